Background: an optimization exercise with open tools, aiming at small area and few clock cycles per item. Do not read the settings as production practice. In this exercise RTL edits were held to simulation tests only and were not proved equivalent to the original. The runs stand in the order in which they began. Some may have run side by side, so a run need not build on the results above it, and the first need not be the original design. The series may have gaps, and a smaller design here may also do less where the tests do not look. No activity file was given, so power comes from the tool's default toggle rates.

===== flow/run.sh =====
#!/bin/bash
# synth_recipe.tcl (not shown) runs the flow's synth.tcl, then flattens the netlist and writes it again
# the make line also repeats each setting of config.mk as NAME=value (left out here)
make -C /OpenROAD-flow-scripts/flow DESIGN_CONFIG=/design/flow/config.mk WORK_HOME=/design/flow/orfs CLKGATE_MAP_FILE= SYNTH_SCRIPT=/design/flow/synth_recipe.tcl finish

===== flow/config.mk =====
export PLATFORM = sky130hd
export DESIGN_NAME = cnn_pool_layer
export DESIGN_NICKNAME = cnn_pool_layer
export VERILOG_FILES = /design/flow/design.v
export SDC_FILE = /design/flow/constraint.sdc
export NUM_CORES = 4
export LEC_CHECK = 0
export CAP_MARGIN = 20
export CORE_MARGIN = 2
export CORE_UTILIZATION = 50
export SLEW_MARGIN = 20
export SYNTH_MEMORY_MAX_BITS = 8192

===== flow/constraint.sdc =====
create_clock -name core_clock -period 8.0 [get_ports {clk}]
set_input_delay 1.6000 -clock core_clock [delete_from_list [all_inputs] [get_ports {clk}]]
set_output_delay 1.6000 -clock core_clock [all_outputs]
set_load 0.01 [all_outputs]

===== flow/design.v =====
`default_nettype none
`timescale 1ns/100ps
module fm_window_feeder (
    input  wire logic                         clk,
    input  wire logic                         rst,
    input  wire logic                         fm_wr_en,
    input  wire logic [3-1:0]    fm_wr_row,
    input  wire logic [3-1:0]    fm_wr_col,
    input  wire logic [64-1:0]      fm_wr_data,   
    input  wire logic                         start_req,
    input  wire logic [5-1:0]        start_cfg,    
    input  wire logic                         hold,         
    input  wire logic                         layer_end,    
    output logic                              start_ack,
    output logic                              layer_ready,
    output logic                              relu_en,
    output logic                              win_valid,
    output logic                              win_last,     
    output logic [2-1:0]        win_row,
    output logic [2-1:0]        win_col,
    output logic [64-1:0]           px_tl,        
    output logic [64-1:0]           px_tr,        
    output logic [64-1:0]           px_bl,        
    output logic [64-1:0]           px_br         
);
    logic [64-1:0] fm_mem [0:8*8-1];
    logic [3:0] cfg_fm_size;     
    logic cfg_relu_en;
    logic issuing;                            
    logic [2-1:0] row_cnt;      
    logic [2-1:0] col_cnt;      
    logic [3-1:0] out_last_idx;  
    logic last_col;
    logic last_pos;
    logic start_take;
    logic [3-1:0] top_row;
    logic [3-1:0] bot_row;
    logic [3-1:0] left_col;
    logic [3-1:0] right_col;
    assign relu_en      = cfg_relu_en;
    assign out_last_idx = cfg_fm_size[3:1] - 1'b1;
    assign last_col     = col_cnt == out_last_idx[2-1:0];
    assign last_pos     = last_col && (row_cnt == out_last_idx[2-1:0]);
    assign start_take   = layer_ready && start_req && !start_ack;  
    assign top_row   = {row_cnt, 1'b0};
    assign bot_row   = {row_cnt, 1'b1};
    assign left_col  = {col_cnt, 1'b0};
    assign right_col = {col_cnt, 1'b1};
    always_ff @(posedge clk) begin
        if (fm_wr_en && layer_ready)
            fm_mem[{fm_wr_row, fm_wr_col}] <= fm_wr_data;
    end
    always_ff @(posedge clk) begin
        if (rst) begin
            start_ack   <= 1'b0;
            layer_ready <= 1'b1;
            issuing     <= 1'b0;
            cfg_fm_size <= '0;
            cfg_relu_en <= 1'b0;
            row_cnt     <= '0;
            col_cnt     <= '0;
        end else begin
            if (start_take) begin
                start_ack   <= 1'b1;
                layer_ready <= 1'b0;
                issuing     <= 1'b1;
                cfg_fm_size <= start_cfg[5-1:1];
                cfg_relu_en <= start_cfg[0];
                row_cnt     <= '0;
                col_cnt     <= '0;
            end else if (start_ack && !start_req) begin
                start_ack <= 1'b0;  
            end
            if (issuing && !hold) begin
                if (last_col) begin
                    col_cnt <= '0;
                    if (last_pos)
                        issuing <= 1'b0;  
                    else
                        row_cnt <= row_cnt + 1'b1;
                end else begin
                    col_cnt <= col_cnt + 1'b1;
                end
            end
            if (layer_end)
                layer_ready <= 1'b1;
        end
    end
    always_ff @(posedge clk) begin
        win_last <= last_pos;
        win_row  <= row_cnt;
        win_col  <= col_cnt;
        px_tl    <= fm_mem[{top_row, left_col}];
        px_tr    <= fm_mem[{top_row, right_col}];
        px_bl    <= fm_mem[{bot_row, left_col}];
        px_br    <= fm_mem[{bot_row, right_col}];
        if (rst)
            win_valid <= 1'b0;
        else
            win_valid <= issuing && !hold;
    end
endmodule
`default_nettype wire
`default_nettype none
`timescale 1ns/100ps
module pool_lane (
    input  wire logic                        clk,
    input  wire logic                        rst,
    input  wire logic                        relu_en,
    input  wire logic                        win_valid,
    input  wire logic                        win_last,    
    input  wire logic [2-1:0]  win_row,
    input  wire logic [2-1:0]  win_col,
    input  wire logic [16-1:0]      win_tl,      
    input  wire logic [16-1:0]      win_tr,      
    input  wire logic [16-1:0]      win_bl,      
    input  wire logic [16-1:0]      win_br,      
    output logic                             res_valid,
    output logic                             res_last,
    output logic [2-1:0]       res_row,
    output logic [2-1:0]       res_col,
    output logic [16-1:0]           res_value
);
    logic s1_valid;
    logic s1_last;
    logic [2-1:0] s1_row;
    logic [2-1:0] s1_col;
    logic [16-1:0] s1_top;
    logic [16-1:0] s1_bot;
    logic [16-1:0] s2_max;
    logic [16-1:0] s2_out;
    function automatic logic [16-1:0] fp16_max(input logic [16-1:0] a,
                                                        input logic [16-1:0] b);
        logic [16-2:0] a_mag;      
        logic [16-2:0] b_mag;
        logic a_sign;
        logic b_sign;
        logic b_wins;
        a_mag  = a[16-2:0];
        b_mag  = b[16-2:0];
        a_sign = a[16-1];
        b_sign = b[16-1];
        if (a_mag == '0 && b_mag == '0)
            b_wins = 1'b0;                  
        else if (a_sign != b_sign)
            b_wins = a_sign;                
        else if (a_sign)
            b_wins = b_mag < a_mag;         
        else
            b_wins = b_mag > a_mag;
        fp16_max = b_wins ? b : a;
    endfunction
    always_ff @(posedge clk) begin
        s1_last <= win_last;
        s1_row  <= win_row;
        s1_col  <= win_col;
        s1_top  <= fp16_max(win_tl, win_tr);
        s1_bot  <= fp16_max(win_bl, win_br);
        if (rst)
            s1_valid <= 1'b0;
        else
            s1_valid <= win_valid;
    end
    always_comb begin
        s2_max = fp16_max(s1_top, s1_bot);
        if (relu_en && s2_max[16-1])
            s2_out = '0;                    
        else
            s2_out = s2_max;
    end
    always_ff @(posedge clk) begin
        res_last  <= s1_last;
        res_row   <= s1_row;
        res_col   <= s1_col;
        res_value <= s2_out;
        if (rst)
            res_valid <= 1'b0;
        else
            res_valid <= s1_valid;
    end
endmodule
`default_nettype wire
`default_nettype none
`timescale 1ns/100ps
module result_drain (
    input  wire logic                          clk,
    input  wire logic                          rst,
    input  wire logic                          issue,         
    input  wire logic                          res_valid,
    input  wire logic                          res_last,
    input  wire logic [2-1:0]    res_row,
    input  wire logic [2-1:0]    res_col,
    input  wire logic [64-1:0]       res_values,    
    input  wire logic                          out_ack,
    output logic                               hold,
    output logic                               layer_end,
    output logic                               out_req,
    output logic [68-1:0]           out_data       
);
    logic [68-1:0] fifo_data [0:4-1];
    logic fifo_last [0:4-1];      
    logic [2-1:0] wr_ptr;
    logic [2-1:0] rd_ptr;
    logic [3-1:0] occupancy;
    logic [3-1:0] inflight;   
    logic [3:0] committed;    
    logic push;
    logic pop;
    logic [68-1:0] packed_entry;
    assign push = res_valid;
    assign pop  = out_req && out_ack;        
    assign packed_entry = {res_row, res_col, res_values};
    assign committed = {1'b0, occupancy} + {1'b0, inflight} +
                       {{3{1'b0}}, issue};
    assign hold      = committed >= (3+1)'(4);
    assign out_data  = fifo_data[rd_ptr];  
    always_ff @(posedge clk) begin
        if (push) begin
            fifo_data[wr_ptr] <= packed_entry;
            fifo_last[wr_ptr] <= res_last;
        end
    end
    always_ff @(posedge clk) begin
        if (rst) begin
            wr_ptr    <= '0;
            rd_ptr    <= '0;
            occupancy <= '0;
            inflight  <= '0;
            out_req   <= 1'b0;
            layer_end <= 1'b0;
        end else begin
            if (push)
                wr_ptr <= wr_ptr + 1'b1;
            if (pop)
                rd_ptr <= rd_ptr + 1'b1;
            case ({push, pop})
                2'b10:   occupancy <= occupancy + 1'b1;
                2'b01:   occupancy <= occupancy - 1'b1;
                default: ;
            endcase
            case ({issue, push})
                2'b10:   inflight <= inflight + 1'b1;
                2'b01:   inflight <= inflight - 1'b1;
                default: ;
            endcase
            layer_end <= pop && fifo_last[rd_ptr];
            if (pop)
                out_req <= 1'b0;
            else if (!out_req && !out_ack && occupancy != '0)
                out_req <= 1'b1;  
        end
    end
endmodule
`default_nettype wire
`default_nettype none
`timescale 1ns/100ps
module cnn_pool_layer (
    input  wire logic                       clk,
    input  wire logic                       rst,
    input  wire logic                       fm_wr_en,
    input  wire logic [3-1:0]  fm_wr_row,
    input  wire logic [3-1:0]  fm_wr_col,
    input  wire logic [64-1:0]    fm_wr_data,   
    input  wire logic                       start_req,
    input  wire logic [5-1:0]      start_cfg,    
    output logic                            start_ack,
    output logic                            layer_ready,
    output logic                            out_req,
    input  wire logic                       out_ack,
    output logic [68-1:0]        out_data      
);
    logic win_valid;
    logic win_last;
    logic [2-1:0] win_row;
    logic [2-1:0] win_col;
    logic [64-1:0] px_tl;
    logic [64-1:0] px_tr;
    logic [64-1:0] px_bl;
    logic [64-1:0] px_br;
    logic [4-1:0] lane_valid;
    logic [4-1:0] lane_last;
    logic [4*2-1:0] lane_row;
    logic [4*2-1:0] lane_col;
    logic [64-1:0] lane_values;
    logic hold;
    logic layer_end;
    logic relu_en;
    fm_window_feeder u_feeder (
        .clk         (clk),
        .rst         (rst),
        .fm_wr_en    (fm_wr_en),
        .fm_wr_row   (fm_wr_row),
        .fm_wr_col   (fm_wr_col),
        .fm_wr_data  (fm_wr_data),
        .start_req   (start_req),
        .start_cfg   (start_cfg),
        .hold        (hold),
        .layer_end   (layer_end),
        .start_ack   (start_ack),
        .layer_ready (layer_ready),
        .relu_en     (relu_en),
        .win_valid   (win_valid),
        .win_last    (win_last),
        .win_row     (win_row),
        .win_col     (win_col),
        .px_tl       (px_tl),
        .px_tr       (px_tr),
        .px_bl       (px_bl),
        .px_br       (px_br)
    );
    for (genvar l = 0; l < 4; l++) begin : g_lane
        pool_lane u_lane (
            .clk       (clk),
            .rst       (rst),
            .relu_en   (relu_en),
            .win_valid (win_valid),
            .win_last  (win_last),
            .win_row   (win_row),
            .win_col   (win_col),
            .win_tl    (px_tl[l*16 +: 16]),
            .win_tr    (px_tr[l*16 +: 16]),
            .win_bl    (px_bl[l*16 +: 16]),
            .win_br    (px_br[l*16 +: 16]),
            .res_valid (lane_valid[l]),
            .res_last  (lane_last[l]),
            .res_row   (lane_row[l*2 +: 2]),
            .res_col   (lane_col[l*2 +: 2]),
            .res_value (lane_values[l*16 +: 16])
        );
    end
    result_drain u_drain (
        .clk        (clk),
        .rst        (rst),
        .issue      (win_valid),
        .res_valid  (lane_valid[0]),
        .res_last   (lane_last[0]),
        .res_row    (lane_row[2-1:0]),
        .res_col    (lane_col[2-1:0]),
        .res_values (lane_values),
        .out_ack    (out_ack),
        .hold       (hold),
        .layer_end  (layer_end),
        .out_req    (out_req),
        .out_data   (out_data)
    );
endmodule
`default_nettype wire

==> flow_summary.yaml, run 1 <==
status:
  outcome: "complete, no violations"
global_route:
  grt_start_max_net_pins: 130
  grt_pass1_wl_mm: 657.1
  grt_usage: 0.2502
  grt_pass1_vias: 87169
  overflow: 0
  antenna_found_initial: 61
clock_network:
  post_cts_buffers: 0
  numCtsBuffers: 476
  cts_resized: 0
  insertion_delay_ps: 990
  h-tree-depth: 5
  cts_tree: "done"
  clock_path_buffers: 4
  ctsHoldBuffers: 0
  cts-root-buf: "clkbuf_16"
  cts_sinks: 4862
  clk_pin_slew_ps: 60
power_and_ir_drop:
  leakagePower_nw: 65.21
  intPower_mw: 42.65
  switching_power_mw: 11.85
  pwr-share-comb: 0.056
  power_density_nw_per_um2: 262.0
  seqPwrFrac: 0.528
  peakVddDrop_mv: 0.2171
  sw_frac_of_total: 0.2174
  pwr-share-clk: 0.416
logic_synthesis:
  syn-cell-area_um2: 183600
  yosys_warnings: 3
  synth_area_leaders: "edfxtp_1 (72%), mux4_2 (17%), dfxtp_1 (5.3%)"
  netlist_top_cells_count: "edfxtp_1 (4372), mux4_2 (1348), dfxtp_1 (490)"
  seq_area_frac_synth: 0.7686
  yosysMostFrequentCell: "edfxtp_1"
  yosysUniqueCellTypes: 67
  ys_ff_latch: 4862
  synth_top_area_cell: "edfxtp_1"
  synthFlopType: "edfxtp_1"
  async_reset_ff_frac: 0
  synth_nets: 8375
  yosysTopAreaCellShare: 0.7152
  synthCells: 8104
  synth_edf_count: 4372
  syn_area_per_cell_um2: 22.65
floorplanning:
  placementRows: 222
  core_area_um2: 365500
  ios: 151
  dieWidth_um: 609.9
  start_util: 0.5022
  die_h_um: 609.9
  design.die.area_um2: 372000
detailed_routing:
  drt_iter0_markers: 10630
  vias: 86043
  post_drt_wl_per_cell_um: 33.71
  vias_per_cell: 6.218
  drc_errors: 0
  finalWirelength_mm: 466.4
  antenna_left: 0
  dr.pass1.iters: 5
sta:
  setup_viol: 0
  worstMarginPinSlew_ps: 1098
  worst_slack_ps: 2748
  clock.fmax_mhz: 190.4
  max_slew_margin: 0.2469
  fin_crit_sh: 0.6565
  fin_skew_ps: 49.24
  maxSlewViolCount: 0
  fin_crit_ps: 5252
  setup_tns_ps: 0
  rsz0062_at_grt: "no"
  hold_viol: 0
layout:
  multiInputGateArea_um2: 40470
  fillers: 26576
  drive_above_1_share: 0.2763
  area_delta_synth_final_pct: 13.31
  layout.nets: 8853
  final-seq-area_um2: 141100
placed_design:
  dp_hpwl_mm: 264.4
  io_buffers: 148
  pre_cts_slack_ps: 2131
  place_congestion: 0.8437
min_path:
  hold_class: "reg2reg"
worst_setup_path:
  crit_type: "reg2out"
  startpoint_type: "register"
  slowest_delay_ps: 780
  cp-end-kind: "output pin"
  worst-endpoint-required_ps: 6400
  critPathSlowestCell: "dfxtp_4"
  crit_arrival_ps: 3650
  cp_max_fo: 38
  path_cells: "buf_4 -> mux4_2 -> clkdlybuf4s50_1"
run:
  max-cap-violations: 0
-- placed cells by master (no fill, tap or decap), types with 65 or more instances in the layout --
master / n
clkbuf_8: 69
inv_1: 194
dfxtp_1: 484
nand2_1: 237
nor4_1: 85
clkbuf_1: 127
nor2_1: 79
buf_4: 211
clkinv_2: 92
mux4_2: 1348
ha_1: 189
clkbuf_16: 484
a21oi_1: 66
mux2_1: 65
clkdlybuf4s50_1: 84
edfxtp_1: 4372
-- metal layers --
metal,share of wire,GRT usage,wire [um],vias up
li1,-,-,-,35165
met1,0.41,0.3560,191300,46832
met2,0.49,0.4108,229800,3456
met3,0.075,0.04142,34840,576
met4,0.022,0.05629,10390,14
met5,0.00021,0,96,-
-- flip-flops by register name (all words and copies together) (netlist names), 3 cells and up, named ones only --
register / cells
g_lane.u_lane.res_value: 64
g_lane.u_lane.s1_bot: 64
g_lane.u_lane.s1_top: 64
u_drain.fifo_data: 272
u_drain.fifo_last: 4
u_drain.inflight: 3
u_drain.occupancy: 3
u_feeder.fm_mem: 4096
u_feeder.px_bl: 64
u_feeder.px_br: 64
u_feeder.px_tl: 64
u_feeder.px_tr: 64
-- final timing paths --
path / startpoint / to / slack [ps] / cells past startpoint
hold reg to reg: g_lane[0].u_lane.s1_row[1] / g_lane[0].u_lane.res_row[1] / 320 / 0
setup / recovery: register / out_data[1] / 2750 / 3
hold / removal: g_lane[0].u_lane.s1_row[1] / g_lane[0].u_lane.res_row[1] / 320 / 0
setup reg to reg: u_feeder.layer_ready / u_feeder.fm_mem[21][30] / 3770 / 4
-- layout make-up --
cell class | instances | share of cell area
Multi-Input combinational cell | 2671 | 0.1945
Clock buffer | 680 | 0.06509
Sequential cell | 4862 | 0.6784
Inverter | 196 | 0.003537
Antenna cell | 17 | 0.0002045
Timing Repair Buffer | 375 | 0.01740
Tap cell | 4816 | 0.02897
Clock inverter | 221 | 0.01183
-- through the flow --
| step | area [um2] | hold WS, ps | utilization | cells | power, mW |
|---|---|---|---|---|---|
| after CTS | 207700 | 326.5 | 0.5683 | 13815 | 54.96 |
| after global routing | 208000 | 329.7 | 0.5690 | 13829 | 56.16 |
| after global placement | 191700 | 310.8 | 0.5244 | 12911 | 32.34 |
| after detailed placement | 191700 | 312.1 | 0.5246 | 12914 | 32.42 |
| final | 208000 | 323.3 | 0.5690 | 13838 | 54.50 |
| after floorplan | 183600 | 309.6 | - | 8104 | 30.90 |
-- power by group through the flow --
stage | registers (mW) | logic (mW) | clock network (mW)
finish | 28.8 | 3.06 | 22.7
detailed placement | 29.3 | 3.10 | 0
CTS | 28.8 | 3.10 | 23.1
global placement | 29.3 | 3.04 | 0
floorplan | 29.0 | 1.92 | 0
global route | 28.8 | 3.32 | 24.0
-- logic make-up (layout without fill, tap and decap cells) --
family	Yosys count	in the layout	synth area share
simple gates	664	664	0.01764
compound gates	318	318	0.01258
mux	1489	1489	0.1736
xor+xnor	9	9	0.0004294
fa+ha+maj	191	191	0.01310
other cells	0	17	0
flops	4862	4862	0.7686
buf+inv	571	1472	0.01401
-- critical path: cells and delay by family (launching register included) --
family,cells,cell delay (ps)
buffers and inverters,2,1220
flip-flops,1,780
multiplexers,1,600
Testbench counts, summed over its fixed seeds: cycles 7,471, results 1,136.
==> run 2, diff against run 1 <==
==> flow/design.v (replaced) <==
`default_nettype none
`timescale 1ns/100ps
module fm_window_feeder (
    input  wire logic                         clk,
    input  wire logic                         wr_en,        
    input  wire logic [3-1:0]    wr_row,
    input  wire logic [3-1:0]    wr_col,
    input  wire logic [64-1:0]      wr_data,      
    input  wire logic [2-1:0]   rd_row,       
    input  wire logic [2-1:0]   rd_col,       
    output logic [64-1:0]           px_tl,        
    output logic [64-1:0]           px_tr,        
    output logic [64-1:0]           px_bl,        
    output logic [64-1:0]           px_br         
);
    logic [64-1:0] bank_tl [0:15];
    logic [64-1:0] bank_tr [0:15];
    logic [64-1:0] bank_bl [0:15];
    logic [64-1:0] bank_br [0:15];
    logic [3:0] wr_idx;
    logic [3:0] rd_idx;
    assign wr_idx = {wr_row[2:1], wr_col[2:1]};
    assign rd_idx = {rd_row, rd_col};
    always_ff @(posedge clk) begin
        if (wr_en) begin
            case ({wr_row[0], wr_col[0]})
                2'b00: bank_tl[wr_idx] <= wr_data;
                2'b01: bank_tr[wr_idx] <= wr_data;
                2'b10: bank_bl[wr_idx] <= wr_data;
                default: bank_br[wr_idx] <= wr_data;
            endcase
        end
    end
    assign px_tl = bank_tl[rd_idx];
    assign px_tr = bank_tr[rd_idx];
    assign px_bl = bank_bl[rd_idx];
    assign px_br = bank_br[rd_idx];
endmodule
`default_nettype wire
`default_nettype none
`timescale 1ns/100ps
module pool_lane (
    input  wire logic                        relu_en,
    input  wire logic [16-1:0]      win_tl,      
    input  wire logic [16-1:0]      win_tr,      
    input  wire logic [16-1:0]      win_bl,      
    input  wire logic [16-1:0]      win_br,      
    output logic [16-1:0]           res_value
);
    logic [16-1:0] top;
    logic [16-1:0] bot;
    logic [16-1:0] win_max;
    function automatic logic [16-1:0] fp16_max(input logic [16-1:0] a,
                                                        input logic [16-1:0] b);
        logic [16-2:0] a_mag;      
        logic [16-2:0] b_mag;
        logic a_sign;
        logic b_sign;
        logic b_wins;
        a_mag  = a[16-2:0];
        b_mag  = b[16-2:0];
        a_sign = a[16-1];
        b_sign = b[16-1];
        if (a_mag == '0 && b_mag == '0)
            b_wins = 1'b0;                  
        else if (a_sign != b_sign)
            b_wins = a_sign;                
        else if (a_sign)
            b_wins = b_mag < a_mag;         
        else
            b_wins = b_mag > a_mag;
        fp16_max = b_wins ? b : a;
    endfunction
    assign top     = fp16_max(win_tl, win_tr);
    assign bot     = fp16_max(win_bl, win_br);
    assign win_max = fp16_max(top, bot);
    assign res_value = (relu_en && win_max[16-1]) ? '0 : win_max;
endmodule
`default_nettype wire
`default_nettype none
`timescale 1ns/100ps
module result_drain (
    input  wire logic                          clk,
    input  wire logic                          rst,
    input  wire logic                          start_req,
    input  wire logic [5-1:0]         start_cfg,    
    input  wire logic                          out_ack,
    output logic                               start_ack,
    output logic                               layer_ready,
    output logic                               out_req,
    output logic                               relu_en,
    output logic [2-1:0]         row_cnt,      
    output logic [2-1:0]         col_cnt       
);
    logic [2-1:0] last_idx;    
    logic start_take;
    logic pop;
    logic last_col;
    logic last_pos;
    assign start_take = layer_ready && start_req && !start_ack;
    assign pop        = out_req && out_ack;
    assign last_col   = col_cnt == last_idx;
    assign last_pos   = last_col && (row_cnt == last_idx);
    always_ff @(posedge clk) begin
        if (rst) begin
            start_ack   <= 1'b0;
            layer_ready <= 1'b1;
            out_req     <= 1'b0;
            relu_en     <= 1'b0;
            last_idx    <= '0;
            row_cnt     <= '0;
            col_cnt     <= '0;
        end else begin
            if (start_take) begin
                start_ack   <= 1'b1;
                layer_ready <= 1'b0;
                out_req     <= !out_ack;           
                relu_en     <= start_cfg[0];
                last_idx    <= start_cfg[5-1:2] - 1'b1;
                row_cnt     <= '0;
                col_cnt     <= '0;
            end else begin
                if (start_ack && !start_req)
                    start_ack <= 1'b0;             
                if (pop) begin
                    out_req <= 1'b0;
                    if (last_pos) begin
                        layer_ready <= 1'b1;       
                    end else if (last_col) begin
                        col_cnt <= '0;
                        row_cnt <= row_cnt + 1'b1;
                    end else begin
                        col_cnt <= col_cnt + 1'b1;
                    end
                end else if (!layer_ready && !out_req && !out_ack) begin
                    out_req <= 1'b1;               
                end
            end
        end
    end
endmodule
`default_nettype wire
`default_nettype none
`timescale 1ns/100ps
module cnn_pool_layer (
    input  wire logic                       clk,
    input  wire logic                       rst,
    input  wire logic                       fm_wr_en,
    input  wire logic [3-1:0]  fm_wr_row,
    input  wire logic [3-1:0]  fm_wr_col,
    input  wire logic [64-1:0]    fm_wr_data,   
    input  wire logic                       start_req,
    input  wire logic [5-1:0]      start_cfg,    
    output logic                            start_ack,
    output logic                            layer_ready,
    output logic                            out_req,
    input  wire logic                       out_ack,
    output logic [68-1:0]        out_data      
);
    logic [64-1:0] px_tl;
    logic [64-1:0] px_tr;
    logic [64-1:0] px_bl;
    logic [64-1:0] px_br;
    logic [64-1:0] values;
    logic [2-1:0] row_cnt;
    logic [2-1:0] col_cnt;
    logic relu_en;
    result_drain u_ctrl (
        .clk         (clk),
        .rst         (rst),
        .start_req   (start_req),
        .start_cfg   (start_cfg),
        .out_ack     (out_ack),
        .start_ack   (start_ack),
        .layer_ready (layer_ready),
        .out_req     (out_req),
        .relu_en     (relu_en),
        .row_cnt     (row_cnt),
        .col_cnt     (col_cnt)
    );
    fm_window_feeder u_map (
        .clk     (clk),
        .wr_en   (fm_wr_en && layer_ready),
        .wr_row  (fm_wr_row),
        .wr_col  (fm_wr_col),
        .wr_data (fm_wr_data),
        .rd_row  (row_cnt),
        .rd_col  (col_cnt),
        .px_tl   (px_tl),
        .px_tr   (px_tr),
        .px_bl   (px_bl),
        .px_br   (px_br)
    );
    for (genvar l = 0; l < 4; l++) begin : g_lane
        pool_lane u_lane (
            .relu_en   (relu_en),
            .win_tl    (px_tl[l*16 +: 16]),
            .win_tr    (px_tr[l*16 +: 16]),
            .win_bl    (px_bl[l*16 +: 16]),
            .win_br    (px_br[l*16 +: 16]),
            .res_value (values[l*16 +: 16])
        );
    end
    assign out_data = {row_cnt, col_cnt, values};
endmodule
`default_nettype wire
==> flow_summary.yaml, run 2 <==
placed_design:
  dp_hpwl_mm: 297.2
  place_congestion: 0.9233
  io_buffers: 148
  pre_cts_slack_ps: -1054
  dp_cells: 13318
sta:
  clock.fmax_mhz: 109.6
  max_slew_margin: 0.2095
  fin_crit_ps: 9121
  setup_viol: 62
  fin_crit_sh: 1.140
  worstMarginPinSlew_ps: 1183
  worst_slack_ps: -1121
  hold_viol: 0
  fin_skew_ps: 44.65
  maxSlewViolCount: 0
  rsz0062_at_grt: "yes"
logic_synthesis:
  synth_area_leaders: "edfxtp_1 (75%), mux4_2 (14%), mux2i_1 (1.4%)"
  synth_edf_count: 4096
  netlist_top_cells_count: "edfxtp_1 (4096), mux4_2 (1028), nand2_1 (272)"
  synth_nets: 8127
  seq_area_frac_synth: 0.7485
  synth_top_area_cell: "edfxtp_1"
  yosys_warnings: 3
  synthCells: 7883
  yosysMostFrequentCell: "edfxtp_1"
  async_reset_ff_frac: 0
  yosysTopAreaCellShare: 0.7473
  ys_ff_latch: 4106
  syn_area_per_cell_um2: 20.88
  synthFlopType: "edfxtp_1"
  yosysUniqueCellTypes: 98
  syn-cell-area_um2: 164600
clock_network:
  cts_tree: "done"
  numCtsBuffers: 419
  cts_sinks: 4106
  insertion_delay_ps: 970
  clock_path_buffers: 4
  clk_pin_slew_ps: 60
  h-tree-depth: 5
  cts-root-buf: "clkbuf_16"
layout:
  finalNonFillerCells: 14320
  layout_common_cells: "edfxtp_1 (4096), buf_4 (1341), mux4_2 (1028)"
  final_common_cell: "edfxtp_1"
  fillers: 23281
  layout.nets: 9885
  drive_above_1_share: 0.3835
  area_delta_synth_final_pct: 21.62
detailed_routing:
  finalWirelength_mm: 516.8
  vias: 92049
  drc_errors: 0
  drt_iter0_markers: 13091
  vias_per_cell: 6.428
  post_drt_wl_per_cell_um: 36.09
  antenna_left: 0
  dr.pass1.iters: 5
global_route:
  overflow: 0
  grt_start_max_net_pins: 65
  grt_pass1_wl_mm: 711.1
  grt_pass1_vias: 90821
  grt_usage: 0.3078
  antenna_found_initial: 31
worst_setup_path:
  slowest_delay_ps: 650
  cp_common_cell: "buf_12"
  cp-end-kind: "output pin"
  crit_type: "reg2out"
  rr_startpoint: "u_ctrl.layer_ready"
  worst-endpoint-required_ps: 6400
  critPathSlowestCell: "nor2_1"
  crit_arrival_ps: 7520
  startpoint: "u_ctrl.col_cnt[0]"
  startpoint_type: "register"
  cp_max_fo: 8
power_and_ir_drop:
  leakagePower_nw: 65.60
  peakVddDrop_mv: 0.2017
  power_density_nw_per_um2: 221.2
floorplanning:
  core_area_um2: 327400
  dieWidth_um: 577.7
  placementRows: 210
  design.die.area_um2: 333800
  start_util: 0.5027
  ios: 151
  die_h_um: 577.7
min_path:
  min_from: "u_ctrl.start_ack"
  hold_class: "reg2reg"
run:
  max-cap-violations: 0
status:
  outcome: "finished with violations"
  failed_checks: "negative setup slack"
## run 2: final timing paths
check                          to  slack [ps]  cells past startpoint
min reg2reg      u_ctrl.start_ack         530                      2
min              u_ctrl.start_ack         530                      2
max                  out_data[46]       -1120                     32
max reg2reg  u_map.bank_tl[4][21]        4540                      5
## run 2: kinds of logic after synthesis
group,count (synthesis),share of synthesized area
xor gates and xnor gates,15,0.0007982
and+or+nand+nor,908,0.02612
muxes,1323,0.1591
DFF,4106,0.7485
AOI/OAI and AO/OA,834,0.03523
buffers and inverters,532,0.01770
adders and majority gates,165,0.01253
## run 2: final cells by class
cell class	count	area, um2	area share
clock inverters	228	2046	0.01022
multi-input cells	3245	41350	0.2066
flip-flops and latches	4106	123200	0.6155
well taps	4346	5438	0.02717
diodes	12	30.03	0.0001500
inverters	133	519.2	0.002594
clock buffers	514	10970	0.05479
repair buffers	1736	16610	0.08298
## run 2: power breakdown
part / switching [mW] / internal (mW) / total, mW
clock network: 8.11 / 10.7 / 18.8
logic: 1.01 / 0.655 / 1.66
registers: 0.0182 / 23.7 / 23.8
## run 2: layer usage
metal | vias to the layer above | share of wire | wire length (um) | global-route usage
met5 | - | 0.000074 | 38 | 0
li1 | 36802 | - | - | -
met2 | 4953 | 0.47 | 245000 | 0.4886
met1 | 49400 | 0.40 | 207100 | 0.4436
met3 | 888 | 0.086 | 44340 | 0.04289
met4 | 6 | 0.039 | 20260 | 0.1040
## run 2: what timing repair did
item	4_1_cts	5_1_grt
pin swaps	136	70
gates resized for setup	719	109
hold buffers	0	0
gates cloned	30	3
endpoints found under the setup margin	64	64
setup buffers	165	58
## run 2: critical path: cells and delay by family, from the launching register on
kind,cells,cell delay [ps]
AOI/OAI and AO/OA,10,1530
buffers and inverters,10,1500
and+or+nand+nor,6,1310
muxes,4,1200
adders and majority gates,2,610
DFF,1,360
## run 2: through the flow
stage | setup TNS, ps | hold WS, ps | util | total power [mW] | instance area (um2)
6_report | -60250 | 526.2 | 0.6114 | 44.27 | 200200
3_3_place_gp | -49470 | 502.3 | 0.5555 | 25.66 | 181900
4_1_cts | -58630 | 532.6 | 0.6081 | 44.40 | 199100
3_5_place_dp | -50880 | 523.8 | 0.5556 | 25.71 | 181900
5_1_grt | -76940 | 568.7 | 0.6114 | 45.35 | 200200
2_1_floorplan | -16040 | 509.0 | - | 24.82 | 165900
Testbench counts for the RTL of run 2, summed over its fixed seeds: cycles 6,895, results 1,136.
==> run 3, diff against run 2 <==
--- a/flow/design.v
+++ b/flow/design.v
@@ -14,26 +14,80 @@
     output logic [64-1:0]           px_br         
 );
-    logic [64-1:0] bank_tl [0:15];
-    logic [64-1:0] bank_tr [0:15];
-    logic [64-1:0] bank_bl [0:15];
-    logic [64-1:0] bank_br [0:15];
+    logic [15:0][64-1:0] bank_tl;
+    logic [15:0][64-1:0] bank_tr;
+    logic [15:0][64-1:0] bank_bl;
+    logic [15:0][64-1:0] bank_br;
     logic [3:0] wr_idx;
-    logic [3:0] rd_idx;
+    logic [15:0] rd_sel;                     
     assign wr_idx = {wr_row[2:1], wr_col[2:1]};
-    assign rd_idx = {rd_row, rd_col};
+    logic [15:0] wr_sel;                     
+    logic [15:0] we_tl;
+    logic [15:0] we_tr;
+    logic [15:0] we_bl;
+    logic [15:0] we_br;
+    always_comb begin
+        wr_sel = '0;
+        wr_sel[wr_idx] = 1'b1;
+    end
+    assign we_tl = wr_sel & {16{wr_en && !wr_row[0] && !wr_col[0]}};
+    assign we_tr = wr_sel & {16{wr_en && !wr_row[0] &&  wr_col[0]}};
+    assign we_bl = wr_sel & {16{wr_en &&  wr_row[0] && !wr_col[0]}};
+    assign we_br = wr_sel & {16{wr_en &&  wr_row[0] &&  wr_col[0]}};
+    logic [15:0][64-1:0] next_tl;
+    logic [15:0][64-1:0] next_tr;
+    logic [15:0][64-1:0] next_bl;
+    logic [15:0][64-1:0] next_br;
+    for (genvar i = 0; i < 16; i++) begin : g_word
+        fm_word_next u_tl (.q(bank_tl[i]), .d(wr_data), .we(we_tl[i]), .keep(!we_tl[i]), .q_next(next_tl[i]));
+        fm_word_next u_tr (.q(bank_tr[i]), .d(wr_data), .we(we_tr[i]), .keep(!we_tr[i]), .q_next(next_tr[i]));
+        fm_word_next u_bl (.q(bank_bl[i]), .d(wr_data), .we(we_bl[i]), .keep(!we_bl[i]), .q_next(next_bl[i]));
+        fm_word_next u_br (.q(bank_br[i]), .d(wr_data), .we(we_br[i]), .keep(!we_br[i]), .q_next(next_br[i]));
+    end
     always_ff @(posedge clk) begin
-        if (wr_en) begin
-            case ({wr_row[0], wr_col[0]})
-                2'b00: bank_tl[wr_idx] <= wr_data;
-                2'b01: bank_tr[wr_idx] <= wr_data;
-                2'b10: bank_bl[wr_idx] <= wr_data;
-                default: bank_br[wr_idx] <= wr_data;
-            endcase
-        end
-    end
-    assign px_tl = bank_tl[rd_idx];
-    assign px_tr = bank_tr[rd_idx];
-    assign px_bl = bank_bl[rd_idx];
-    assign px_br = bank_br[rd_idx];
+        bank_tl <= next_tl;
+        bank_tr <= next_tr;
+        bank_bl <= next_bl;
+        bank_br <= next_br;
+    end
+    always_comb begin
+        rd_sel = '0;
+        rd_sel[{rd_row, rd_col}] = 1'b1;
+    end
+    fm_read_word u_rd_tl (.sel(rd_sel), .words(bank_tl), .y(px_tl));
+    fm_read_word u_rd_tr (.sel(rd_sel), .words(bank_tr), .y(px_tr));
+    fm_read_word u_rd_bl (.sel(rd_sel), .words(bank_bl), .y(px_bl));
+    fm_read_word u_rd_br (.sel(rd_sel), .words(bank_br), .y(px_br));
+endmodule
+module fm_word_next (
+    input  wire logic [64-1:0] q,
+    input  wire logic [64-1:0] d,
+    input  wire logic                    we,
+    input  wire logic                    keep,
+    output logic [64-1:0]      q_next
+);
+    assign q_next = (q & {64{keep}}) | (d & {64{we}});
+endmodule
+module fm_read_word (
+    input  wire logic [15:0]                   sel,
+    input  wire logic [15:0][64-1:0] words,
+    output logic [64-1:0]            y
+);
+    logic [5:0][64-1:0] grp_n;     
+    for (genvar g = 0; g < 5; g++) begin : g_grp
+        fm_read_leg3 u_leg (.a0(words[3*g]), .a1(words[3*g+1]), .a2(words[3*g+2]),
+                            .s(sel[3*g +: 3]), .y_n(grp_n[g]));
+    end
+    assign grp_n[5] = ~(words[15] & {64{sel[15]}});
+    assign y = ~(grp_n[0] & grp_n[1] & grp_n[2] & grp_n[3] & grp_n[4] & grp_n[5]);
+endmodule
+module fm_read_leg3 (
+    input  wire logic [64-1:0] a0,
+    input  wire logic [64-1:0] a1,
+    input  wire logic [64-1:0] a2,
+    input  wire logic [2:0]              s,
+    output logic [64-1:0]      y_n
+);
+    assign y_n = ~((a0 & {64{s[0]}}) | (a1 & {64{s[1]}}) |
+                   (a2 & {64{s[2]}}));
 endmodule
 `default_nettype wire
@@ -89,9 +143,10 @@
     output logic                               layer_ready,
     output logic                               out_req,
-    output logic                               relu_en,
+    output logic                               relu_en,      
     output logic [2-1:0]         row_cnt,      
     output logic [2-1:0]         col_cnt       
 );
     logic [2-1:0] last_idx;    
+    logic cfg_relu_en;
     logic start_take;
     logic pop;
@@ -102,4 +157,5 @@
     assign last_col   = col_cnt == last_idx;
     assign last_pos   = last_col && (row_cnt == last_idx);
+    assign relu_en    = layer_ready ? start_cfg[0] : cfg_relu_en;
     always_ff @(posedge clk) begin
         if (rst) begin
@@ -107,5 +163,5 @@
             layer_ready <= 1'b1;
             out_req     <= 1'b0;
-            relu_en     <= 1'b0;
+            cfg_relu_en <= 1'b0;
             last_idx    <= '0;
             row_cnt     <= '0;
@@ -116,8 +172,6 @@
                 layer_ready <= 1'b0;
                 out_req     <= !out_ack;           
-                relu_en     <= start_cfg[0];
+                cfg_relu_en <= start_cfg[0];
                 last_idx    <= start_cfg[5-1:2] - 1'b1;
-                row_cnt     <= '0;
-                col_cnt     <= '0;
             end else begin
                 if (start_ack && !start_req)
@@ -127,4 +181,6 @@
                     if (last_pos) begin
                         layer_ready <= 1'b1;       
+                        col_cnt     <= '0;
+                        row_cnt     <= '0;
                     end else if (last_col) begin
                         col_cnt <= '0;
@@ -163,4 +219,5 @@
     logic [64-1:0] px_br;
     logic [64-1:0] values;
+    logic [64-1:0] out_values;
     logic [2-1:0] row_cnt;
     logic [2-1:0] col_cnt;
@@ -202,5 +259,7 @@
         );
     end
-    assign out_data = {row_cnt, col_cnt, values};
-endmodule
-`default_nettype wire
+    always_ff @(posedge clk)
+        out_values <= values;
+    assign out_data = {row_cnt, col_cnt, out_values};
+endmodule
+`default_nettype wire
--- a/flow/config.mk
+++ b/flow/config.mk
@@ -10,3 +10,4 @@
 export CORE_UTILIZATION = 50
 export SLEW_MARGIN = 20
+export SYNTH_HIERARCHICAL = 1
 export SYNTH_MEMORY_MAX_BITS = 8192
==> flow_summary.yaml, run 3 <==
status:
  outcome: "complete, no violations"
logic_synthesis:
  syn-cell-area_um2: 161300
  synth_top_area_cell: "dfxtp_1"
  synthCells: 13134
  async_reset_ff_frac: 0
  yosysTopAreaCellShare: 0.5174
  seq_area_frac_synth: 0.5174
  syn_area_per_cell_um2: 12.28
  yosysUniqueCellTypes: 76
  netlist_top_cells_count: "dfxtp_1 (4170), a22o_1 (3842), a222oi_1 (1280)"
  synthFlopType: "dfxtp_1"
  synth_area_leaders: "dfxtp_1 (52%), a22o_1 (21%), buf_6 (8.5%)"
  yosysMostFrequentCell: "dfxtp_1"
  synth_edf_count: 0
  yosys_warnings: 10
  synth_nets: 13386
  ys_ff_latch: 4170
worst_setup_path:
  critPathSlowestCell: "a222oi_1"
  crit_family: "compound AO/OA/AOI/OAI gates"
  crit_type: "reg2reg"
  slowest_delay_ps: 650
  startpoint_type: "register"
  cp-end-kind: "register"
  reg2regPathDepth: 29
  cp_common_cell: "ha_1"
  cp_num_cells: 29
  crit_arrival_ps: 8660
  path_buf_inv: 4
  cp_max_fo: 119
  worst-endpoint-required_ps: 8820
clock_network:
  insertion_delay_ps: 1000
  clock_path_buffers: 4
  cts_sinks: 4170
  clk_pin_slew_ps: 60
  cts-root-buf: "clkbuf_16"
  h-tree-depth: 5
  numCtsBuffers: 427
  cts_tree: "done"
layout:
  fin_area_um2: 174500
  finalNonFillerCells: 17453
  area_delta_synth_final_pct: 8.128
  postLayoutCoreUtil: 0.5432
  layout_common_cells: "dfxtp_1 (4169), a22o_1 (3842), a222oi_1 (1280)"
  final_common_cell: "dfxtp_1"
  layout.nets: 13027
  drive_above_1_share: 0.1334
  fillers: 26902
detailed_routing:
  antenna_left: 0
  vias_per_cell: 7.475
  dr.pass1.iters: 13
  vias: 130455
  drc_errors: 0
  drt_iter0_markers: 25223
  post_drt_wl_per_cell_um: 36.93
  finalWirelength_mm: 644.6
placed_design:
  place_congestion: 0.9243
  postPlaceCellArea_um2: 159300
  dp_hpwl_mm: 370.6
  pre_cts_slack_ps: 216.4
  dp_cells: 16643
  io_buffers: 148
global_route:
  antenna_found_initial: 28
  grt_pass1_wl_mm: 908.4
  grt_start_max_net_pins: 120
  overflow: 0
  grt_pass1_vias: 126690
  grt_usage: 0.3736
sta:
  setup_viol: 0
  worstMarginPinSlew_ps: 1249
  maxSlewViolCount: 0
  setup_tns_ps: 0
  clock.fmax_mhz: 127.6
  fin_crit_sh: 0.9798
  fin_skew_ps: 48.07
  rsz0062_at_grt: "no"
  fin_crit_ps: 7839
  holdWs_ps: 477.5
  max_slew_margin: 0.1671
  hold_viol: 0
  worst_slack_ps: 161.3
floorplanning:
  die_h_um: 572.1
  ios: 151
  placementRows: 208
  core_area_um2: 321100
  dieWidth_um: 572.1
  start_util: 0.5024
  design.die.area_um2: 327300
power_and_ir_drop:
  power_density_nw_per_um2: 297.6
  pwr-share-clk: 0.411
  sw_frac_of_total: 0.2447
  intPower_mw: 39.22
  total_power_mw: 51.92
  leakagePower_nw: 65.97
  peakVddDrop_mv: 0.1996
  pwr-share-comb: 0.107
  seqPwrFrac: 0.481
  switching_power_mw: 12.70
min_path:
  hold_depth: 2
  hold_class: "reg2reg"
run:
  max-cap-violations: 0
==> run 3: cells by family (layout without fill, tap and decap cells) <==
kind of cell | after synthesis | count (layout) | synth area share
AOI/OAI and AO/OA | 5800 | 5800 | 0.3208
DFF | 4170 | 4170 | 0.5174
buffers and inverters | 1542 | 1544 | 0.09370
and+or+nand+nor | 1268 | 1268 | 0.04277
adders and majority gates | 176 | 176 | 0.01362
muxes | 158 | 158 | 0.01062
xor gates and xnor gates | 20 | 20 | 0.001086
other | 0 | 12 | 0
==> run 3: power by group through the flow <==
stage	sequential (mW)	clock, mW	combinational [mW]
3_3_place_gp	25.2	0	5.26
2_1_floorplan	24.9	0	4.17
6_report	25.0	21.3	5.58
3_5_place_dp	25.3	0	5.43
4_1_cts	24.9	21.4	5.45
5_1_grt	25.2	22.3	5.91
==> run 3: area by class of cell <==
type,instances,area [um2],share of cell area
Antenna cell,12,30.03,0.0001721
Clock buffer,629,12620,0.07235
Clock inverter,161,2416,0.01385
Inverter,133,499.2,0.002862
Multi-Input combinational cell,7422,64120,0.3676
Sequential cell,4170,83480,0.4785
Tap cell,4305,5386,0.03087
Timing Repair Buffer,621,5901,0.03382
==> run 3: Yosys stat by module (local to each module, per instance) <==
module	cells	copies in the design	flip-flops and latches	area (um2)
fm_window_feeder	4374	1	4096	83520
pool_lane	288	4	0	2157
cnn_pool_layer	65	1	64	1287
fm_read_word	199	4	0	1120
fm_read_leg3	85	20	0	833.3
fm_word_next	78	64	0	723.2
result_drain	55	1	10	478.0
==> run 3: path summary, 6_finish.rpt <==
kind | slack [ps] | from | endpoint
worst max-delay path | 160 | u_ctrl.col_cnt[0] | out_values[27]
worst min-delay path | 480 | u_ctrl.cfg_relu_en | u_ctrl.cfg_relu_en
worst max register to register | 160 | u_ctrl.col_cnt[0] | out_values[27]
worst min register to register | 480 | u_ctrl.cfg_relu_en | u_ctrl.cfg_relu_en
==> run 3: tightest hold or removal path, cell delays in order, from the launching register on <==
cell and delay [ps]:
dfxtp_1 310, nand2_1 60, a21oi_1 60
==> run 3: timing repair <==
| item | CTS | global route |
|---|---|---|
| hold buffers | 0 | 0 |
| setup endpoints to repair | 0 | 61 |
| resized for setup | 0 | 9 |
| setup buffers | 0 | 7 |
==> run 3: per-layer routing <==
metal / track usage / share of wire / up-vias / wire length (um)
li1: - / - / 53106 / -
met1: 0.4967 / 0.40 / 65857 / 255300
met2: 0.5481 / 0.42 / 9720 / 270600
met3: 0.1060 / 0.13 / 1756 / 82060
met4: 0.1988 / 0.057 / 16 / 36510
met5: 0 / 0.00016 / - / 101
Testbench counts for the RTL of run 3, summed over its fixed seeds: cycles 6,895, results 1,136.
==> run 4, diff against run 3 <==
--- a/flow/design.v
+++ b/flow/design.v
@@ -7,6 +7,5 @@
     input  wire logic [3-1:0]    wr_col,
     input  wire logic [64-1:0]      wr_data,      
-    input  wire logic [2-1:0]   rd_row,       
-    input  wire logic [2-1:0]   rd_col,       
+    input  wire logic [15:0]                  rd_sel,       
     output logic [64-1:0]           px_tl,        
     output logic [64-1:0]           px_tr,        
@@ -19,5 +18,4 @@
     logic [15:0][64-1:0] bank_br;
     logic [3:0] wr_idx;
-    logic [15:0] rd_sel;                     
     assign wr_idx = {wr_row[2:1], wr_col[2:1]};
     logic [15:0] wr_sel;                     
@@ -49,8 +47,4 @@
         bank_bl <= next_bl;
         bank_br <= next_br;
-    end
-    always_comb begin
-        rd_sel = '0;
-        rd_sel[{rd_row, rd_col}] = 1'b1;
     end
     fm_read_word u_rd_tl (.sel(rd_sel), .words(bank_tl), .y(px_tl));
@@ -145,5 +139,6 @@
     output logic                               relu_en,      
     output logic [2-1:0]         row_cnt,      
-    output logic [2-1:0]         col_cnt       
+    output logic [2-1:0]         col_cnt,      
+    output logic [15:0]                        pos_sel       
 );
     logic [2-1:0] last_idx;    
@@ -153,4 +148,6 @@
     logic last_col;
     logic last_pos;
+    logic [2-1:0] row_nxt;
+    logic [2-1:0] col_nxt;
     assign start_take = layer_ready && start_req && !start_ack;
     assign pop        = out_req && out_ack;
@@ -158,4 +155,30 @@
     assign last_pos   = last_col && (row_cnt == last_idx);
     assign relu_en    = layer_ready ? start_cfg[0] : cfg_relu_en;
+    always_comb begin
+        row_nxt = row_cnt;
+        col_nxt = col_cnt;
+        if (!start_take && pop) begin
+            if (last_pos) begin
+                row_nxt = '0;
+                col_nxt = '0;
+            end else if (last_col) begin
+                row_nxt = row_cnt + 1'b1;
+                col_nxt = '0;
+            end else begin
+                col_nxt = col_cnt + 1'b1;
+            end
+        end
+    end
+    always_ff @(posedge clk) begin
+        if (rst) begin
+            row_cnt <= '0;
+            col_cnt <= '0;
+            pos_sel <= 16'b1;
+        end else begin
+            row_cnt <= row_nxt;
+            col_cnt <= col_nxt;
+            pos_sel <= 16'b1 << {row_nxt, col_nxt};
+        end
+    end
     always_ff @(posedge clk) begin
         if (rst) begin
@@ -165,6 +188,4 @@
             cfg_relu_en <= 1'b0;
             last_idx    <= '0;
-            row_cnt     <= '0;
-            col_cnt     <= '0;
         end else begin
             if (start_take) begin
@@ -179,14 +200,6 @@
                 if (pop) begin
                     out_req <= 1'b0;
-                    if (last_pos) begin
+                    if (last_pos)
                         layer_ready <= 1'b1;       
-                        col_cnt     <= '0;
-                        row_cnt     <= '0;
-                    end else if (last_col) begin
-                        col_cnt <= '0;
-                        row_cnt <= row_cnt + 1'b1;
-                    end else begin
-                        col_cnt <= col_cnt + 1'b1;
-                    end
                 end else if (!layer_ready && !out_req && !out_ack) begin
                     out_req <= 1'b1;               
@@ -222,4 +235,5 @@
     logic [2-1:0] row_cnt;
     logic [2-1:0] col_cnt;
+    logic [15:0] pos_sel;
     logic relu_en;
     result_drain u_ctrl (
@@ -234,5 +248,6 @@
         .relu_en     (relu_en),
         .row_cnt     (row_cnt),
-        .col_cnt     (col_cnt)
+        .col_cnt     (col_cnt),
+        .pos_sel     (pos_sel)
     );
     fm_window_feeder u_map (
@@ -242,6 +257,5 @@
         .wr_col  (fm_wr_col),
         .wr_data (fm_wr_data),
-        .rd_row  (row_cnt),
-        .rd_col  (col_cnt),
+        .rd_sel  (pos_sel),
         .px_tl   (px_tl),
         .px_tr   (px_tr),
--- a/flow/config.mk
+++ b/flow/config.mk
@@ -8,5 +8,7 @@
 export CAP_MARGIN = 20
 export CORE_MARGIN = 2
-export CORE_UTILIZATION = 50
+export CORE_UTILIZATION = 55
+export CTS_CLUSTER_DIAMETER = 60
+export CTS_CLUSTER_SIZE = 24
 export SLEW_MARGIN = 20
 export SYNTH_HIERARCHICAL = 1
==> flow_summary.yaml, run 4 <==
sta:
  setup_tns_ps: 0
  worst_slack_ps: 805.3
  fin_crit_sh: 0.8993
  max_slew_margin: 0.1574
  fin_skew_ps: 42.97
  fin_crit_ps: 7195
  clock.fmax_mhz: 139.0
  maxSlewViolCount: 0
  rsz0062_at_grt: "no"
  holdWs_ps: 461.1
  worstMarginPinSlew_ps: 1264
  hold_viol: 0
  setup_viol: 0
placed_design:
  pre_cts_slack_ps: 1032
  io_buffers: 148
  place_congestion: 0.9049
  dp_cells: 16240
  dp_hpwl_mm: 365.1
  postPlaceCellArea_um2: 158500
logic_synthesis:
  seq_area_frac_synth: 0.5182
  yosysMostFrequentCell: "dfxtp_1"
  syn_area_per_cell_um2: 12.29
  ys_ff_latch: 4186
  synth_nets: 13401
  yosysUniqueCellTypes: 78
  syn-cell-area_um2: 161700
  synth_area_leaders: "dfxtp_1 (52%), a22o_1 (21%), buf_6 (8.4%)"
  yosysTopAreaCellShare: 0.5182
  netlist_top_cells_count: "dfxtp_1 (4186), a22o_1 (3842), a222oi_1 (1280)"
  synthCells: 13153
  synth_edf_count: 0
  async_reset_ff_frac: 0
  synthFlopType: "dfxtp_1"
  yosys_warnings: 10
  synth_top_area_cell: "dfxtp_1"
floorplanning:
  die_h_um: 546.2
  design.die.area_um2: 298400
  placementRows: 199
  ios: 151
  core_area_um2: 293300
  start_util: 0.5513
  dieWidth_um: 546.2
power_and_ir_drop:
  peakVddDrop_mv: 0.2505
  power_density_nw_per_um2: 275.0
  switching_power_mw: 12.12
  pwr-share-comb: 0.114
  leakagePower_nw: 63.15
  intPower_mw: 34.21
  total_power_mw: 46.33
  seqPwrFrac: 0.541
  pwr-share-clk: 0.345
  sw_frac_of_total: 0.2616
worst_setup_path:
  worst-endpoint-required_ps: 8830
  crit_arrival_ps: 8020
  reg2regPathDepth: 22
  cp_max_fo: 43
  rr_startpoint: "u_ctrl.pos_sel[6]"
  crit_type: "reg2reg"
  rrSetupSlack_ps: 810
  cp-end-kind: "register"
  startpoint_type: "register"
  r2r-end: "out_values[17]"
global_route:
  antenna_found_initial: 21
  grt_pass1_wl_mm: 890.6
  grt_usage: 0.3991
  grt_pass1_vias: 124186
  overflow: 0
  grt_start_max_net_pins: 76
min_path:
  min_from: "u_ctrl.cfg_relu_en"
  hold_end: "u_ctrl.cfg_relu_en"
  hold_depth: 2
  hold_class: "reg2reg"
clock_network:
  cts-root-buf: "clkbuf_16"
  cts_resized: 0
  clock_path_buffers: 4
  numCtsBuffers: 279
  ctsHoldBuffers: 0
  h-tree-depth: 5
  insertion_delay_ps: 960
  post_cts_buffers: 0
  cts_tree: "done"
  cts_sinks: 4186
  clk_pin_slew_ps: 80
layout:
  final_common_cell: "dfxtp_1"
  postLayoutCoreUtil: 0.5743
  layout_common_cells: "dfxtp_1 (4170), a22o_1 (3842), a222oi_1 (1280)"
  drive_above_1_share: 0.1176
  fillers: 24277
  finalNonFillerCells: 16761
  area_delta_synth_final_pct: 4.164
  layout.nets: 12852
  fin_area_um2: 168400
detailed_routing:
  vias: 128662
  wl_met1_mm: 250.5
  finalWirelength_mm: 631.5
  dr.pass1.iters: 12
  post_drt_wl_per_cell_um: 37.68
  highest_layer: "met5"
  drc_errors: 0
  antenna_left: 0
  wl_met2_mm: 268.9
  dr_wl_met3_mm: 75.96
  vias_per_cell: 7.676
  drt_iter0_markers: 24377
status:
  outcome: "complete, no violations"
run:
  max-cap-violations: 0
-- run 4: layer usage --
| metal | GRT usage | vias to the layer above |
|---|---|---|
| met5 | 0.003686 | - |
| met3 | 0.09908 | 1577 |
| met4 | 0.2139 | 6 |
| met1 | 0.5320 | 65177 |
| met2 | 0.5945 | 9191 |
| li1 | - | 52711 |
-- run 4: cell type report --
class                      count  area (um2)  area share
timing repair buffer         582        5343     0.03172
sequential                  4186       83860      0.4979
clock inverter               184        2395     0.01422
tap                         3919        4903     0.02911
inverter                     134       503.0    0.002986
multi-input combinational   7421       63950      0.3797
antenna                       15       37.54   0.0002228
clock buffer                 320        7446     0.04421
-- run 4: logic make-up (layout without fill, tap and decap cells) --
family	Yosys count	in the layout	share of synthesized area
other cells	0	15	0
mux	160	160	0.01072
compound gates	5799	5799	0.3203
flops	4186	4186	0.5182
xor+xnor	21	21	0.001137
simple gates	1269	1269	0.04273
fa+ha+maj	172	172	0.01328
buf+inv	1546	1220	0.09359
-- run 4: worst max path at each step --
| stage | startpoint | to | slack, ps |
|---|---|---|---|
| 2_1_floorplan | u_ctrl.pos_sel[6] | out_values[10] | 2620 |
| 3_3_place_gp | u_ctrl.pos_sel[6] | out_values[17] | 1090 |
| 3_5_place_dp | u_ctrl.pos_sel[6] | out_values[17] | 1030 |
| 4_1_cts | u_ctrl.pos_sel[6] | out_values[17] | 980 |
| 5_1_grt | u_ctrl.pos_sel[6] | out_values[17] | 540 |
| 6_report | u_ctrl.pos_sel[6] | out_values[17] | 810 |
-- run 4: power groups by stage --
stage | Combinational [mW] | Sequential, mW | Clock [mW]
after CTS | 5.18 | 24.9 | 16.1
after global placement | 4.99 | 25.2 | 0
after global routing | 5.60 | 25.3 | 16.8
final | 5.29 | 25.0 | 16.0
after detailed placement | 5.17 | 25.4 | 0
after floorplan | 4.02 | 25.0 | 0
-- run 4: per-module statistics from Yosys, one instance, submodules excluded --
module	times used	area, um2
result_drain	1	1119
pool_lane	4	2157
cnn_pool_layer	1	1287
fm_read_word	4	1120
fm_window_feeder	1	83240
fm_read_leg3	20	833.3
fm_word_next	64	723.2
-- run 4: worst max-delay path: stages (launching register included) --
cell and delay [ps]:
dfxtp_4 1050, buf_4 710, a222oi_1 220, and3_1 270, nand4_1 230, inv_1 100
ha_1 330, a211oi_1 240, nor2_1 90, o31ai_2 230, o211ai_2 170, mux2i_4 680
o21ai_0 280, ha_1 350, nor2b_1 130, o21a_1 160, o21ai_0 170, nand2b_1 90
maj3_2 290, a221oi_1 310, o211a_2 270, mux2_4 420, mux2i_1 230
Testbench counts for the RTL of run 4, summed over its fixed seeds: cycles 6,895, results 1,136.
==> run 5, diff against run 4 <==
--- a/flow/config.mk
+++ b/flow/config.mk
@@ -9,6 +9,6 @@
 export CORE_MARGIN = 2
 export CORE_UTILIZATION = 55
-export CTS_CLUSTER_DIAMETER = 60
-export CTS_CLUSTER_SIZE = 24
+export CTS_CLUSTER_DIAMETER = 45
+export CTS_CLUSTER_SIZE = 30
 export SLEW_MARGIN = 20
 export SYNTH_HIERARCHICAL = 1
==> flow_summary.yaml, run 5 <==
status:
  outcome: "complete, no violations"
logic_synthesis:
  synth-xor-area-share: 0.001137
  synth_area_leaders: "dfxtp_1 (52%), a22o_1 (21%), buf_6 (8.4%)"
  synth_comb_area_leader: "compound AO/OA/AOI/OAI gates"
  synth_top_area_cell: "dfxtp_1"
  syn_area_per_cell_um2: 12.29
  netlist_top_cells_count: "dfxtp_1 (4186), a22o_1 (3842), a222oi_1 (1280)"
  yosys_warnings: 10
  yosys.area_share.adder: 0.01328
  async_reset_ff_frac: 0
  yosysUniqueCellTypes: 78
  synthCells: 13153
  seq_area_frac_synth: 0.5182
  ys_ff_latch: 4186
  synth_nets: 13401
  synthFlopType: "dfxtp_1"
  synth_compound_area_frac: 0.3203
  synth_mux_area_frac: 0.01072
  yosysTopAreaCellShare: 0.5182
  synth_edf_count: 0
  synth-simple-area-share: 0.04273
  syn-cell-area_um2: 161700
  yosysMostFrequentCell: "dfxtp_1"
power_and_ir_drop:
  power_density_nw_per_um2: 303.8
  peakVddDrop_mv: 0.2510
  leakagePower_nw: 66.52
floorplanning:
  design.die.area_um2: 298400
  ios: 151
  die_h_um: 546.2
  start_util: 0.5513
  core_area_um2: 293300
  placementRows: 199
  dieWidth_um: 546.2
sta:
  rsz0062_at_grt: "no"
  holdWs_ps: 454.1
  fin_crit_sh: 0.8897
  fin_crit_ps: 7118
  setup_viol: 0
  setup_tns_ps: 0
  maxSlewViolCount: 0
  fin_skew_ps: 68.87
  clock.fmax_mhz: 140.5
  max_slew_margin: 0.1618
  worstMarginPinSlew_ps: 1257
  hold_viol: 0
clock_network:
  numCtsBuffers: 475
  insertion_delay_ps: 1030
  ctsHoldBuffers: 0
  cts_tree: "done"
  cts_resized: 0
  post_cts_buffers: 0
  cts_sinks: 4186
  cts-root-buf: "clkbuf_16"
  clk_pin_slew_ps: 60
  clock_path_buffers: 4
  h-tree-depth: 5
detailed_routing:
  vias_per_cell: 7.616
  post_drt_wl_per_cell_um: 37.09
  dr.pass1.iters: 10
  vias: 130608
  drt_iter0_markers: 24548
  antenna_left: 0
  finalWirelength_mm: 636.1
  drc_errors: 0
layout:
  multiInputGateArea_um2: 63960
  final_common_cell: "dfxtp_1"
  layout_common_cells: "dfxtp_1 (4170), a22o_1 (3842), a222oi_1 (1280)"
  final-seq-area_um2: 83860
  layout.nets: 13049
  drive_above_1_share: 0.1427
  fillers: 23720
  area_delta_synth_final_pct: 8.496
worst_setup_path:
  r2r-end: "out_values[17]"
  slowest_delay_ps: 1030
  cp_num_cells: 22
  reg2regPathDepth: 22
  cp-endpoint: "out_values[17]"
  worst-endpoint-required_ps: 8890
  path_buf_inv: 2
  critPathSlowestCell: "dfxtp_4"
  crit_type: "reg2reg"
  crit_arrival_ps: 8010
  startpoint_type: "register"
  rrSetupSlack_ps: 880
  crit_family: "compound AO/OA/AOI/OAI gates"
  cp_max_fo: 43
  rr_startpoint: "u_ctrl.pos_sel[6]"
  cp-end-kind: "register"
  startpoint: "u_ctrl.pos_sel[6]"
  path_cells: "buf_4 -> a222oi_1 -> and3_1 -> nand4_1 -> inv_1 -> ha_1 -> a211oi_1 -> nor2_1 -> o31ai_2 -> o211ai_2 -> mux2i_4 -> o21ai_0 -> ha_1 -> nor2b_1 -> o21a_1 -> o21ai_0 -> nand2b_1 -> maj3_2 -> a221oi_1 -> o211a_2 -> mux2_4 -> mux2i_1"
placed_design:
  place_congestion: 0.9049
  io_buffers: 148
  dp_hpwl_mm: 365.1
global_route:
  grt_pass1_vias: 126511
  grt_usage: 0.4022
  antenna_found_initial: 27
  overflow: 0
  grt_start_max_net_pins: 76
  grt_pass1_wl_mm: 898.6
run:
  max-cap-violations: 0
min_path:
  hold_class: "reg2reg"
## run 5: report_power, final
| group | leakage [nW] | switching, mW | internal, mW | total [mW] |
|---|---|---|---|---|
| Clock | 8.11 | 9.81 | 13.1 | 22.9 |
| Sequential | 34.3 | 1.51 | 23.6 | 25.1 |
| Combinational | 24.1 | 2.30 | 2.99 | 5.29 |
## run 5: area by class of cell
type                            instances  area share
Timing Repair Buffer                  583     0.03061
Clock inverter                        346     0.02403
Tap cell                             3919     0.02795
Multi-Input combinational cell       7421      0.3645
Inverter                              134    0.002867
Sequential cell                      4186      0.4780
Clock buffer                          546     0.07180
Antenna cell                           14   0.0001997
## run 5: logic make-up (layout without fill, tap and decap cells)
logic type               Yosys count  after routing
AO/OA/AOI/OAI                   5799           5799
XOR/XNOR                          21             21
adder cells (fa/ha/maj)          172            172
buffers and inverters           1546           1609
flip-flops                      4186           4186
multiplexers                     160            160
other                              0             14
AND/OR/NAND/NOR                 1269           1269
## run 5: through the flow
| stage | power [mW] | instance area, um2 | setup slack, ps | cells | util |
|---|---|---|---|---|---|
| after floorplan | 29.04 | 161700 | 2625 | 13153 | - |
| after global placement | 30.23 | 158400 | 1090 | 16237 | 0.5401 |
| after detailed placement | 30.58 | 158500 | 1032 | 16240 | 0.5404 |
| after CTS | 53.17 | 175300 | 998.5 | 17132 | 0.5977 |
| after global routing | 54.78 | 175400 | 553.9 | 17144 | 0.5981 |
| final | 53.30 | 175400 | 882.5 | 17149 | 0.5982 |
## run 5: how the worst min path moves through the flow
stage,startpoint,end,slack [ps],depth (start not counted)
floorplan,u_ctrl.cfg_relu_en,u_ctrl.cfg_relu_en,430,2
global placement,u_ctrl.cfg_relu_en,u_ctrl.cfg_relu_en,450,2
detailed placement,u_ctrl.cfg_relu_en,u_ctrl.cfg_relu_en,450,2
CTS,u_ctrl.cfg_relu_en,u_ctrl.cfg_relu_en,460,2
global route,u_map.bank_tr[985],u_map.bank_tr[985],490,1
finish,u_ctrl.cfg_relu_en,u_ctrl.cfg_relu_en,450,2
## run 5: modules after synthesis, one instance, submodules excluded
module	flip-flops and latches	times used	cells inside	cell area (um2)
fm_window_feeder	4096	1	4328	83240
pool_lane	0	4	288	2157
cnn_pool_layer	64	1	65	1287
fm_read_word	0	4	199	1120
result_drain	26	1	120	1119
fm_read_leg3	0	20	85	833.3
fm_word_next	0	64	78	723.2
## run 5: routing by layer
layer	global-route usage	vias up	routed length (um)
li1	-	53336	-
met3	0.1057	1681	77050
met4	0.2196	12	36530
met2	0.5973	9563	270700
met5	0.004327	-	231
met1	0.5321	66016	251600
## run 5: worst reg2reg max path, cell delays in order (launching register included)
cell,delay (ps)
dfxtp_4,1030
buf_4,730
a222oi_1,250
and3_1,270
nand4_1,210
inv_1,100
ha_1,330
a211oi_1,240
nor2_1,90
o31ai_2,230
o211ai_2,170
mux2i_4,670
o21ai_0,280
ha_1,340
nor2b_1,130
o21a_1,160
o21ai_0,170
nand2b_1,90
maj3_2,290
a221oi_1,310
o211a_2,270
mux2_4,430
mux2i_1,240
==> run 6, diff against run 5 <==
--- a/flow/config.mk
+++ b/flow/config.mk
@@ -9,5 +9,5 @@
 export CORE_MARGIN = 2
 export CORE_UTILIZATION = 55
-export CTS_CLUSTER_DIAMETER = 45
+export CTS_CLUSTER_DIAMETER = 70
 export CTS_CLUSTER_SIZE = 30
 export SLEW_MARGIN = 20
==> flow_summary.yaml, run 6 <==
logic_synthesis:
  yosysUniqueCellTypes: 78
  synth_edf_count: 0
  synth_top_area_cell: "dfxtp_1"
  syn-cell-area_um2: 161700
  synthCells: 13153
  ys_ff_latch: 4186
  synth_area_leaders: "dfxtp_1 (52%), a22o_1 (21%), buf_6 (8.4%)"
  synth_nets: 13401
  netlist_top_cells_count: "dfxtp_1 (4186), a22o_1 (3842), a222oi_1 (1280)"
  yosysMostFrequentCell: "dfxtp_1"
  seq_area_frac_synth: 0.5182
  synthFlopType: "dfxtp_1"
  yosysTopAreaCellShare: 0.5182
  yosys_warnings: 10
  async_reset_ff_frac: 0
  syn_area_per_cell_um2: 12.29
detailed_routing:
  dr.pass1.iters: 12
  drc_errors: 0
  post_drt_wl_per_cell_um: 37.85
  vias_per_cell: 7.709
  drt_iter0_markers: 24177
  finalWirelength_mm: 628.4
  vias: 127978
  antenna_left: 0
worst_setup_path:
  path_cells: "buf_4 -> a222oi_1 -> and3_1 -> nand4_1 -> inv_1 -> ha_1 -> a211oi_1 -> nor2_1 -> o31ai_2 -> o211ai_2 -> mux2i_4 -> o21ai_0 -> ha_1 -> nor2b_1 -> o21a_1 -> o21ai_0 -> nand2b_1 -> maj3_2 -> a221oi_1 -> o211a_2 -> mux2_4 -> mux2i_1"
  rrSetupSlack_ps: 830
  cp_max_fo: 43
  worst-endpoint-required_ps: 8860
  crit_type: "reg2reg"
  cp-end-kind: "register"
  r2r-end: "out_values[17]"
  startpoint_type: "register"
  reg2regPathDepth: 22
  slowest_delay_ps: 1060
  rr_startpoint: "u_ctrl.pos_sel[6]"
  crit_arrival_ps: 8030
  critPathSlowestCell: "dfxtp_4"
sta:
  fin_skew_ps: 48.39
  fin_crit_sh: 0.8961
  clock.fmax_mhz: 139.5
  worst_slack_ps: 831.6
  rsz0062_at_grt: "no"
  setup_tns_ps: 0
  hold_viol: 0
  worstMarginPinSlew_ps: 1250
  maxSlewViolCount: 0
  max_slew_margin: 0.1667
  setup_viol: 0
  fin_crit_ps: 7168
min_path:
  hold_end: "u_ctrl.cfg_relu_en"
  hold_class: "reg2reg"
  min_from: "u_ctrl.cfg_relu_en"
  hold_depth: 2
floorplanning:
  die_h_um: 546.2
  design.die.area_um2: 298400
  core_area_um2: 293300
  ios: 151
  start_util: 0.5513
  placementRows: 199
  dieWidth_um: 546.2
global_route:
  grt_pass1_wl_mm: 886.6
  antenna_found_initial: 21
  overflow: 0
  grt_pass1_vias: 123237
  grt_start_max_net_pins: 76
  grt_usage: 0.3974
clock_network:
  insertion_delay_ps: 960
  cts_sinks: 4186
  cts_tree: "done"
  clock_path_buffers: 4
  h-tree-depth: 4
  cts_resized: 0
  numCtsBuffers: 202
  cts-root-buf: "clkbuf_16"
  clk_pin_slew_ps: 100
  ctsHoldBuffers: 0
  post_cts_buffers: 0
layout:
  fin_area_um2: 165700
  drive_above_1_share: 0.1077
  area_delta_synth_final_pct: 2.448
  layout.nets: 12774
  layout_common_cells: "dfxtp_1 (4170), a22o_1 (3842), a222oi_1 (1280)"
  final_common_cell: "dfxtp_1"
power_and_ir_drop:
  seqPwrFrac: 0.576
  intPower_mw: 32.03
  pwr-share-comb: 0.122
  sw_frac_of_total: 0.2628
  pwr-share-clk: 0.302
  peakVddDrop_mv: 0.2788
  switching_power_mw: 11.42
  leakagePower_nw: 61.81
  power_density_nw_per_um2: 262.3
placed_design:
  pre_cts_slack_ps: 1032
  place_congestion: 0.9049
  dp_hpwl_mm: 365.1
  io_buffers: 148
  postPlaceCellArea_um2: 158500
status:
  outcome: "complete, no violations"
run:
  max-cap-violations: 0
[run 6: per-layer routing]
| layer | track usage | part of all wire |
|---|---|---|
| met5 | 0.005929 | 0.00044 |
| met4 | 0.2093 | 0.057 |
| met3 | 0.09972 | 0.12 |
| met2 | 0.5908 | 0.43 |
| met1 | 0.5312 | 0.40 |
[run 6: metrics by stage]
step	utilization	instances	hold WS, ps	total power, mW
after floorplan	-	13153	433.8	29.04
after global placement	0.5401	16237	448.2	30.23
after detailed placement	0.5404	16240	447.3	30.58
after CTS	0.5645	16585	461.3	43.35
after global routing	0.5647	16594	497.8	44.82
final	0.5648	16601	459.3	43.45
[run 6: kinds of logic after synthesis]
logic type,synth area share
AOI/OAI and AO/OA,0.3203
xor gates and xnor gates,0.001137
adders and majority gates,0.01328
buffers and inverters,0.09359
DFF,0.5182
muxes,0.01072
and+or+nand+nor,0.04273
[run 6: layout make-up]
cell class                 count  area [um2]
inverter                     134       503.0
clock buffer                 218        5313
timing repair buffer         581        5323
antenna                       15       37.54
clock inverter               127        1765
sequential                  4186       83860
fill                       24512      127600
tap                         3919        4903
multi-input combinational   7421       63960
[run 6: modules after synthesis, one instance, submodules excluded]
module            flops+latches  area, um2  copies in the design  cells inside
fm_window_feeder           4096      83240                     1          4328
pool_lane                     0       2157                     4           288
cnn_pool_layer               64       1287                     1            65
fm_read_word                  0       1120                     4           199
result_drain                 26       1119                     1           120
fm_read_leg3                  0      833.3                    20            85
fm_word_next                  0      723.2                    64            78
[run 6: how the worst max path moves through the flow]
stage / startpoint / to / slack, ps
2_1_floorplan: u_ctrl.pos_sel[6] / out_values[10] / 2620
3_3_place_gp: u_ctrl.pos_sel[6] / out_values[17] / 1090
3_5_place_dp: u_ctrl.pos_sel[6] / out_values[17] / 1030
4_1_cts: u_ctrl.pos_sel[6] / out_values[17] / 980
5_1_grt: u_ctrl.pos_sel[6] / out_values[17] / 540
6_report: u_ctrl.pos_sel[6] / out_values[17] / 830
[run 6: power by group through the flow]
stage	sequential [mW]	combinational (mW)	clock, mW
6_report	25.0	5.28	13.1
5_1_grt	25.3	5.60	13.9
4_1_cts	24.9	5.18	13.2
3_5_place_dp	25.4	5.17	0
3_3_place_gp	25.2	4.99	0
2_1_floorplan	25.0	4.02	0
[run 6: critical path: cells and delay by family, from the launching register on]
family	cells	cell delay (ps)
fa+ha+maj	3	970
compound gates	9	2050
simple gates	5	800
buf+inv	2	810
mux	3	1340
flops	1	1060
==> run 7, diff against run 6 <==
--- a/flow/config.mk
+++ b/flow/config.mk
@@ -9,6 +9,6 @@
 export CORE_MARGIN = 2
 export CORE_UTILIZATION = 55
-export CTS_CLUSTER_DIAMETER = 70
-export CTS_CLUSTER_SIZE = 30
+export CTS_CLUSTER_DIAMETER = 80
+export CTS_CLUSTER_SIZE = 26
 export SLEW_MARGIN = 20
 export SYNTH_HIERARCHICAL = 1
==> flow_summary.yaml, run 7 <==
detailed_routing:
  highest_layer: "met5"
  vias: 127929
  antenna_left: 0
  vias_per_cell: 7.734
  finalWirelength_mm: 628.7
  drt_iter0_markers: 24211
  wl_met2_mm: 268.3
  drc_errors: 0
  post_drt_wl_per_cell_um: 38.01
  dr.pass1.iters: 16
  wl_met1_mm: 249.8
  dr_wl_met3_mm: 75.14
sta:
  worst_slack_ps: 864.1
  fin_crit_sh: 0.8920
  fin_crit_ps: 7136
  maxSlewViolCount: 0
  fin_skew_ps: 57.52
  rsz0062_at_grt: "no"
  setup_tns_ps: 0
  clock.fmax_mhz: 140.1
  setup_viol: 0
  hold_viol: 0
  worstMarginPinSlew_ps: 1281
  max_slew_margin: 0.1442
clock_network:
  clk_pin_slew_ps: 100
  ctsHoldBuffers: 0
  post_cts_buffers: 0
  h-tree-depth: 4
  cts-root-buf: "clkbuf_16"
  numCtsBuffers: 197
  cts_tree: "done"
  cts_sinks: 4186
  insertion_delay_ps: 960
  clock_path_buffers: 4
  cts_resized: 0
placed_design:
  pre_cts_slack_ps: 1032
  io_buffers: 148
  dp_hpwl_mm: 365.1
  place_congestion: 0.9049
  dp_cells: 16240
  postPlaceCellArea_um2: 158500
logic_synthesis:
  synth_top_area_cell: "dfxtp_1"
  synth_mux_area_frac: 0.01072
  yosysUniqueCellTypes: 78
  syn-cell-area_um2: 161700
  yosysMostFrequentCell: "dfxtp_1"
  netlist_top_cells_count: "dfxtp_1 (4186), a22o_1 (3842), a222oi_1 (1280)"
  yosys.area_share.adder: 0.01328
  ys_ff_latch: 4186
  synth_area_leaders: "dfxtp_1 (52%), a22o_1 (21%), buf_6 (8.4%)"
  yosys_warnings: 10
  synth-simple-area-share: 0.04273
  synthCells: 13153
  seq_area_frac_synth: 0.5182
  yosysTopAreaCellShare: 0.5182
  synth_compound_area_frac: 0.3203
  synth_nets: 13401
  synthFlopType: "dfxtp_1"
  synth-xor-area-share: 0.001137
  syn_area_per_cell_um2: 12.29
  synth_edf_count: 0
  async_reset_ff_frac: 0
  synth_comb_area_leader: "compound AO/OA/AOI/OAI gates"
layout:
  final_common_cell: "dfxtp_1"
  finalNonFillerCells: 16541
  postLayoutCoreUtil: 0.5611
  fillers: 24646
  drive_above_1_share: 0.1025
  fin_area_um2: 164600
  layout_common_cells: "dfxtp_1 (4170), a22o_1 (3842), a222oi_1 (1280)"
  area_delta_synth_final_pct: 1.775
  layout.nets: 12769
worst_setup_path:
  cp_max_fo: 43
  startpoint_type: "register"
  cp-end-kind: "register"
  crit_arrival_ps: 7960
  worst-endpoint-required_ps: 8820
  crit_type: "reg2reg"
status:
  outcome: "complete, no violations"
power_and_ir_drop:
  power_density_nw_per_um2: 257.6
  leakagePower_nw: 61.34
  peakVddDrop_mv: 0.2490
global_route:
  overflow: 0
  grt_start_max_net_pins: 76
  grt_usage: 0.3970
  grt_pass1_wl_mm: 885.7
  grt_pass1_vias: 123460
  antenna_found_initial: 22
floorplanning:
  placementRows: 199
  die_h_um: 546.2
  core_area_um2: 293300
  ios: 151
  start_util: 0.5513
  design.die.area_um2: 298400
  dieWidth_um: 546.2
min_path:
  hold_class: "reg2reg"
run:
  max-cap-violations: 0
run 7: cell type report:
cell class	count	area [um2]	share of cell area
clock inverter	55	710.7	0.004318
clock buffer	228	5283	0.03210
timing repair buffer	581	5323	0.03234
antenna	17	42.54	0.0002585
multi-input combinational	7421	63950	0.3886
tap	3919	4903	0.02979
sequential	4186	83860	0.5096
inverter	134	503.0	0.003056
run 7: logic make-up after synthesis:
kind of cell             count (synthesis)
adder cells (fa/ha/maj)                172
AO/OA/AOI/OAI                         5799
XOR/XNOR                                21
AND/OR/NAND/NOR                       1269
multiplexers                           160
flip-flops                            4186
buffers and inverters                 1546
run 7: path summary, 6_finish.rpt:
| check | slack (ps) | depth (start not counted) | end | startpoint |
|---|---|---|---|---|
| min | 460 | 2 | u_ctrl.cfg_relu_en | u_ctrl.cfg_relu_en |
| min reg2reg | 460 | 2 | u_ctrl.cfg_relu_en | u_ctrl.cfg_relu_en |
| max | 860 | 22 | out_values[17] | u_ctrl.pos_sel[6] |
| max reg2reg | 860 | 22 | out_values[17] | u_ctrl.pos_sel[6] |
run 7: per-stage QoR:
stage,hold WS (ps),power (mW)
detailed placement,447.3,30.58
CTS,461.2,42.29
global placement,448.2,30.23
finish,463.6,42.40
global route,498.2,43.73
floorplan,433.8,29.04
run 7: per-module statistics from Yosys, one instance, submodules excluded:
module,copies in the design,cells
fm_word_next,64,78
fm_window_feeder,1,4328
pool_lane,4,288
cnn_pool_layer,1,65
result_drain,1,120
fm_read_word,4,199
fm_read_leg3,20,85
run 7: critical path: stages, from the launching register on:
cell	delay, ps
dfxtp_4	1050
buf_4	700
a222oi_1	280
and3_1	330
nand4_1	220
inv_1	100
ha_1	300
nand2_1	80
nor3_2	230
o31ai_2	120
o211ai_2	120
mux2i_4	720
o21ai_0	270
ha_1	340
nor2b_1	130
o21a_1	150
o21ai_0	170
nand2b_1	90
maj3_2	290
a221oi_1	310
o211a_2	260
mux2_4	420
mux2i_1	240
run 7: power breakdown:
group	total, mW	internal, mW	switching [mW]
Combinational	5.28	2.99	2.29
Sequential	25.0	23.5	1.50
Clock	12.1	5.07	7.01
Total	42.4	31.6	10.8
run 7: routing by layer:
metal  GRT usage  up-vias
met5    0.001282        -
met4      0.2084        4
met3      0.1003     1525
met2      0.5921     9093
met1      0.5293    64949
li1            -    52358
==> run 8, diff against run 7 <==
==> flow/flow/run.sh (new file) <==
#!/bin/bash
set -o pipefail
cp standard.sh standard_sh.txt 2>/dev/null
export CTS_ARGS="-sink_clustering_enable -repair_clock_nets -sink_clustering_size 26 -sink_clustering_max_diameter 80 -dont_use_dummy_load"
bash standard.sh > standard.log 2>&1
==> flow/standard.sh (new file) <==
#!/bin/bash
# synth_recipe.tcl (not shown) runs the flow's synth.tcl, then flattens the netlist and writes it again
# the make line also repeats each setting of config.mk as NAME=value (left out here)
make -C /OpenROAD-flow-scripts/flow DESIGN_CONFIG=/design/flow/config.mk WORK_HOME=/design/flow/orfs CLKGATE_MAP_FILE= SYNTH_SCRIPT=/design/flow/synth_recipe.tcl "${@:-finish}"
removed: flow/run.sh
==> flow_summary.yaml, run 8 <==
run:
  max-cap-violations: 0
global_route:
  grt_usage: 0.3970
  grt_pass1_vias: 123337
  grt_start_max_net_pins: 76
  antenna_found_initial: 21
  overflow: 0
  grt_pass1_wl_mm: 885.3
clock_network:
  post_cts_buffers: 0
  cts_resized: 0
  numCtsBuffers: 197
  h-tree-depth: 4
  clk_pin_slew_ps: 90
  clock_path_buffers: 4
  ctsHoldBuffers: 0
  insertion_delay_ps: 940
  cts_sinks: 4186
  cts-root-buf: "clkbuf_16"
  cts_tree: "done"
power_and_ir_drop:
  peakVddDrop_mv: 0.2326
  intPower_mw: 30.94
  power_density_nw_per_um2: 253.2
  pwr-share-clk: 0.268
  pwr-share-comb: 0.128
  switching_power_mw: 10.46
  leakagePower_nw: 60.83
  seqPwrFrac: 0.605
  sw_frac_of_total: 0.2527
logic_synthesis:
  synth-xor-area-share: 0.001137
  yosys_warnings: 10
  synthCells: 13153
  ys_ff_latch: 4186
  yosysMostFrequentCell: "dfxtp_1"
  synth_mux_area_frac: 0.01072
  yosys.area_share.adder: 0.01328
  synth-simple-area-share: 0.04273
  yosysTopAreaCellShare: 0.5182
  seq_area_frac_synth: 0.5182
  synth_edf_count: 0
  synth_comb_area_leader: "compound AO/OA/AOI/OAI gates"
  async_reset_ff_frac: 0
  synth_compound_area_frac: 0.3203
  syn-cell-area_um2: 161700
  synth_top_area_cell: "dfxtp_1"
  syn_area_per_cell_um2: 12.29
  synthFlopType: "dfxtp_1"
  synth_area_leaders: "dfxtp_1 (52%), a22o_1 (21%), buf_6 (8.4%)"
  synth_nets: 13401
  netlist_top_cells_count: "dfxtp_1 (4186), a22o_1 (3842), a222oi_1 (1280)"
  yosysUniqueCellTypes: 78
status:
  outcome: "complete, no violations"
placed_design:
  place_congestion: 0.9049
  io_buffers: 148
  pre_cts_slack_ps: 1032
  postPlaceCellArea_um2: 158500
  dp_cells: 16240
  dp_hpwl_mm: 365.1
detailed_routing:
  antenna_left: 0
  dr.pass1.iters: 13
  vias_per_cell: 7.763
  drt_iter0_markers: 23621
  drc_errors: 0
  finalWirelength_mm: 628.6
  post_drt_wl_per_cell_um: 38.21
  vias: 127723
floorplanning:
  placementRows: 199
  start_util: 0.5513
  design.die.area_um2: 298400
  dieWidth_um: 546.2
  core_area_um2: 293300
  ios: 151
  die_h_um: 546.2
worst_setup_path:
  critPathSlowestCell: "dfxtp_4"
  crit_arrival_ps: 8000
  cp_max_fo: 43
  crit_type: "reg2reg"
  slowest_delay_ps: 1060
  startpoint_type: "register"
  path_cells: "buf_4 -> a222oi_1 -> and3_1 -> nand4_1 -> inv_1 -> ha_1 -> a211oi_1 -> nor2_1 -> o31ai_2 -> o211ai_2 -> mux2i_4 -> o21ai_0 -> ha_1 -> nor2b_1 -> o21a_1 -> o21ai_0 -> nand2b_1 -> maj3_2 -> a221oi_1 -> o211a_2 -> mux2_4 -> mux2i_1"
  path_buf_inv: 2
  worst-endpoint-required_ps: 8800
  cp-end-kind: "register"
  crit_family: "compound AO/OA/AOI/OAI gates"
layout:
  layout.nets: 12769
  drive_above_1_share: 0.09737
  fin_area_um2: 163500
  fillers: 24707
  area_delta_synth_final_pct: 1.113
  finalNonFillerCells: 16452
  layout_common_cells: "dfxtp_1 (4170), a22o_1 (3842), a222oi_1 (1280)"
  final_common_cell: "dfxtp_1"
sta:
  worstMarginPinSlew_ps: 1279
  hold_viol: 0
  rsz0062_at_grt: "no"
  fin_crit_sh: 0.9007
  max_slew_margin: 0.1451
  setup_tns_ps: 0
  fin_skew_ps: 88.07
  clock.fmax_mhz: 138.8
  maxSlewViolCount: 0
  fin_crit_ps: 7206
  worst_slack_ps: 794.3
  setup_viol: 0
min_path:
  hold_class: "reg2reg"
## run 8: cell counts after synthesis
No cell type changed its count.
## run 8: area by class of cell
| cell class | instances | area, um2 | area share |
|---|---|---|---|
| inverter | 134 | 503.0 | 0.003076 |
| antenna | 14 | 35.03 | 0.0002143 |
| sequential | 4186 | 83860 | 0.5129 |
| clock buffer | 197 | 4930 | 0.03015 |
| timing repair buffer | 581 | 5323 | 0.03255 |
| tap | 3919 | 4903 | 0.02999 |
| multi-input combinational | 7421 | 63950 | 0.3911 |
## run 8: routing by layer
metal,global-route usage,wire length [um]
met1,0.5280,250200
met2,0.5917,267600
met3,0.1027,75460
met4,0.2082,35350
met5,0.001282,65
## run 8: final timing paths
kind / from / end / slack, ps / depth (start not counted)
hold / removal: u_ctrl.cfg_relu_en / u_ctrl.cfg_relu_en / 460 / 2
setup reg to reg: u_ctrl.pos_sel[6] / out_values[24] / 790 / 22
setup / recovery: u_ctrl.pos_sel[6] / out_values[24] / 790 / 22
hold reg to reg: u_ctrl.cfg_relu_en / u_ctrl.cfg_relu_en / 460 / 2
## run 8: kinds of logic (layout without fill, tap and decap cells)
family          count (synthesis)  count (layout)
compound gates               5799            5799
flops                        4186            4186
buf+inv                      1546             912
simple gates                 1269            1269
fa+ha+maj                     172             172
mux                           160             160
xor+xnor                       21              21
other cells                     0              14
## run 8: per-stage QoR
step | hold WS (ps) | utilization | total power, mW
after CTS | 460.6 | 0.5572 | 41.26
after global routing | 495.3 | 0.5574 | 42.69
after detailed placement | 447.3 | 0.5404 | 30.58
final | 461.2 | 0.5574 | 41.40
after floorplan | 433.8 | - | 29.04
after global placement | 448.2 | 0.5401 | 30.23
## run 8: power groups by stage
| stage | clock network (mW) | logic (mW) | registers (mW) |
|---|---|---|---|
| detailed placement | 0 | 5.17 | 25.4 |
| floorplan | 0 | 4.02 | 25.0 |
| global route | 11.8 | 5.60 | 25.3 |
| finish | 11.1 | 5.29 | 25.0 |
| global placement | 0 | 4.99 | 25.2 |
| CTS | 11.1 | 5.18 | 24.9 |
## run 8: worst min-delay path: cells and delay by family, from the launching register on
| kind | cells | cell delay [ps] |
|---|---|---|
| and+or+nand+nor | 1 | 50 |
| AOI/OAI and AO/OA | 1 | 50 |
| DFF | 1 | 320 |
## run 8: modules after synthesis (local to each module, per instance)
| module | copies in the design | cells | flops+latches | cell area, um2 |
|---|---|---|---|---|
| pool_lane | 4 | 288 | 0 | 2157 |
| fm_word_next | 64 | 78 | 0 | 723.2 |
| cnn_pool_layer | 1 | 65 | 64 | 1287 |
| result_drain | 1 | 120 | 26 | 1119 |
| fm_window_feeder | 1 | 4328 | 4096 | 83240 |
| fm_read_word | 4 | 199 | 0 | 1120 |
| fm_read_leg3 | 20 | 85 | 0 | 833.3 |
==> run 9, diff against run 8 <==
==> flow/run.sh (new file) <==
#!/bin/bash
# synth_recipe.tcl (not shown) runs the flow's synth.tcl, then flattens the netlist and writes it again
# the make line also repeats each setting of config.mk as NAME=value (left out here)
make -C /OpenROAD-flow-scripts/flow DESIGN_CONFIG=/design/flow/config.mk WORK_HOME=/design/flow/orfs CLKGATE_MAP_FILE= SYNTH_SCRIPT=/design/flow/synth_recipe.tcl finish
--- a/flow/config.mk
+++ b/flow/config.mk
@@ -6,10 +6,10 @@
 export NUM_CORES = 4
 export LEC_CHECK = 0
-export CAP_MARGIN = 20
+export CAP_MARGIN = 10
 export CORE_MARGIN = 2
 export CORE_UTILIZATION = 55
 export CTS_CLUSTER_DIAMETER = 80
 export CTS_CLUSTER_SIZE = 26
-export SLEW_MARGIN = 20
+export SLEW_MARGIN = 10
 export SYNTH_HIERARCHICAL = 1
 export SYNTH_MEMORY_MAX_BITS = 8192
removed: flow/flow/run.sh
removed: flow/standard.sh
==> flow_summary.yaml, run 9 <==
status:
  outcome: "complete, no violations"
sta:
  max_slew_margin: 0.08064
  fin_skew_ps: 57.07
  clock.fmax_mhz: 139.6
  setup_viol: 0
  worstMarginPinSlew_ps: 1376
  fin_crit_ps: 7165
  hold_viol: 0
  rsz0062_at_grt: "no"
  worst_slack_ps: 835.4
  fin_crit_sh: 0.8956
  setup_tns_ps: 0
  maxSlewViolCount: 0
power_and_ir_drop:
  sw_frac_of_total: 0.2543
  peakVddDrop_mv: 0.2535
  pwr-share-comb: 0.125
  seqPwrFrac: 0.593
  power_density_nw_per_um2: 257.0
  total_power_mw: 42.22
  intPower_mw: 31.48
  switching_power_mw: 10.74
  pwr-share-clk: 0.282
  leakagePower_nw: 61.19
detailed_routing:
  finalWirelength_mm: 627.1
  drc_errors: 0
  dr.pass1.iters: 16
  drt_iter0_markers: 24413
  vias: 127849
  vias_per_cell: 7.738
  antenna_left: 0
  post_drt_wl_per_cell_um: 37.95
layout:
  layout_common_cells: "dfxtp_1 (4170), a22o_1 (3842), a222oi_1 (1280)"
  area_delta_synth_final_pct: 1.586
  layout.nets: 12762
  final_common_cell: "dfxtp_1"
  drive_above_1_share: 0.1011
  fillers: 24481
  postLayoutCoreUtil: 0.5601
  final-seq-area_um2: 83860
  multiInputGateArea_um2: 63930
logic_synthesis:
  yosysMostFrequentCell: "dfxtp_1"
  yosysUniqueCellTypes: 78
  netlist_top_cells_count: "dfxtp_1 (4186), a22o_1 (3842), a222oi_1 (1280)"
  synth_edf_count: 0
  syn_area_per_cell_um2: 12.29
  synthFlopType: "dfxtp_1"
  synth_area_leaders: "dfxtp_1 (52%), a22o_1 (21%), buf_6 (8.4%)"
  yosys_warnings: 10
  synth_nets: 13401
  ys_ff_latch: 4186
  async_reset_ff_frac: 0
  synth_top_area_cell: "dfxtp_1"
  yosysTopAreaCellShare: 0.5182
  seq_area_frac_synth: 0.5182
  synthCells: 13153
  syn-cell-area_um2: 161700
clock_network:
  cts_resized: 0
  insertion_delay_ps: 970
  numCtsBuffers: 194
  cts_tree: "done"
  ctsHoldBuffers: 0
  h-tree-depth: 4
  cts_sinks: 4186
  clock_path_buffers: 4
  clk_pin_slew_ps: 100
  cts-root-buf: "clkbuf_16"
  post_cts_buffers: 0
floorplanning:
  dieWidth_um: 546.2
  core_area_um2: 293300
  die_h_um: 546.2
  start_util: 0.5513
  placementRows: 199
  ios: 151
  design.die.area_um2: 298400
worst_setup_path:
  crit_arrival_ps: 8010
  cp_max_fo: 43
  crit_family: "compound AO/OA/AOI/OAI gates"
  path_buf_inv: 2
  crit_type: "reg2reg"
  slowest_delay_ps: 1020
  worst-endpoint-required_ps: 8850
  startpoint_type: "register"
  cp-end-kind: "register"
  critPathSlowestCell: "dfxtp_4"
  path_cells: "buf_4 -> a222oi_1 -> and3_1 -> nand4_1 -> inv_1 -> ha_1 -> nand2_1 -> nor3_2 -> o31ai_2 -> o211ai_2 -> mux2i_4 -> o21ai_0 -> ha_1 -> nor2b_1 -> o21a_1 -> o21ai_0 -> nand2b_1 -> maj3_2 -> a221oi_1 -> o211a_2 -> mux2_4 -> mux2i_1"
global_route:
  grt_pass1_vias: 122999
  grt.busiest_layer: "met2"
  grt_pass1_wl_mm: 883.1
  use_met2: 0.5978
  grt_start_max_net_pins: 76
  overflow: 0
  antenna_found_initial: 23
  gr-usage-met3: 0.09349
  grt_usage: 0.3960
  met1_usage: 0.5280
placed_design:
  pre_cts_slack_ps: 1052
  dp_hpwl_mm: 364.1
  io_buffers: 148
  place_congestion: 0.9049
min_path:
  hold_class: "reg2reg"
run:
  max-cap-violations: 0
==> run 9: cell counts after synthesis <==
Identical to the previous run, type by type.
==> run 9: worst reg2reg max path, stage by stage, from the launching register on <==
cell      delay, ps
dfxtp_4        1020
buf_4           770
a222oi_1        310
and3_1          320
nand4_1         230
inv_1           100
ha_1            300
nand2_1          80
nor3_2          250
o31ai_2         130
o211ai_2        120
mux2i_4         740
o21ai_0         290
ha_1            350
nor2b_1         130
o21a_1          160
o21ai_0         170
nand2b_1         90
maj3_2          290
a221oi_1        300
o211a_2         270
mux2_4          430
mux2i_1         240
==> run 9: kinds of logic after synthesis <==
logic type                 after synthesis  share of synthesized area
DFF                                   4186                     0.5182
AOI/OAI and AO/OA                     5799                     0.3203
buffers and inverters                 1546                    0.09359
xor gates and xnor gates                21                   0.001137
muxes                                  160                    0.01072
adders and majority gates              172                    0.01328
and+or+nand+nor                       1269                    0.04273
==> run 9: layout make-up <==
type / count / area share
multi-input combinational: 7421 / 0.3892
clock buffer: 219 / 0.03112
tap: 3919 / 0.02985
timing repair buffer: 577 / 0.03178
sequential: 4186 / 0.5105
antenna: 15 / 0.0002285
clock inverter: 51 / 0.004243
inverter: 134 / 0.003062
==> run 9: path summary, 6_finish.rpt <==
path / from / end / cells past startpoint / slack (ps)
worst max-delay path: u_ctrl.pos_sel[6] / out_values[17] / 22 / 840
worst min-delay path: u_ctrl.cfg_relu_en / u_ctrl.cfg_relu_en / 2 / 460
worst max register to register: u_ctrl.pos_sel[6] / out_values[17] / 22 / 840
worst min register to register: u_ctrl.cfg_relu_en / u_ctrl.cfg_relu_en / 2 / 460
==> run 9: power by group through the flow <==
stage               Clock, mW  Combinational, mW  Sequential [mW]
global route             12.7               5.58             25.3
finish                   11.9               5.27             25.0
CTS                      12.0               5.17             25.0
detailed placement          0               5.16             25.4
floorplan                   0               4.02             25.0
global placement            0               4.99             25.2
==> run 9: through the flow <==
step | hold slack [ps] | cell area (um2) | instances
after CTS | 461.0 | 164200 | 16507
after detailed placement | 447.3 | 158400 | 16237
after floorplan | 433.8 | 161700 | 13153
final | 460.8 | 164300 | 16522
after global placement | 448.2 | 158400 | 16237
after global routing | 498.1 | 164300 | 16516
==> run 9: routing by layer <==
layer / vias to the layer above / wire, um
li1: 52335 / -
met1: 64737 / 249400
met2: 9220 / 268700
met3: 1549 / 73610
met4: 8 / 35370
met5: - / 54
==> run 9: Yosys stat by module (local to each module, per instance) <==
module	flip-flops and latches	cell area (um2)
fm_read_word	0	1120
fm_window_feeder	4096	83240
cnn_pool_layer	64	1287
fm_read_leg3	0	833.3
result_drain	26	1119
fm_word_next	0	723.2
pool_lane	0	2157
==> run 10, diff against run 9 <==
--- a/flow/design.v
+++ b/flow/design.v
@@ -99,29 +99,28 @@
     logic [16-1:0] bot;
     logic [16-1:0] win_max;
-    function automatic logic [16-1:0] fp16_max(input logic [16-1:0] a,
-                                                        input logic [16-1:0] b);
-        logic [16-2:0] a_mag;      
-        logic [16-2:0] b_mag;
-        logic a_sign;
-        logic b_sign;
-        logic b_wins;
-        a_mag  = a[16-2:0];
-        b_mag  = b[16-2:0];
-        a_sign = a[16-1];
-        b_sign = b[16-1];
-        if (a_mag == '0 && b_mag == '0)
-            b_wins = 1'b0;                  
-        else if (a_sign != b_sign)
-            b_wins = a_sign;                
-        else if (a_sign)
-            b_wins = b_mag < a_mag;         
-        else
-            b_wins = b_mag > a_mag;
-        fp16_max = b_wins ? b : a;
-    endfunction
-    assign top     = fp16_max(win_tl, win_tr);
-    assign bot     = fp16_max(win_bl, win_br);
-    assign win_max = fp16_max(top, bot);
+    logic tr_wins;
+    logic br_wins;
+    logic bot_wins;
+    fp16_beats u_top (.a(win_tl), .b(win_tr), .b_wins(tr_wins));
+    fp16_beats u_bot (.a(win_bl), .b(win_br), .b_wins(br_wins));
+    assign top = tr_wins ? win_tr : win_tl;
+    assign bot = br_wins ? win_br : win_bl;
+    fp16_beats u_fin (.a(top), .b(bot), .b_wins(bot_wins));
+    assign win_max = bot_wins ? bot : top;
     assign res_value = (relu_en && win_max[16-1]) ? '0 : win_max;
+endmodule
+module fp16_beats (
+    input  wire logic [16-1:0] a,
+    input  wire logic [16-1:0] b,
+    output logic                        b_wins
+);
+    logic mag_gt;                            
+    logic mag_eq;
+    logic a_zero;
+    assign mag_gt = b[16-2:0] > a[16-2:0];
+    assign mag_eq = b[16-2:0] == a[16-2:0];
+    assign a_zero = a[16-2:0] == '0;
+    assign b_wins = a[16-1] ? (b[16-1] ? (!mag_gt && !mag_eq) : !(mag_eq && a_zero))
+                                     : (!b[16-1] && mag_gt);
 endmodule
 `default_nettype wire
==> flow/flow/run.sh (new file) <==
#!/bin/bash
set -o pipefail
cp standard.sh standard_sh.txt 2>/dev/null
export CTS_ARGS="-sink_clustering_enable -repair_clock_nets -sink_clustering_size 26 -sink_clustering_max_diameter 80 -dont_use_dummy_load"
bash standard.sh > standard.log 2>&1
==> flow/standard.sh (new file) <==
#!/bin/bash
# synth_recipe.tcl (not shown) runs the flow's synth.tcl, then flattens the netlist and writes it again
# the make line also repeats each setting of config.mk as NAME=value (left out here)
make -C /OpenROAD-flow-scripts/flow DESIGN_CONFIG=/design/flow/config.mk WORK_HOME=/design/flow/orfs CLKGATE_MAP_FILE= SYNTH_SCRIPT=/design/flow/synth_recipe.tcl "${@:-finish}"
--- a/flow/config.mk
+++ b/flow/config.mk
@@ -6,10 +6,10 @@
 export NUM_CORES = 4
 export LEC_CHECK = 0
-export CAP_MARGIN = 10
+export CAP_MARGIN = 20
 export CORE_MARGIN = 2
 export CORE_UTILIZATION = 55
 export CTS_CLUSTER_DIAMETER = 80
 export CTS_CLUSTER_SIZE = 26
-export SLEW_MARGIN = 10
+export SLEW_MARGIN = 20
 export SYNTH_HIERARCHICAL = 1
 export SYNTH_MEMORY_MAX_BITS = 8192
removed: flow/run.sh
==> flow_summary.yaml, run 10 <==
layout:
  drive_above_1_share: 0.1012
  area_delta_synth_final_pct: 0.5743
  layout.nets: 12625
  fillers: 24379
  postLayoutCoreUtil: 0.5564
  layout_common_cells: "dfxtp_1 (4170), a22o_1 (3842), a222oi_1 (1280)"
  final_common_cell: "dfxtp_1"
floorplanning:
  ios: 151
  start_util: 0.5533
  die_h_um: 545.4
  dieWidth_um: 545.4
  placementRows: 198
  design.die.area_um2: 297400
  core_area_um2: 291300
logic_synthesis:
  synth_edf_count: 0
  async_reset_ff_frac: 0
  syn_area_per_cell_um2: 12.34
  seq_area_frac_synth: 0.5199
  netlist_top_cells_count: "dfxtp_1 (4186), a22o_1 (3842), a222oi_1 (1280)"
  yosysMostFrequentCell: "dfxtp_1"
  yosysTopAreaCellShare: 0.5199
  synthFlopType: "dfxtp_1"
  yosys_warnings: 9
  syn-cell-area_um2: 161200
  synth_top_area_cell: "dfxtp_1"
  synth_area_leaders: "dfxtp_1 (52%), a22o_1 (21%), buf_6 (8.5%)"
  ys_ff_latch: 4186
  synthCells: 13057
  synth_nets: 13321
  yosysUniqueCellTypes: 63
status:
  outcome: "complete, no violations"
clock_network:
  ctsHoldBuffers: 0
  cts-root-buf: "clkbuf_16"
  cts_resized: 0
  numCtsBuffers: 196
  clk_pin_slew_ps: 100
  insertion_delay_ps: 950
  post_cts_buffers: 0
  cts_sinks: 4186
  cts_tree: "done"
  clock_path_buffers: 4
  h-tree-depth: 4
worst_setup_path:
  worst-endpoint-required_ps: 8790
  slowest_delay_ps: 940
  crit_type: "reg2reg"
  crit_arrival_ps: 7560
  path_cells: "buf_12 -> a222oi_1 -> and3_1 -> nand4_1 -> inv_1 -> ha_1 -> nand4_2 -> nor4_2 -> a311o_1 -> o211ai_2 -> mux2_2 -> inv_1 -> ha_1 -> nand4_2 -> nor4_2 -> nor2b_1 -> nand4_1 -> o211ai_2 -> a21oi_4 -> o2bb2ai_1"
  cp-end-kind: "register"
  cp_max_fo: 63
  startpoint_type: "register"
  critPathSlowestCell: "dfxtp_4"
placed_design:
  io_buffers: 148
  dp_hpwl_mm: 331.2
  place_congestion: 0.8971
sta:
  clock.fmax_mhz: 147.6
  fin_crit_sh: 0.8468
  rsz0062_at_grt: "no"
  fin_skew_ps: 68.52
  max_slew_margin: 0.1551
  fin_crit_ps: 6774
  setup_tns_ps: 0
  worstMarginPinSlew_ps: 1267
  maxSlewViolCount: 0
  setup_viol: 0
  hold_viol: 0
global_route:
  overflow: 0
  grt_pass1_vias: 122679
  grt_usage: 0.3885
  grt_start_max_net_pins: 100
  grt_pass1_wl_mm: 868.6
  antenna_found_initial: 35
detailed_routing:
  dr.pass1.iters: 14
  antenna_left: 0
  drt_iter0_markers: 23715
  post_drt_wl_per_cell_um: 37.79
  vias_per_cell: 7.746
  finalWirelength_mm: 615.0
  drc_errors: 0
  vias: 126069
power_and_ir_drop:
  seqPwrFrac: 0.609
  intPower_mw: 30.81
  switching_power_mw: 10.37
  peakVddDrop_mv: 0.2158
  pwr-share-clk: 0.268
  pwr-share-comb: 0.124
  sw_frac_of_total: 0.2518
  power_density_nw_per_um2: 254.0
  leakagePower_nw: 60.09
  total_power_mw: 41.18
min_path:
  hold_class: "reg2reg"
run:
  max-cap-violations: 0
==> run 10: cell types whose count changed after synthesis, sizes merged, moves of 16 or more <==
cell	before	now
o2bb2ai	4	60
nand4	292	320
mux2	29	125
a21oi	86	110
o21ai	167	79
o21bai	53	1
mux2i	131	7
inv	134	190
clkbuf	39	19
ha	168	184
==> run 10: final cells by class <==
| type | instances | area [um2] | area share |
|---|---|---|---|
| clock buffers | 196 | 4905 | 0.03025 |
| diodes | 17 | 42.54 | 0.0002624 |
| repair buffers | 510 | 4496 | 0.02773 |
| well taps | 3900 | 4880 | 0.03010 |
| flip-flops and latches | 4186 | 83860 | 0.5173 |
| inverters | 190 | 713.2 | 0.004399 |
| multi-input cells | 7277 | 63220 | 0.3900 |
==> run 10: modules after synthesis (local to each module, per instance) <==
module / cell area (um2) / flops+latches
pool_lane: 643.1 / 0
result_drain: 1119 / 26
fm_window_feeder: 83240 / 4096
fm_read_leg3: 833.3 / 0
fm_read_word: 1120 / 0
cnn_pool_layer: 1287 / 64
fm_word_next: 723.2 / 0
fp16_beats: 461.7 / 0
==> run 10: metal layers <==
layer	global-route usage	routed length, um	up-vias
met2	0.6017	270000	8965
met4	0.1989	33130	4
met3	0.08586	69620	1665
met1	0.5090	242300	63782
met5	0	26	-
li1	-	-	51653
==> run 10: worst paths after layout <==
path / startpoint / end / slack [ps] / cells past startpoint
worst min register to register: u_ctrl.cfg_relu_en / u_ctrl.cfg_relu_en / 460 / 2
worst min-delay path: u_ctrl.cfg_relu_en / u_ctrl.cfg_relu_en / 460 / 2
worst max-delay path: u_ctrl.pos_sel[9] / out_values[12] / 1230 / 20
worst max register to register: u_ctrl.pos_sel[9] / out_values[12] / 1230 / 20
==> run 10: power by group through the flow <==
| stage | Sequential (mW) | Combinational, mW | Clock (mW) |
|---|---|---|---|
| after CTS | 25.0 | 4.98 | 11.1 |
| after floorplan | 25.0 | 3.87 | 0 |
| after global placement | 25.3 | 4.78 | 0 |
| after global routing | 25.3 | 5.39 | 11.8 |
| final | 25.1 | 5.09 | 11.0 |
| after detailed placement | 25.4 | 4.97 | 0 |
==> run 10: critical path: cells and delay by family, from the launching register on <==
family | cells | cell delay [ps]
flops | 1 | 940
fa+ha+maj | 2 | 640
compound gates | 6 | 1990
mux | 1 | 530
buf+inv | 3 | 610
simple gates | 8 | 1690
==> run 10: logic make-up (layout without fill, tap and decap cells) <==
kind of cell,after synthesis,in the layout,synth area share
AOI/OAI and AO/OA,5691,5691,0.3179
DFF,4186,4186,0.5199
buffers and inverters,1594,896,0.09529
and+or+nand+nor,1261,1261,0.04293
adders and majority gates,184,184,0.01428
muxes,132,132,0.009261
xor gates and xnor gates,9,9,0.0004891
other,0,17,0
==> run 10: stage by stage <==
step | instance area [um2] | hold slack [ps] | setup slack [ps] | instances
2_1_floorplan | 161200 | 433.8 | 3272 | 13057
3_3_place_gp | 157000 | 440.9 | 1604 | 16056
3_5_place_dp | 157000 | 448.6 | 1485 | 16059
4_1_cts | 161900 | 459.6 | 1449 | 16255
5_1_grt | 162100 | 484.9 | 1072 | 16266
6_report | 162100 | 458.5 | 1226 | 16276
Testbench counts for the RTL of run 10, summed over its fixed seeds: cycles 6,895, results 1,136.
==> run 11, diff against run 10 <==
==> flow/flow/run.sh (replaced) <==
#!/bin/bash
set -o pipefail
export CTS_ARGS="-sink_clustering_enable -repair_clock_nets -sink_clustering_size 26 -sink_clustering_max_diameter 80 -dont_use_dummy_load"
export BUFFER_PORTS_ARGS="-buffer_cell sky130_fd_sc_hd__buf_1"
bash standard.sh > standard.log 2>&1
==> flow_summary.yaml, run 11 <==
status:
  outcome: "complete, no violations"
logic_synthesis:
  syn-cell-area_um2: 161200
  synth_edf_count: 0
  yosysTopAreaCellShare: 0.5199
  synth_nets: 13321
  synthCells: 13057
  yosysMostFrequentCell: "dfxtp_1"
  yosysUniqueCellTypes: 63
  yosys_warnings: 9
  synth_area_leaders: "dfxtp_1 (52%), a22o_1 (21%), buf_6 (8.5%)"
  ys_ff_latch: 4186
  async_reset_ff_frac: 0
  seq_area_frac_synth: 0.5199
  synth_top_area_cell: "dfxtp_1"
  netlist_top_cells_count: "dfxtp_1 (4186), a22o_1 (3842), a222oi_1 (1280)"
  syn_area_per_cell_um2: 12.34
  synthFlopType: "dfxtp_1"
worst_setup_path:
  path_cells: "buf_4 -> a222oi_1 -> and3_1 -> nand4_1 -> inv_1 -> ha_1 -> a211oi_1 -> nor2_1 -> nor2_1 -> a311o_1 -> o211ai_2 -> mux2_2 -> inv_1 -> ha_1 -> nand4_2 -> nor4_2 -> a311o_1 -> o211ai_2 -> a211oi_1"
  cp_max_fo: 38
  worst-endpoint-required_ps: 8770
  cp-end-kind: "register"
  slowest_delay_ps: 960
  startpoint_type: "register"
  critPathSlowestCell: "dfxtp_4"
  crit_type: "reg2reg"
  crit_arrival_ps: 7620
detailed_routing:
  highest_layer: "met5"
  drt_iter0_markers: 23322
  dr.pass1.iters: 13
  dr_wl_met3_mm: 67.35
  vias: 125389
  post_drt_wl_per_cell_um: 37.05
  finalWirelength_mm: 602.4
  wl_met1_mm: 239.4
  antenna_left: 0
  vias_per_cell: 7.712
  wl_met2_mm: 264.2
  drc_errors: 0
power_and_ir_drop:
  seqPwrFrac: 0.609
  pwr-share-comb: 0.123
  power_density_nw_per_um2: 254.6
  leakagePower_nw: 59.80
  total_power_mw: 41.13
  sw_frac_of_total: 0.2525
  pwr-share-clk: 0.268
  intPower_mw: 30.74
  peakVddDrop_mv: 0.2304
  switching_power_mw: 10.39
sta:
  max_slew_margin: 0.1614
  holdWs_ps: 474.0
  setup_tns_ps: 0
  fin_crit_ps: 6855
  setup_viol: 0
  worst_slack_ps: 1145
  rsz0062_at_grt: "no"
  fin_skew_ps: 77.52
  hold_viol: 0
  fin_crit_sh: 0.8569
  maxSlewViolCount: 0
  worstMarginPinSlew_ps: 1258
  clock.fmax_mhz: 145.9
clock_network:
  cts_sinks: 4186
  cts_resized: 0
  h-tree-depth: 4
  post_cts_buffers: 0
  cts-root-buf: "clkbuf_16"
  cts_tree: "done"
  numCtsBuffers: 195
  insertion_delay_ps: 960
  clk_pin_slew_ps: 100
  clock_path_buffers: 4
  ctsHoldBuffers: 0
placed_design:
  dp_cells: 16043
  io_buffers: 148
  place_congestion: 0.8963
  pre_cts_slack_ps: 1457
  dp_hpwl_mm: 325.9
floorplanning:
  die_h_um: 545.4
  design.die.area_um2: 297400
  start_util: 0.5533
  core_area_um2: 291300
  placementRows: 198
  dieWidth_um: 545.4
  ios: 151
layout:
  layout_common_cells: "dfxtp_1 (4170), a22o_1 (3842), a222oi_1 (1280)"
  area_delta_synth_final_pct: 0.2312
  finalNonFillerCells: 16258
  final_common_cell: "dfxtp_1"
  final-seq-area_um2: 83860
  drive_above_1_share: 0.09998
  layout.nets: 12608
  fillers: 24667
  multiInputGateArea_um2: 63240
run:
  max-cap-violations: 0
global_route:
  overflow: 0
  antenna_found_initial: 31
  grt_pass1_wl_mm: 855.5
  grt_start_max_net_pins: 96
  grt_pass1_vias: 122380
  grt_usage: 0.3811
min_path:
  hold_class: "reg2reg"
run 11: worst paths after layout:
path	cells after the start	to	slack, ps	start
max	19	out_values[15]	1150	u_ctrl.pos_sel[8]
min	2	u_ctrl.cfg_relu_en	470	u_ctrl.cfg_relu_en
max reg2reg	19	out_values[15]	1150	u_ctrl.pos_sel[8]
min reg2reg	2	u_ctrl.cfg_relu_en	470	u_ctrl.cfg_relu_en
run 11: per-module statistics from Yosys, one instance, submodules excluded:
module	area, um2	times used	cells inside
fm_window_feeder	83240	1	4328
cnn_pool_layer	1287	1	65
fm_read_word	1120	4	199
result_drain	1119	1	120
fm_read_leg3	833.3	20	85
fm_word_next	723.2	64	78
pool_lane	643.1	4	75
fp16_beats	461.7	12	63
run 11: per-layer routing:
metal,track usage,up-vias
li1,-,51644
met1,0.4995,63549
met2,0.5913,8694
met3,0.08273,1496
met4,0.1946,6
met5,0,-
run 11: cell families after synthesis:
kind of cell    count (synthesis)  share of synthesized area
flops                        4186                     0.5199
buf+inv                      1594                    0.09529
mux                           132                   0.009261
compound gates               5691                     0.3179
xor+xnor                        9                  0.0004891
simple gates                 1261                    0.04293
fa+ha+maj                     184                    0.01428
run 11: worst max-delay path, delay by kind of cell, from the launching register on:
family / cells / cell delay, ps
compound gates: 7 / 2300
simple gates: 6 / 1260
flops: 1 / 960
buf+inv: 3 / 840
fa+ha+maj: 2 / 660
mux: 1 / 570
run 11: cell type report:
| type | count | area share |
|---|---|---|
| Multi-Input combinational cell | 7277 | 0.3914 |
| Timing Repair Buffer | 494 | 0.02444 |
| Clock buffer | 195 | 0.03020 |
| Tap cell | 3900 | 0.03020 |
| Sequential cell | 4186 | 0.5191 |
| Inverter | 190 | 0.004414 |
| Antenna cell | 16 | 0.0002478 |
run 11: stage by stage:
stage / utilization / instance area (um2)
2_1_floorplan: - / 161200
3_3_place_gp: 0.5366 / 156300
3_5_place_dp: 0.5371 / 156500
4_1_cts: 0.5538 / 161400
5_1_grt: 0.5545 / 161500
6_report: 0.5545 / 161600
run 11: power groups by stage:
stage	logic, mW	clock network [mW]	registers [mW]
final	5.04	11.0	25.1
after global routing	5.35	11.8	25.3
after CTS	4.94	11.1	25.0
after detailed placement	4.93	0	25.4
after global placement	4.75	0	25.3
after floorplan	3.87	0	25.0
==> run 12, diff against run 11 <==
==> flow/flow/run.sh (replaced) <==
#!/bin/bash
set -o pipefail
export CTS_ARGS="-sink_clustering_enable -repair_clock_nets -sink_clustering_size 26 -sink_clustering_max_diameter 80 -dont_use_dummy_load"
export BUFFER_PORTS_ARGS="-buffer_cell sky130_fd_sc_hd__buf_1"
export RECOVER_POWER=100
bash standard.sh > standard.log 2>&1
==> flow_summary.yaml, run 12 <==
sta:
  worstMarginPinSlew_ps: 5474
  fin_crit_sh: 0.9266
  hold_viol: 0
  setup_viol: 0
  maxSlewViolCount: 4068
  setup_tns_ps: 0
  clock.fmax_mhz: 134.9
  rsz0062_at_grt: "no"
  fin_crit_ps: 7413
  fin_skew_ps: 76.69
  max_slew_margin: -2.650
global_route:
  overflow: 0
  grt_pass1_vias: 122380
  antenna_found_initial: 33
  grt_pass1_wl_mm: 855.5
  grt_start_max_net_pins: 96
  grt_usage: 0.3811
detailed_routing:
  dr.pass1.iters: 13
  post_drt_wl_per_cell_um: 37.05
  vias: 125060
  vias_per_cell: 7.694
  antenna_left: 0
  drc_errors: 0
  drt_iter0_markers: 23159
  finalWirelength_mm: 602.2
clock_network:
  cts-root-buf: "clkbuf_16"
  clk_pin_slew_ps: 80
  clock_path_buffers: 4
  post_cts_buffers: 0
  cts_resized: 0
  numCtsBuffers: 195
  h-tree-depth: 4
  ctsHoldBuffers: 0
  cts_sinks: 4186
  insertion_delay_ps: 950
  cts_tree: "done"
worst_setup_path:
  cp_num_cells: 10
  crit_type: "in2reg"
  cp_max_fo: 37
  path_cells: "clkbuf_1 -> inv_1 -> ha_1 -> nor2_1 -> o21ai_2 -> clkbuf_1 -> a21oi_4 -> clkbuf_1 -> clkbuf_1 -> a22o_2"
  startpoint: "fm_wr_col[2]"
  cp-endpoint: "u_map.bank_tr[576]"
  path_buf_inv: 5
  startpoint_type: "primary input"
  cp_common_cell: "clkbuf_1"
  crit_family: "buffers and inverters"
  rr_startpoint: "u_ctrl.pos_sel[8]"
  cp-end-kind: "register"
  worst-endpoint-required_ps: 8860
  reg2regPathDepth: 20
  critPathSlowestCell: "clkbuf_1"
  rrSetupSlack_ps: 750
  r2r-end: "out_values[5]"
  crit_arrival_ps: 8280
  slowest_delay_ps: 2130
floorplanning:
  design.die.area_um2: 297400
  ios: 151
  start_util: 0.5533
  dieWidth_um: 545.4
  die_h_um: 545.4
  placementRows: 198
  core_area_um2: 291300
logic_synthesis:
  async_reset_ff_frac: 0
  synth_area_leaders: "dfxtp_1 (52%), a22o_1 (21%), buf_6 (8.5%)"
  seq_area_frac_synth: 0.5199
  synthCells: 13057
  synth_nets: 13321
  ys_ff_latch: 4186
  synthFlopType: "dfxtp_1"
  yosys_warnings: 9
  yosysUniqueCellTypes: 63
  yosysTopAreaCellShare: 0.5199
  netlist_top_cells_count: "dfxtp_1 (4186), a22o_1 (3842), a222oi_1 (1280)"
  yosysMostFrequentCell: "dfxtp_1"
  syn_area_per_cell_um2: 12.34
  synth_edf_count: 0
  syn-cell-area_um2: 161200
  synth_top_area_cell: "dfxtp_1"
power_and_ir_drop:
  power_combinational_mw: 5.01
  switching_power_mw: 10.37
  leakagePower_nw: 59.24
  peakVddDrop_mv: 0.2281
  pg_clk_mw: 11.0
  seq_cell_power_mw: 25.1
  sw_frac_of_total: 0.2522
  seqPwrFrac: 0.610
  pwr-share-comb: 0.122
  top_power_group: "sequential cells"
  pwr-share-clk: 0.268
  intPower_mw: 30.73
  power_density_nw_per_um2: 255.7
min_path:
  hold_end: "u_ctrl.cfg_relu_en"
  hold_depth: 2
  hold_class: "reg2reg"
  min_from: "u_ctrl.cfg_relu_en"
run:
  max-cap-violations: 103
layout:
  drive_above_1_share: 0.08888
  final_common_cell: "dfxtp_1"
  postLayoutCoreUtil: 0.5516
  layout_common_cells: "dfxtp_1 (4170), a22o_1 (3842), a222oi_1 (1280)"
  multiInputGateArea_um2: 62790
  layout.nets: 12608
  area_delta_synth_final_pct: -0.2968
  final-seq-area_um2: 83860
  fillers: 24826
status:
  failed_checks: "max-capacitance violations, max-slew violations"
  outcome: "finished with violations"
placed_design:
  place_congestion: 0.8963
  dp_hpwl_mm: 325.9
  io_buffers: 148
==> run 12: cell counts after synthesis <==
No cell type changed its count.
==> run 12: worst min path at each step <==
| stage | startpoint | endpoint | slack (ps) | cells after the start |
|---|---|---|---|---|
| CTS | u_ctrl.cfg_relu_en | u_ctrl.cfg_relu_en | 480 | 2 |
| detailed placement | u_ctrl.cfg_relu_en | u_ctrl.cfg_relu_en | 470 | 2 |
| global placement | u_ctrl.cfg_relu_en | u_ctrl.cfg_relu_en | 440 | 2 |
| floorplan | u_ctrl.cfg_relu_en | u_ctrl.cfg_relu_en | 430 | 2 |
==> run 12: metrics by stage <==
step                      instance area (um2)  cells  hold WS [ps]  total power, mW  setup WS (ps)
after CTS                              161400  16238         479.3            40.98           1423
after global routing                   160700  16249         495.6            42.41          424.9
after global placement                 156300  16037         439.5            30.00           1617
after detailed placement               156500  16043         467.5            30.36           1457
final                                  160700  16255         473.4            41.09          586.9
after floorplan                        161200  13057         433.8            28.91           3272
==> run 12: cell families (layout without fill, tap and decap cells) <==
group,count (synthesis),after routing,share of synthesized area
adders and majority gates,184,184,0.01428
and+or+nand+nor,1261,1261,0.04293
xor gates and xnor gates,9,9,0.0004891
AOI/OAI and AO/OA,5691,5691,0.3179
other,0,13,0
muxes,132,132,0.009261
DFF,4186,4186,0.5199
buffers and inverters,1594,879,0.09529
==> run 12: layout make-up <==
type,count,share of cell area
Inverter,190,0.004438
Tap cell,3900,0.03036
Antenna cell,13,0.0002024
Multi-Input combinational cell,7277,0.3907
Sequential cell,4186,0.5218
Clock buffer,195,0.03036
Timing Repair Buffer,494,0.02215
==> run 12: Yosys stat by module, one instance, submodules excluded <==
module / cells inside / flip-flops and latches
fm_window_feeder: 4328 / 4096
cnn_pool_layer: 65 / 64
fm_read_word: 199 / 0
result_drain: 120 / 26
fm_read_leg3: 85 / 0
fm_word_next: 78 / 0
pool_lane: 75 / 0
fp16_beats: 63 / 0
==> run 12: per-layer routing <==
| metal | vias to the layer above | GRT usage | wire length (um) |
|---|---|---|---|
| li1 | 51601 | - | - |
| met1 | 63431 | 0.4995 | 239400 |
| met2 | 8530 | 0.5913 | 264400 |
| met3 | 1492 | 0.08273 | 66880 |
| met4 | 6 | 0.1946 | 31420 |
| met5 | - | 0 | 36 |
==> run 12: power by group through the flow <==
stage	clock network [mW]	logic, mW	registers, mW
after global placement	0	4.75	25.3
after floorplan	0	3.87	25.0
after CTS	11.1	4.94	25.0
after detailed placement	0	4.93	25.4
==> run 13, diff against run 12 <==
==> flow/flow/run.sh (replaced) <==
#!/bin/bash
set -o pipefail
export CTS_ARGS="-sink_clustering_enable -repair_clock_nets -sink_clustering_size 26 -sink_clustering_max_diameter 80 -dont_use_dummy_load"
export BUFFER_PORTS_ARGS="-buffer_cell sky130_fd_sc_hd__buf_1"
bash standard.sh > standard.log 2>&1
--- a/flow/config.mk
+++ b/flow/config.mk
@@ -8,5 +8,5 @@
 export CAP_MARGIN = 20
 export CORE_MARGIN = 2
-export CORE_UTILIZATION = 55
+export CORE_UTILIZATION = 62
 export CTS_CLUSTER_DIAMETER = 80
 export CTS_CLUSTER_SIZE = 26
==> flow_summary.yaml, run 13 <==
layout:
  layout_common_cells: "dfxtp_1 (4170), a22o_1 (3842), a222oi_1 (1280)"
  finalNonFillerCells: 15742
  final_common_cell: "dfxtp_1"
  final-seq-area_um2: 83860
  layout.nets: 12593
  fillers: 20385
  area_delta_synth_final_pct: -0.2136
  multiInputGateArea_um2: 63240
  drive_above_1_share: 0.09905
clock_network:
  cts_sinks: 4186
  ctsHoldBuffers: 0
  cts_tree: "done"
  numCtsBuffers: 187
  cts-root-buf: "clkbuf_16"
  post_cts_buffers: 0
  insertion_delay_ps: 890
  cts_resized: 0
  clk_pin_slew_ps: 100
  h-tree-depth: 4
  clock_path_buffers: 3
detailed_routing:
  vias_per_cell: 8.100
  finalWirelength_mm: 610.3
  drt_iter0_markers: 25231
  post_drt_wl_per_cell_um: 38.77
  vias: 127506
  drc_errors: 0
  dr.pass1.iters: 16
  antenna_left: 0
run:
  max-cap-violations: 0
global_route:
  grt_pass1_wl_mm: 864.1
  antenna_found_initial: 22
  grt_start_max_net_pins: 99
  overflow: 0
  grt_pass1_vias: 123789
  grt_usage: 0.4378
sta:
  max_slew_margin: 0.1205
  hold_viol: 0
  setup_viol: 0
  rsz0062_at_grt: "no"
  worstMarginPinSlew_ps: 1316
  fin_crit_sh: 0.8380
  setup_tns_ps: 0
  fin_crit_ps: 6704
  fin_skew_ps: 68.88
  clock.fmax_mhz: 149.2
  maxSlewViolCount: 0
logic_synthesis:
  yosysMostFrequentCell: "dfxtp_1"
  synth-simple-area-share: 0.04293
  synth_edf_count: 0
  synth_comb_area_leader: "compound AO/OA/AOI/OAI gates"
  yosysTopAreaCellShare: 0.5199
  yosys_warnings: 9
  synth_top_area_cell: "dfxtp_1"
  async_reset_ff_frac: 0
  synth_compound_area_frac: 0.3179
  netlist_top_cells_count: "dfxtp_1 (4186), a22o_1 (3842), a222oi_1 (1280)"
  syn-cell-area_um2: 161200
  syn_area_per_cell_um2: 12.34
  yosys.area_share.adder: 0.01428
  synth_area_leaders: "dfxtp_1 (52%), a22o_1 (21%), buf_6 (8.5%)"
  synth_mux_area_frac: 0.009260
  synthFlopType: "dfxtp_1"
  ys_ff_latch: 4186
  seq_area_frac_synth: 0.5199
  synthCells: 13057
  synth-xor-area-share: 0.0004890
  yosysUniqueCellTypes: 63
  synth_nets: 13321
worst_setup_path:
  crit_arrival_ps: 7430
  cp_max_fo: 42
  startpoint_type: "register"
  cp-end-kind: "register"
  crit_type: "reg2reg"
  worst-endpoint-required_ps: 8730
power_and_ir_drop:
  leakagePower_nw: 59.73
  peakVddDrop_mv: 0.2319
  power_density_nw_per_um2: 253.8
placed_design:
  dp_hpwl_mm: 323.2
  dp_cells: 15536
  io_buffers: 148
  place_congestion: 0.9166
floorplanning:
  start_util: 0.6223
  dieWidth_um: 513.9
  design.die.area_um2: 264100
  ios: 151
  die_h_um: 513.9
  placementRows: 187
  core_area_um2: 259000
status:
  outcome: "complete, no violations"
min_path:
  hold_class: "reg2reg"
run 13: routing by layer:
metal	GRT usage	wire length (um)	vias to the layer above	share of wire
li1	-	-	51594	-
met1	0.5599	229100	63832	0.38
met2	0.6717	264200	10067	0.43
met3	0.1079	77640	2005	0.13
met4	0.2556	39260	8	0.064
met5	0.002374	135	-	0.00022
run 13: final timing paths:
path | from | to | slack [ps] | cells past startpoint
setup / recovery | u_ctrl.pos_sel[9] | out_values[35] | 1300 | 20
hold / removal | u_ctrl.cfg_relu_en | u_ctrl.cfg_relu_en | 470 | 2
setup reg to reg | u_ctrl.pos_sel[9] | out_values[35] | 1300 | 20
hold reg to reg | u_ctrl.cfg_relu_en | u_ctrl.cfg_relu_en | 470 | 2
run 13: critical path, stage by stage, from the launching register on:
cell and delay (ps):
dfxtp_4 1060, buf_4 390, a222oi_1 150, and3_1 290, nand4_1 350, inv_1 100
ha_1 310, nand4_2 130, nor4_2 350, nor2b_1 80, nand4_1 110, o211ai_2 400
mux2_2 600, ha_1 370, nand4_2 150, nor4_2 360, nor2b_1 80, nand4_1 110
o211ai_2 350, a21oi_4 480, o2bb2ai_1 270
run 13: kinds of logic after synthesis:
| logic type | after synthesis |
|---|---|
| fa+ha+maj | 184 |
| buf+inv | 1594 |
| flops | 4186 |
| mux | 132 |
| xor+xnor | 9 |
| compound gates | 5691 |
| simple gates | 1261 |
run 13: final cells by class:
| class | instances | area share |
|---|---|---|
| Sequential cell | 4186 | 0.5214 |
| Multi-Input combinational cell | 7277 | 0.3932 |
| Clock buffer | 187 | 0.02909 |
| Tap cell | 3402 | 0.02646 |
| Timing Repair Buffer | 487 | 0.02525 |
| Inverter | 190 | 0.004434 |
| Antenna cell | 13 | 0.0002023 |
run 13: per-module statistics from Yosys, one instance, submodules excluded:
module	flip-flops and latches	cells	copies in the design
fm_window_feeder	4096	4328	1
fp16_beats	0	63	12
fm_read_leg3	0	85	20
pool_lane	0	75	4
fm_word_next	0	78	64
result_drain	26	120	1
cnn_pool_layer	64	65	1
fm_read_word	0	199	4
run 13: per-stage QoR:
| stage | cell area [um2] | utilization | hold slack [ps] | setup slack (ps) | power (mW) |
|---|---|---|---|---|---|
| detailed placement | 155900 | 0.6019 | 459.2 | 1635 | 30.34 |
| finish | 160800 | 0.6210 | 471.4 | 1296 | 40.82 |
| global placement | 155800 | 0.6017 | 440.0 | 1724 | 29.98 |
| floorplan | 161200 | - | 433.8 | 3272 | 28.91 |
| CTS | 160600 | 0.6200 | 471.1 | 1526 | 40.59 |
| global route | 160800 | 0.6209 | 498.5 | 1101 | 42.04 |
run 13: power breakdown:
group | internal, mW | total, mW | switching (mW)
clock | 4.18 | 10.7 | 6.52
combinational | 2.83 | 5.05 | 2.22
sequential | 23.5 | 25.1 | 1.52
==> run 14, diff against run 13 <==
==> flow/flow/run.sh (replaced) <==
#!/bin/bash
set -o pipefail
export CTS_ARGS="-sink_clustering_enable -repair_clock_nets -sink_clustering_size 28 -sink_clustering_max_diameter 80 -dont_use_dummy_load"
export BUFFER_PORTS_ARGS="-buffer_cell sky130_fd_sc_hd__buf_1"
bash standard.sh > standard.log 2>&1
--- a/flow/config.mk
+++ b/flow/config.mk
@@ -8,7 +8,7 @@
 export CAP_MARGIN = 20
 export CORE_MARGIN = 2
-export CORE_UTILIZATION = 62
+export CORE_UTILIZATION = 55
 export CTS_CLUSTER_DIAMETER = 80
-export CTS_CLUSTER_SIZE = 26
+export CTS_CLUSTER_SIZE = 28
 export SLEW_MARGIN = 20
 export SYNTH_HIERARCHICAL = 1
==> flow_summary.yaml, run 14 <==
status:
  outcome: "complete, no violations"
logic_synthesis:
  syn_area_per_cell_um2: 12.34
  async_reset_ff_frac: 0
  yosysTopAreaCellShare: 0.5199
  synth_top_area_cell: "dfxtp_1"
  synthCells: 13057
  yosysMostFrequentCell: "dfxtp_1"
  netlist_top_cells_count: "dfxtp_1 (4186), a22o_1 (3842), a222oi_1 (1280)"
  syn-cell-area_um2: 161200
  ys_ff_latch: 4186
  yosysUniqueCellTypes: 63
  synth_edf_count: 0
  synth_area_leaders: "dfxtp_1 (52%), a22o_1 (21%), buf_6 (8.5%)"
  seq_area_frac_synth: 0.5199
  synthFlopType: "dfxtp_1"
  yosys_warnings: 9
  synth_nets: 13321
clock_network:
  insertion_delay_ps: 940
  clock_path_buffers: 4
  ctsHoldBuffers: 0
  cts-root-buf: "clkbuf_16"
  numCtsBuffers: 191
  cts_tree: "done"
  h-tree-depth: 4
  cts_sinks: 4186
  clk_pin_slew_ps: 110
  cts_resized: 0
  post_cts_buffers: 0
global_route:
  grt_start_max_net_pins: 96
  antenna_found_initial: 32
  grt_usage: 0.3809
  overflow: 0
  grt_pass1_vias: 122326
  grt_pass1_wl_mm: 855.2
layout:
  finalNonFillerCells: 16248
  final_common_cell: "dfxtp_1"
  fillers: 24663
  area_delta_synth_final_pct: 0.1840
  drive_above_1_share: 0.09984
  layout_common_cells: "dfxtp_1 (4170), a22o_1 (3842), a222oi_1 (1280)"
  postLayoutCoreUtil: 0.5543
  layout.nets: 12606
min_path:
  hold_class: "reg2reg"
  hold_depth: 2
  min_from: "u_ctrl.cfg_relu_en"
sta:
  worstMarginPinSlew_ps: 1271
  worst_slack_ps: 1222
  max_slew_margin: 0.1526
  setup_tns_ps: 0
  maxSlewViolCount: 0
  fin_skew_ps: 89.32
  setup_viol: 0
  hold_viol: 0
  clock.fmax_mhz: 147.5
  fin_crit_sh: 0.8472
  fin_crit_ps: 6778
  rsz0062_at_grt: "no"
detailed_routing:
  vias: 125254
  drc_errors: 0
  antenna_left: 0
  drt_iter0_markers: 23164
  dr.pass1.iters: 14
  finalWirelength_mm: 602.8
  vias_per_cell: 7.709
  post_drt_wl_per_cell_um: 37.10
worst_setup_path:
  startpoint: "u_ctrl.pos_sel[8]"
  startpoint_type: "register"
  worst-endpoint-required_ps: 8780
  rr_startpoint: "u_ctrl.pos_sel[8]"
  crit_type: "reg2reg"
  rrSetupSlack_ps: 1220
  cp-end-kind: "register"
  crit_arrival_ps: 7560
  cp_max_fo: 38
  reg2regPathDepth: 20
floorplanning:
  core_area_um2: 291300
  start_util: 0.5533
  ios: 151
  design.die.area_um2: 297400
  die_h_um: 545.4
  placementRows: 198
  dieWidth_um: 545.4
placed_design:
  pre_cts_slack_ps: 1457
  dp_cells: 16043
  dp_hpwl_mm: 325.9
  io_buffers: 148
  place_congestion: 0.8963
run:
  max-cap-violations: 0
power_and_ir_drop:
  peakVddDrop_mv: 0.2331
  leakagePower_nw: 59.78
  total_power_mw: 41.03
  power_density_nw_per_um2: 254.1
-- run 14: cell count changes in the layout (fill, tap and decap cells not counted), sizes merged --
cell,change
buf,+28
clkbuf,-15
diode,-5
-- run 14: kinds of logic (layout without fill, tap and decap cells) --
| kind of cell | Yosys count | in the layout | synth area share |
|---|---|---|---|
| flip-flops | 4186 | 4186 | 0.5199 |
| other | 0 | 8 | 0 |
| AND/OR/NAND/NOR | 1261 | 1261 | 0.04293 |
| adder cells (fa/ha/maj) | 184 | 184 | 0.01428 |
| XOR/XNOR | 9 | 9 | 0.0004891 |
| AO/OA/AOI/OAI | 5691 | 5691 | 0.3179 |
| buffers and inverters | 1594 | 877 | 0.09529 |
| multiplexers | 132 | 132 | 0.009261 |
-- run 14: metrics by stage --
| stage | cell area, um2 | hold WS, ps |
|---|---|---|
| 3_5_place_dp | 156500 | 467.5 |
| 3_3_place_gp | 156300 | 439.5 |
| 2_1_floorplan | 161200 | 433.8 |
| 6_report | 161500 | 475.3 |
| 5_1_grt | 161500 | 495.5 |
| 4_1_cts | 161300 | 480.7 |
-- run 14: final cells by class --
class                           instances  area [um2]  share of cell area
Tap cell                             3900        4880             0.03022
Multi-Input combinational cell       7277       63240              0.3916
Inverter                              190       713.2            0.004416
Antenna cell                            8       20.02           0.0001240
Clock buffer                          191        4780             0.02960
Sequential cell                      4186       83860              0.5193
Timing Repair Buffer                  496        3993             0.02472
-- run 14: critical path, stage by stage (launching register included) --
cell	delay, ps
dfxtp_4	960
buf_4	660
a222oi_1	140
and3_1	260
nand4_1	250
inv_1	80
ha_1	330
a211oi_1	240
nor2_1	80
nor2_1	140
a311o_1	210
o211ai_2	380
mux2_2	540
inv_1	80
ha_1	320
nand4_2	160
nor4_2	360
a311o_1	190
o211ai_2	350
a21oi_4	490
o2bb2ai_1	330
-- run 14: final timing paths --
kind | end
max reg2reg | out_values[6]
min reg2reg | u_ctrl.cfg_relu_en
max | out_values[6]
min | u_ctrl.cfg_relu_en
-- run 14: routing by layer --
layer | vias to the layer above | global-route usage | wire length [um] | part of all wire
li1 | 51611 | - | - | -
met1 | 63390 | 0.4980 | 237900 | 0.39
met2 | 8742 | 0.5916 | 264700 | 0.44
met3 | 1501 | 0.08487 | 68400 | 0.11
met4 | 10 | 0.1927 | 31530 | 0.052
met5 | - | 0 | 210 | 0.00035
-- run 14: power breakdown --
| group | internal [mW] | switching [mW] | total, mW | leakage (nW) |
|---|---|---|---|---|
| sequential | 23.5 | 1.51 | 25.1 | 34.3 |
| clock | 4.29 | 6.64 | 10.9 | 2.35 |
| combinational | 2.83 | 2.22 | 5.05 | 23.1 |
| total | 30.7 | 10.4 | 41.0 | 59.8 |
-- run 14: per-module statistics from Yosys (local to each module, per instance) --
module | area, um2 | flops+latches | times used
cnn_pool_layer | 1287 | 64 | 1
fm_read_leg3 | 833.3 | 0 | 20
fm_read_word | 1120 | 0 | 4
fm_window_feeder | 83240 | 4096 | 1
fm_word_next | 723.2 | 0 | 64
fp16_beats | 461.7 | 0 | 12
pool_lane | 643.1 | 0 | 4
result_drain | 1119 | 26 | 1

==> re-timing with driven ports <==
How much do the figures lean on ideal ports? The routed layouts below were timed once more, with nothing changed but the port constraints.
Step 1, drivers: a clkbuf_16 drives clk and a buf_2 each remaining input, both assumed.
Step 2 also shifts input and output timing later by t, the mid clock arrival at the registers, as if the neighbouring blocks saw the same clock.
Three values: no drivers, after step 1, after step 2; two values: the first two.
| run | t (ns) | setup slack, ns | clock arrival spread, ns |
|---|---|---|---|
| run 1 | 1.070 | 2.748 / 2.646 / 2.168 | 0.052 / 0.052 |
| run 2 | 1.060 | -1.121 / -1.232 / -0.172 | 0.048 / 0.048 |
| run 3 | 1.087 | 0.161 / 0.161 / 0.161 | 0.050 / 0.051 |
| run 4 | 1.055 | 0.805 / 0.805 / 0.805 | 0.052 / 0.052 |
| run 5 | 1.108 | 0.882 / 0.882 / 0.882 | 0.077 / 0.078 |
| run 6 | 1.063 | 0.832 / 0.832 / 0.832 | 0.079 / 0.078 |
| run 7 | 1.034 | 0.864 / 0.864 / 0.864 | 0.064 / 0.064 |
| run 8 | 1.012 | 0.794 / 0.794 / 0.794 | 0.107 / 0.107 |
| run 9 | 1.046 | 0.835 / 0.835 / 0.835 | 0.066 / 0.065 |
| run 10 | 1.020 | 1.226 / 1.226 / 1.226 | 0.092 / 0.093 |
| run 11 | 1.022 | 1.145 / 1.145 / 1.145 | 0.078 / 0.078 |
| run 12 | 1.020 | 0.587 / 0.467 / -0.553 | 0.077 / 0.077 |
| run 13 | 0.961 | 1.296 / 1.296 / 1.296 | 0.084 / 0.084 |
| run 14 | 0.999 | 1.222 / 1.222 / 1.222 | 0.099 / 0.100 |
For run 12, which loses most, drivers alone change the setup slack by -0.120 ns; drivers and shift together by -1.140 ns.
